Context: an optimization exercise on an open-source flow, tuned for small area. The choices shown serve that exercise and are no tape-out recipe. Where RTL was checked, it was by simulation tests only, not by an equivalence proof against the original. Order is by start time. A run may have started before the one above it ended, and the first run may already hold edits. The series may have gaps, and a smaller design here may also do less where the tests do not look. Function not checked in runs 2 to 4: the RTL went through the layout flow alone. No activity file was given, so power comes from the tool's default toggle rates. The flow treats the clock pin as an ideal source, which a real chip does not have.

**flow/run.sh**
```bash
#!/bin/bash
# synth_recipe.tcl (not shown) runs the flow's synth.tcl, then flattens the netlist and writes it again
# the make line also repeats each setting of config.mk as NAME=value (left out here)
make -C /OpenROAD-flow-scripts/flow DESIGN_CONFIG=/design/flow/config.mk WORK_HOME=/design/flow/orfs CLKGATE_MAP_FILE= SYNTH_SCRIPT=/design/flow/synth_recipe.tcl finish
```
**flow/config.mk**
```make
export PLATFORM = sky130hd
export DESIGN_NAME = deadline_ordered_alarm_queue
export DESIGN_NICKNAME = deadline_ordered_alarm_queue
export VERILOG_FILES = /design/flow/design.v
export SDC_FILE = /design/flow/constraint.sdc
export NUM_CORES = 4
export LEC_CHECK = 0
export CAP_MARGIN = 20
export CORE_MARGIN = 2
export CORE_UTILIZATION = 40
export SLEW_MARGIN = 20
```
**flow/constraint.sdc**
```tcl
create_clock -name core_clock -period 8.0 [get_ports {clock}]
set_input_delay 1.6000 -clock core_clock [delete_from_list [all_inputs] [get_ports {clock}]]
set_output_delay 1.6000 -clock core_clock [all_outputs]
set_load 0.01 [all_outputs]
```
**flow/design.v**
```verilog
package doaq_pkg;
   localparam int OP_W = 2;
   localparam int SLOT_W = 4;
   localparam int DELAY_W = 32;
   localparam int THRESH_W = 20;
   localparam int MODE_W = 2;
   localparam int TIME_BITS = 48;
   localparam int NUM_ALARMS = 16;
   localparam logic [THRESH_W-1:0] THRESH_RESET = 20'd3000;
   localparam logic [OP_W-1:0] OP_SET = 2'd0;
   localparam logic [OP_W-1:0] OP_CANCEL = 2'd1;
   localparam logic [OP_W-1:0] OP_TICK = 2'd2;
endpackage
module deadline_ordered_alarm_queue (
   input  logic                          clock,
   input  logic                          reset,
   input  logic                          start,
   output logic                          busy,
   input  logic [doaq_pkg::OP_W-1:0]     req_op,
   input  logic [doaq_pkg::SLOT_W-1:0]   req_alarm_slot,
   input  logic [doaq_pkg::DELAY_W-1:0]  req_delay_ms,
   input  logic                          csr_wr_en,
   input  logic [doaq_pkg::THRESH_W-1:0] csr_wr_data,
   output logic                          rsp_valid,
   output logic                          rsp_kind,
   output logic [doaq_pkg::SLOT_W-1:0]   rsp_slot_out,
   output logic [doaq_pkg::MODE_W-1:0]   rsp_wake_mode,
   output logic [doaq_pkg::DELAY_W-1:0]  rsp_next_delay_ms,
   output logic                          rsp_last
);
   localparam int N = doaq_pkg::NUM_ALARMS;
   localparam int EW = doaq_pkg::SLOT_W + doaq_pkg::DELAY_W;
   localparam int TB = doaq_pkg::TIME_BITS;
   localparam logic [1:0] S_IDLE = 2'd0;
   localparam logic [1:0] S_WAIT = 2'd1;
   localparam logic [1:0] S_PASS = 2'd2;
   localparam logic [1:0] S_FIN = 2'd3;
   logic [N*EW-1:0]  ring_ff;
   logic [3:0]       ph_ff;
   logic [4:0]       count_ff, count_in;
   logic [1:0]       state_ff, state_in;
   logic [1:0]       op_ff;
   logic [3:0]       slot_ff;
   logic [EW-1:0]    c_ff, c_in;
   logic             skip_ff, skip_in;
   logic             carry_ff, carry_in;
   logic [TB-1:0]    time_ff;
   logic [doaq_pkg::THRESH_W-1:0] thresh_ff;
   logic [EW-1:0]    e0, e1, dec0, lp, o;
   logic             e0_zero;
   logic             in_pass, skip, carry, v0, v1, tgt, lp_valid, place;
   logic             accept, time_max, pass_set, pass_can, pass_dec;
   logic             at0, fin0, fire, nonempty;
   logic [31:0]      headroom, rem_new;
   assign e0 = ring_ff[EW-1:0];
   assign e1 = ring_ff[2*EW-1:EW];
   assign e0_zero = (e0[31:0] == 32'd0);
   assign nonempty = (count_ff != 5'd0);
   assign at0 = (ph_ff == 4'd0);
   assign fin0 = (state_ff == S_FIN) && at0;
   assign fire = fin0 && (op_ff == doaq_pkg::OP_TICK) && nonempty && e0_zero;
   assign busy = (state_ff != S_IDLE) && !(fin0 && !fire);
   assign accept = start && !busy;
   assign time_max = (time_ff == '1);
   assign pass_set = (state_ff == S_PASS) && (op_ff == doaq_pkg::OP_SET);
   assign pass_can = (state_ff == S_PASS) && (op_ff == doaq_pkg::OP_CANCEL);
   assign pass_dec = (state_ff == S_PASS) && (op_ff == doaq_pkg::OP_TICK);
   assign v0 = ({1'b0, ph_ff} < count_ff);
   assign v1 = ({1'b0, ph_ff} + 5'd1 < count_ff);
   assign in_pass = (state_ff == S_PASS);
   assign skip = in_pass && skip_ff;
   assign carry = in_pass && carry_ff;
   assign tgt = (pass_set || pass_can) && !skip && v0 && (e0[35:32] == slot_ff);
   assign dec0 = {e0[35:32], e0[31:0] - {31'd0, pass_dec && !e0_zero}};
   assign lp = (skip || tgt) ? e1 : dec0;
   assign lp_valid = (skip || tgt) ? v1 : v0;
   assign place = pass_set && !carry && (!lp_valid || (c_ff[31:0] <= lp[31:0]));
   assign o = (carry || place) ? c_ff : lp;
   assign headroom = (time_ff[TB-1:32] == '1) ? ~time_ff[31:0] : 32'hFFFF_FFFF;
   assign rem_new = (req_delay_ms > headroom) ? headroom : req_delay_ms;
   always_comb begin
      state_in = state_ff;
      count_in = count_ff;
      skip_in = skip_ff;
      carry_in = carry_ff;
      c_in = c_ff;
      if (carry || place) c_in = lp;
      if (tgt) skip_in = 1'b1;
      if (place) carry_in = 1'b1;
      case (state_ff)
         S_WAIT: if (ph_ff == 4'd15) state_in = S_PASS;
         S_PASS: begin
            if (ph_ff == 4'd15) begin
               state_in = S_FIN;
               count_in = count_ff - {4'd0, skip_in} + {4'd0, carry_in};
            end
         end
         S_FIN: begin
            if (fire) count_in = count_ff - 5'd1;
            else if (at0) state_in = S_IDLE;
         end
         default: ;
      endcase
      if (accept) begin
         skip_in = 1'b0;
         carry_in = 1'b0;
         c_in = {req_alarm_slot, rem_new};
         if ((req_op == doaq_pkg::OP_SET) || (req_op == doaq_pkg::OP_CANCEL) ||
             ((req_op == doaq_pkg::OP_TICK) && !time_max))
            state_in = S_WAIT;
         else
            state_in = S_FIN;
      end
   end
   always_ff @(posedge clock) begin
      if (reset) begin
         state_ff <= S_IDLE;
         count_ff <= '0;
         ph_ff <= '0;
         time_ff <= '0;
         thresh_ff <= doaq_pkg::THRESH_RESET;
      end else begin
         state_ff <= state_in;
         count_ff <= count_in;
         ph_ff <= ph_ff + {3'd0, !fire};
         if (accept && (req_op == doaq_pkg::OP_TICK) && !time_max) time_ff <= time_ff + 1'b1;
         if (csr_wr_en) thresh_ff <= csr_wr_data;
      end
   end
   always_ff @(posedge clock) begin
      ring_ff <= {o, ring_ff[N*EW-1:EW]};
      c_ff <= c_in;
      skip_ff <= skip_in;
      carry_ff <= carry_in;
      if (accept) begin
         op_ff <= req_op;
         slot_ff <= req_alarm_slot;
      end
   end
   assign rsp_valid = fin0;
   assign rsp_kind = fire;
   assign rsp_last = !fire;
   assign rsp_slot_out = nonempty ? e0[35:32] : 4'd0;
   assign rsp_next_delay_ms = nonempty ? e0[31:0] : 32'd0;
   assign rsp_wake_mode = (!nonempty || fire) ? 2'd0 :
                          ((e0[31:0] < {12'd0, thresh_ff}) ? 2'd1 : 2'd2);
endmodule
```
==> results.yml, run 1 <==
place:
  dp.final_hpwl_mm: 31.72
  dpl.cell_count: 2550
  routabilityCongestion: 0.8589
  port_buffers: 103
  place_area_mm2: 0.02365
cts:
  hold_buffers: 0
  cts_resized: 0
  cts-buffers-inserted: 70
  cts_setup_buffers: 0
  htreeDepth: 3
  worst_skew_pair.late_latency_ns: 0.59
  cts_sinks: 699
  cts_tree: "done"
  clk_pin_slew_ns: 0.06
  cts_root_buf: "clkbuf_16"
  clockBufferDepth: 3
sta:
  final.setup.tns_ns: 0
  finalClockSkew_ns: 0.01884
  finalCriticalPeriod_ns: 6.786
  slew_viol_final: 0
  fin_crit_sh_pct: 84.83
  rsz0062_at_grt: "false"
  hold_violations: 0
  max_slew_margin_pct: 38.06
  finalSetupViolCount: 0
  tightest_slew_ns: 0.9206
  fmax_mhz: 147.4
yosys:
  netlist_area_mm2: 0.02192
  ys_ff_latch: 699
  avgSynthCellArea_um2: 12.20
  ys_types: 62
  syn-instance-count: 1796
  synth.most_common_cell: "dfxtp_1"
  async_flop_share_pct: 0
  synth-edff-count: 42
  yosysTopAreaCellShare_pct: 60.01
  syn_nets: 1965
  synth.top_cells.by_count: "657 x dfxtp_1, 108 x nor2_1, 107 x inv_1"
  ys_seq_area_share_pct: 65.76
  yosys_most_used_dff: "dfxtp_1"
  synth_largest_area_cell: "dfxtp_1"
  ys_warn_count: 1
  synth_area_leaders: "dfxtp_1 60%, ha_1 6.1%, edfxtp_1 5.8%"
die:
  chipWidth_um: 238.1
  rows: 85
  start_util_pct: 40.57
  die_h_um: 238.1
  dieArea_mm2: 0.05668
  ios: 104
  coreArea_mm2: 0.05403
setup_path:
  worst-path-max-fanout: 10
  critPathCaptureType: "flip-flop"
  cp.required_ns: 8.45
  worstSetupPathType: "reg -> reg"
  max_stage_delay_ns: 0.55
  crit_top_cell: "nor2_1"
  cp-start-kind: "flip-flop"
  crit_path_top_delay_cell: "nor4_1"
  crit_arrival_ns: 7.23
global_route:
  grt_pass1_vias: 12717
  grt_start_max_net_pins: 74
  grt_pass1_wl_mm: 70.17
  grt_use_total_pct: 15.99
  antenna_found_initial: 1
  overflow: 0
layout:
  stdcell_count: 2678
  stdcell_area_mm2: 0.02594
  area_growth_pct: 18.37
  utilization_pct: 48.02
  fin_nets: 2095
  drive_above_1_share_pct: 8.834
route:
  dr.pass1.iters: 4
  drtAntennaViolNets: 0
  routed_wl_mm: 44.65
  vias: 12915
  drt_iter0_drc: 819
  routedWlPerCell_um: 16.67
  drc: 0
  viasPerCell: 4.823
worst_hold_path:
  min_path_type: "reg -> reg"
status:
  status: "complete, no violations"
power:
  p_leak_nw: 10.61
  max-vdd-ir-drop_v: 0.0001603
  pwr_density_cell_mw_per_mm2: 298.4
job:
  drv_cap: 0
[path summary, 6_finish.rpt]
path,start,endpoint,slack [ns],cells past startpoint
max reg2reg,ring_ff[20],count_ff[4],1.21,32
min,ring_ff[128],ring_ff[92],0.32,0
max,ring_ff[20],count_ff[4],1.21,32
min reg2reg,ring_ff[128],ring_ff[92],0.32,0
[logic make-up (layout without fill, tap and decap cells)]
family	Yosys count	in the layout	synth area share, %
DFF	699	699	65.76
other	0	1	0
buffers and inverters	170	355	3.271
xor gates and xnor gates	81	81	3.237
and+or+nand+nor	467	467	11.34
muxes	88	88	4.070
AOI/OAI and AO/OA	184	184	6.177
adders and majority gates	107	107	6.143
[per-stage QoR]
step / power (mW) / hold WS [ns] / setup WS [ns]
after floorplan: 4.449 / 0.3096 / 2.153
after global placement: 4.636 / 0.3099 / 1.350
after detailed placement: 4.653 / 0.3121 / 1.290
after CTS: 7.852 / 0.3135 / 1.275
after global routing: 8.093 / 0.3225 / 0.6816
final: 7.741 / 0.3168 / 1.214
[cell usage in the layout, fill, tap and decap left out, types with 6 or more instances in the layout]
master	count
a21o_1	12
a21oi_1	50
and2_1	72
and3_1	24
and4_1	6
buf_4	17
clkbuf_1	16
clkbuf_16	72
clkbuf_8	14
clkdlybuf4s50_1	102
clkinv_2	10
dfxtp_1	657
edfxtp_1	42
ha_1	106
inv_1	107
mux2_2	9
mux2i_1	79
nand2_1	51
nand2b_1	9
nand3_1	61
nand4_1	48
nor2_1	108
nor3_1	24
nor4_1	20
o211ai_1	12
o21ai_0	46
o221ai_2	22
or3_1	11
or4_1	9
xnor2_1	11
xor2_1	70
[area by class of cell]
class                      count  area, µm²
clock buffer                 102       2054
inverter                     108      406.6
fill                        4779      28080
multi-input combinational    927       6809
timing repair buffer         120       1154
tap                          696      870.8
clock inverter                25      232.7
antenna                        1      2.502
sequential                   699      14410
[metal layers]
layer	track usage [%]	wire, µm	vias up
met5	0	0	-
met4	5.133	809	0
met3	3.100	2384	64
met2	25.61	20290	285
met1	21.84	21170	6127
li1	-	-	6439
[flip-flops by register name (all words and copies together) (netlist names)]
signal / count
ring_ff: 576
time_ff: 48
c_ff: 36
thresh_ff: 20
count_ff: 5
ph_ff: 4
slot_ff: 4
op_ff: 2
state_ff: 2
carry_ff: 1
skip_ff: 1
[critical path: cells and delay by family, from the launching register on]
kind / cells / cell delay, ns
and+or+nand+nor: 17 / 3.20
adders and majority gates: 5 / 1.34
AOI/OAI and AO/OA: 4 / 0.77
xor gates and xnor gates: 3 / 0.49
muxes: 1 / 0.38
DFF: 1 / 0.36
buffers and inverters: 2 / 0.11
[where the power goes]
part | internal (mW) | switching [mW]
logic | 0.201 | 0.292
registers | 3.95 | 0.135
clock network | 1.84 | 1.32
==> inputs of run 2 (changes only) <==
==> flow/design.v (replaced) <==
package doaq_pkg;
   localparam int OP_W = 2;
   localparam int SLOT_W = 4;
   localparam int DELAY_W = 32;
   localparam int THRESH_W = 20;
   localparam int MODE_W = 2;
   localparam int TIME_BITS = 48;
   localparam int NUM_ALARMS = 16;
   localparam logic [THRESH_W-1:0] THRESH_RESET = 20'd3000;
   localparam logic [OP_W-1:0] OP_SET = 2'd0;
   localparam logic [OP_W-1:0] OP_CANCEL = 2'd1;
   localparam logic [OP_W-1:0] OP_TICK = 2'd2;
endpackage
module deadline_ordered_alarm_queue (
   input  logic                          clock,
   input  logic                          reset,
   input  logic                          start,
   output logic                          busy,
   input  logic [doaq_pkg::OP_W-1:0]     req_op,
   input  logic [doaq_pkg::SLOT_W-1:0]   req_alarm_slot,
   input  logic [doaq_pkg::DELAY_W-1:0]  req_delay_ms,
   input  logic                          csr_wr_en,
   input  logic [doaq_pkg::THRESH_W-1:0] csr_wr_data,
   output logic                          rsp_valid,
   output logic                          rsp_kind,
   output logic [doaq_pkg::SLOT_W-1:0]   rsp_slot_out,
   output logic [doaq_pkg::MODE_W-1:0]   rsp_wake_mode,
   output logic [doaq_pkg::DELAY_W-1:0]  rsp_next_delay_ms,
   output logic                          rsp_last
);
   localparam int N = doaq_pkg::NUM_ALARMS;
   localparam int EW = doaq_pkg::SLOT_W + doaq_pkg::DELAY_W;
   localparam int TB = doaq_pkg::TIME_BITS;
   localparam logic [2:0] S_IDLE = 3'd0;
   localparam logic [2:0] S_WAIT = 3'd1;
   localparam logic [2:0] S_WAITL = 3'd2;
   localparam logic [2:0] S_PASS = 3'd3;
   localparam logic [2:0] S_FIN = 3'd4;
   logic [N*EW-1:0]  ring_ff;
   logic [TB-1:0]    tr_ff;
   logic [3:0]       ph_ff;
   logic [3:0]       hd_ff;
   logic             tz_ff;
   logic             adv_ff, adv_in;
   logic             tc_ff;
   logic [4:0]       count_ff, count_in;
   logic [2:0]       state_ff, state_in;
   logic [1:0]       op_ff;
   logic [3:0]       slot_ff;
   logic [EW-1:0]    c_ff, c_in;
   logic             skip_ff, skip_in;
   logic             carry_ff, carry_in;
   logic [doaq_pkg::THRESH_W-1:0] thresh_ff;
   logic [EW-1:0]    e0, e1, dec0, lp, o;
   logic [3:0]       lab;
   logic             e0_zero;
   logic             in_pass, skip, carry, v0, v1, tgt, lp_valid, place, cmp;
   logic             is_set, is_can, is_tick;
   logic             pass_sc, pass_set, adv_pass, end_pass, hsel;
   logic             accept, fin0, fire, nonempty, ph15;
   logic [TB-1:0]    tsnap;
   logic             tmax, tnear;
   logic [2:0]       tchunk;
   logic [3:0]       tsum;
   assign e0 = ring_ff[EW-1:0];
   assign e1 = ring_ff[2*EW-1:EW];
   assign e0_zero = (e0[31:0] == 32'd0);
   assign nonempty = (count_ff != 5'd0);
   assign lab = ph_ff - hd_ff;
   assign ph15 = (ph_ff == 4'd15);
   assign is_set = (op_ff == doaq_pkg::OP_SET);
   assign is_can = (op_ff == doaq_pkg::OP_CANCEL);
   assign is_tick = (op_ff == doaq_pkg::OP_TICK);
   assign fin0 = (state_ff == S_FIN) && (lab == 4'd0);
   assign fire = fin0 && is_tick && nonempty && e0_zero;
   assign busy = (state_ff != S_IDLE) && !(fin0 && !fire);
   assign accept = start && !busy;
   assign tsnap = {tr_ff[2:0], tr_ff[TB-1:3]};
   assign tmax = !tz_ff && (tsnap == '1);
   assign tnear = !tz_ff && (tsnap[TB-1:32] == '1);
   assign in_pass = (state_ff == S_PASS);
   assign pass_sc = in_pass && !is_tick;
   assign pass_set = in_pass && is_set;
   assign adv_pass = in_pass && is_tick && adv_ff;
   assign end_pass = is_tick ? ph15 : (lab == 4'd15);
   assign skip = in_pass && skip_ff;
   assign carry = in_pass && carry_ff;
   assign v0 = ({1'b0, lab} < count_ff);
   assign v1 = ({1'b0, lab} + 5'd1 < count_ff);
   assign tgt = pass_sc && !skip && v0 && (e0[35:32] == slot_ff);
   assign dec0 = {e0[35:32], e0[31:0] - {31'd0, adv_pass && !e0_zero}};
   assign hsel = (state_ff == S_WAIT) && ph15 && is_set && tnear;
   assign lp = (skip || tgt) ? e1 : dec0;
   assign lp_valid = (skip || tgt) ? v1 : v0;
   assign cmp = (c_ff[31:0] <= lp[31:0]);
   assign place = pass_set && !carry && (!lp_valid || cmp);
   assign o = (carry || place) ? c_ff : lp;
   assign tchunk = tz_ff ? 3'd0 : tr_ff[2:0];
   assign tsum = {1'b0, tchunk} + {3'd0, (ph_ff == 4'd0) ? adv_pass : tc_ff};
   always_comb begin
      state_in = state_ff;
      count_in = count_ff;
      skip_in = skip_ff;
      carry_in = carry_ff;
      adv_in = adv_ff;
      c_in = c_ff;
      if (carry || place) c_in = lp;
      if (hsel && (c_ff[31:0] > ~tsnap[31:0])) c_in[31:0] = ~tsnap[31:0];
      if (tgt) skip_in = 1'b1;
      if (place) carry_in = 1'b1;
      case (state_ff)
         S_WAIT: begin
            if (ph15) begin
               adv_in = !tmax;
               state_in = is_tick ? S_PASS : S_WAITL;
            end
         end
         S_WAITL: if (lab == 4'd15) state_in = S_PASS;
         S_PASS: begin
            if (end_pass) begin
               state_in = S_FIN;
               count_in = count_ff - {4'd0, skip_in} + {4'd0, carry_in};
            end
         end
         S_FIN: begin
            if (fire) count_in = count_ff - 5'd1;
            else if (lab == 4'd0) state_in = S_IDLE;
         end
         default: ;
      endcase
      if (accept) begin
         skip_in = 1'b0;
         carry_in = 1'b0;
         c_in = {req_alarm_slot, req_delay_ms};
         state_in = (req_op == 2'd3) ? S_FIN : S_WAIT;
      end
   end
   always_ff @(posedge clock) begin
      if (reset) begin
         state_ff <= S_IDLE;
         count_ff <= '0;
         ph_ff <= '0;
         hd_ff <= '0;
         tz_ff <= 1'b1;
         thresh_ff <= doaq_pkg::THRESH_RESET;
      end else begin
         state_ff <= state_in;
         count_ff <= count_in;
         ph_ff <= ph_ff + 4'd1;
         hd_ff <= hd_ff + {3'd0, fire};
         if (ph15) tz_ff <= 1'b0;
         if (csr_wr_en) thresh_ff <= csr_wr_data;
      end
   end
   always_ff @(posedge clock) begin
      ring_ff <= {o, ring_ff[N*EW-1:EW]};
      tr_ff <= {tsum[2:0], tr_ff[TB-1:3]};
      tc_ff <= tsum[3];
      c_ff <= c_in;
      skip_ff <= skip_in;
      carry_ff <= carry_in;
      adv_ff <= adv_in;
      if (accept) begin
         op_ff <= req_op;
         slot_ff <= req_alarm_slot;
      end
   end
   assign rsp_valid = fin0;
   assign rsp_kind = fire;
   assign rsp_last = !fire;
   assign rsp_slot_out = nonempty ? e0[35:32] : 4'd0;
   assign rsp_next_delay_ms = nonempty ? e0[31:0] : 32'd0;
   assign rsp_wake_mode = (!nonempty || fire) ? 2'd0 :
                          ((e0[31:0] < {12'd0, thresh_ff}) ? 2'd1 : 2'd2);
endmodule
--- a/flow/config.mk
+++ b/flow/config.mk
@@ -9,3 +9,4 @@
 export CORE_MARGIN = 2
 export CORE_UTILIZATION = 40
+export CTS_BUF_LIST = sky130_fd_sc_hd__clkbuf_4
 export SLEW_MARGIN = 20
==> results.yml, run 2 <==
status:
  status: "complete, no violations"
place:
  routabilityCongestion: 0.8500
  dpl.cell_count: 2338
  dp.final_hpwl_mm: 29.82
  port_buffers: 103
  place_area_mm2: 0.02266
setup_path:
  critPathCaptureType: "flip-flop"
  crit_arrival_ns: 8.49
  worstSetupPathType: "reg -> reg"
  cp-start-kind: "flip-flop"
  worst-path-max-fanout: 10
  max_stage_delay_ns: 0.54
  crit_top_cell: "ha_1"
  crit_path_top_delay_cell: "o21ai_0"
  cp.required_ns: 8.90
route:
  drt_iter0_drc: 708
  drtAntennaViolNets: 0
  dr.pass1.iters: 4
  drc: 0
  routedWlPerCell_um: 16.36
  viasPerCell: 4.608
  routed_wl_mm: 43.26
  vias: 12183
cts:
  worst_skew_pair.late_latency_ns: 0.98
  htreeDepth: 4
  clockBufferDepth: 3
  cts_sinks: 707
  clk_pin_slew_ns: 0.07
  cts-buffers-inserted: 168
  hold_buffers: 0
  cts_setup_buffers: 0
  cts_tree: "done"
  cts_root_buf: "clkbuf_4"
yosys:
  ys_seq_area_share_pct: 69.95
  synth.top_cells.by_count: "664 x dfxtp_1, 112 x ha_1, 85 x mux2i_1"
  synth_area_leaders: "dfxtp_1 64%, ha_1 6.7%, edfxtp_1 6.2%"
  yosysTopAreaCellShare_pct: 63.75
  syn_nets: 1759
  async_flop_share_pct: 0
  synth-edff-count: 43
  ys_warn_count: 1
  synth.most_common_cell: "dfxtp_1"
  netlist_area_mm2: 0.02085
  ys_types: 72
  synth_largest_area_cell: "dfxtp_1"
  yosys_most_used_dff: "dfxtp_1"
  ys_ff_latch: 707
  syn-instance-count: 1583
  avgSynthCellArea_um2: 13.17
global_route:
  met1_usage_pct: 21.66
  antenna_found_initial: 4
  grt_start_max_net_pins: 78
  grt_util_met2_pct: 24.40
  grt_pass1_wl_mm: 67.80
  busiest_layer: "met2"
  grt_pass1_vias: 12589
  grt_use_total_pct: 16.68
  use_met3_pct: 5.464
  overflow: 0
sta:
  holdWs_ns: 0.2705
  fmax_mhz: 131.7
  final.setup.tns_ns: 0
  tightest_slew_ns: 1.074
  finalSetupViolCount: 0
  max_slew_margin_pct: 27.86
  rsz0062_at_grt: "false"
  finalCriticalPeriod_ns: 7.591
  hold_violations: 0
  finalClockSkew_ns: 0.05399
  slew_viol_final: 0
  fin_crit_sh_pct: 94.89
layout:
  most-common-layout-cells: "664 x dfxtp_1, 244 x clkbuf_4, 112 x ha_1"
  area_growth_pct: 19.32
  stdcell_count: 2644
  drive_above_1_share_pct: 16.85
  top_register: "ring_ff"
  final_common_cell: "dfxtp_1"
  fin_nets: 2004
  top_regs: "ring_ff x576, tr_ff x48, c_ff x36"
  stdcell_area_mm2: 0.02488
  largest_reg_flops: 576
power:
  pwr_density_cell_mw_per_mm2: 278.2
  p_leak_nw: 10.75
  power.total_mw: 6.920
  max-vdd-ir-drop_v: 0.0001538
die:
  dieArea_mm2: 0.05397
  rows: 83
  die_h_um: 232.3
  start_util_pct: 40.56
  coreArea_mm2: 0.05141
  chipWidth_um: 232.3
  ios: 104
worst_hold_path:
  min_path_type: "reg -> reg"
job:
  drv_cap: 0
[run 2: power by group]
group	switching, mW	internal [mW]
Clock	1.36	1.54
Combinational	0.212	0.151
Sequential	0.0404	3.61
Total	1.61	5.31
[run 2: final cells by class]
type	instances	area, µm²
clock inverter	56	370.4
clock buffer	244	1832
timing repair buffer	115	1129
tap	680	850.8
fill	4685	26530
antenna	6	15.01
multi-input combinational	753	5787
sequential	707	14580
inverter	83	311.5
[run 2: critical path, delay by kind of cell (launching register included)]
kind | cells | cell delay, ns
flip-flops | 1 | 0.36
buffers and inverters | 4 | 0.51
adder cells (fa/ha/maj) | 6 | 1.77
multiplexers | 1 | 0.33
AO/OA/AOI/OAI | 12 | 2.88
AND/OR/NAND/NOR | 7 | 1.54
XOR/XNOR | 1 | 0.13
[run 2: cells by family (layout without fill, tap and decap cells)]
| logic type | count (synthesis) | after routing | synth area share, % |
|---|---|---|---|
| flops | 707 | 707 | 69.95 |
| simple gates | 304 | 304 | 7.879 |
| xor+xnor | 44 | 44 | 1.848 |
| compound gates | 174 | 174 | 5.173 |
| other cells | 0 | 6 | 0 |
| mux | 117 | 117 | 5.809 |
| buf+inv | 123 | 498 | 2.430 |
| fa+ha+maj | 114 | 114 | 6.913 |
[run 2: repair_timing]
| action | in CTS | in global routing |
|---|---|---|
| hold endpoints to repair | 0 | 0 |
| resized for setup | 0 | 1 |
| endpoints found under the setup margin | 0 | 1 |
[run 2: layer usage]
metal	routed length [µm]	vias to the layer above
li1	-	6019
met1	20130	5723
met2	18940	340
met3	2688	101
met4	1501	0
met5	0	-
[run 2: path summary, 6_finish.rpt]
kind              cells after the start  slack, ns         start      endpoint
setup / recovery                     31       0.41      hd_ff[1]   count_ff[4]
hold / removal                        0       0.27  ring_ff[161]  ring_ff[125]
setup reg to reg                     31       0.41      hd_ff[1]   count_ff[4]
hold reg to reg                       0       0.27  ring_ff[161]  ring_ff[125]
[run 2: stage by stage]
stage,util (%),setup slack (ns)
2_1_floorplan,-,1.501
3_3_place_gp,44.09,0.4055
3_5_place_dp,44.08,0.3582
4_1_cts,48.36,0.3093
5_1_grt,48.39,0.001100
6_report,48.40,0.4088
==> inputs of run 3 (changes only) <==
==> flow/design.v (replaced) <==
package doaq_pkg;
   localparam int OP_W = 2;
   localparam int SLOT_W = 4;
   localparam int DELAY_W = 32;
   localparam int THRESH_W = 20;
   localparam int MODE_W = 2;
   localparam int TIME_BITS = 48;
   localparam int NUM_ALARMS = 16;
   localparam logic [THRESH_W-1:0] THRESH_RESET = 20'd3000;
   localparam logic [OP_W-1:0] OP_SET = 2'd0;
   localparam logic [OP_W-1:0] OP_CANCEL = 2'd1;
   localparam logic [OP_W-1:0] OP_TICK = 2'd2;
endpackage
module deadline_ordered_alarm_queue (
   input  logic                          clock,
   input  logic                          reset,
   input  logic                          start,
   output logic                          busy,
   input  logic [doaq_pkg::OP_W-1:0]     req_op,
   input  logic [doaq_pkg::SLOT_W-1:0]   req_alarm_slot,
   input  logic [doaq_pkg::DELAY_W-1:0]  req_delay_ms,
   input  logic                          csr_wr_en,
   input  logic [doaq_pkg::THRESH_W-1:0] csr_wr_data,
   output logic                          rsp_valid,
   output logic                          rsp_kind,
   output logic [doaq_pkg::SLOT_W-1:0]   rsp_slot_out,
   output logic [doaq_pkg::MODE_W-1:0]   rsp_wake_mode,
   output logic [doaq_pkg::DELAY_W-1:0]  rsp_next_delay_ms,
   output logic                          rsp_last
);
   localparam int N = doaq_pkg::NUM_ALARMS;
   localparam int EW = doaq_pkg::SLOT_W + doaq_pkg::DELAY_W;
   localparam int TB = doaq_pkg::TIME_BITS;
   localparam logic [2:0] S_IDLE = 3'd0;
   localparam logic [2:0] S_WAIT = 3'd1;
   localparam logic [2:0] S_WAITL = 3'd2;
   localparam logic [2:0] S_DEL = 3'd3;
   localparam logic [2:0] S_PICK = 3'd4;
   localparam logic [2:0] S_INS = 3'd5;
   localparam logic [2:0] S_TICK = 3'd6;
   localparam logic [2:0] S_FIN = 3'd7;
   logic [N*EW-1:0]  ring_ff;
   logic [TB-1:0]    tr_ff;
   logic [3:0]       ph_ff;
   logic [3:0]       hd_ff;
   logic             tz_ff;
   logic             adv_ff, adv_in;
   logic             tc_ff;
   logic [4:0]       count_ff, count_in;
   logic [2:0]       state_ff, state_in;
   logic [1:0]       op_ff;
   logic [3:0]       slot_ff;
   logic [EW-1:0]    c_ff, c_in;
   logic             carry_ff, carry_in;
   logic [doaq_pkg::THRESH_W-1:0] thresh_ff;
   logic [EW-1:0]    e0, dec0, o;
   logic [3:0]       lab;
   logic             lab0, lab15, ph15;
   logic             e0_zero, v0, cr, tgt, place, cmp, hsel, adv_pass, relabel;
   logic             accept, fin0, fire, nonempty;
   logic [TB-1:0]    tsnap;
   logic             tmax, tnear;
   logic [2:0]       tchunk;
   logic [3:0]       tsum;
   assign e0 = ring_ff[EW-1:0];
   assign e0_zero = (e0[31:0] == 32'd0);
   assign nonempty = (count_ff != 5'd0);
   assign lab = ph_ff - hd_ff;
   assign lab0 = (lab == 4'd0);
   assign lab15 = (lab == 4'd15);
   assign ph15 = (ph_ff == 4'd15);
   assign v0 = ({1'b0, lab} < count_ff);
   assign fin0 = (state_ff == S_FIN) && lab0;
   assign fire = fin0 && (op_ff == doaq_pkg::OP_TICK) && nonempty && e0_zero;
   assign busy = (state_ff != S_IDLE) && !(fin0 && !fire);
   assign accept = start && !busy;
   assign tsnap = {tr_ff[2:0], tr_ff[TB-1:3]};
   assign tmax = !tz_ff && (tsnap == '1);
   assign tnear = !tz_ff && (tsnap[TB-1:32] == '1);
   assign hsel = (state_ff == S_WAIT) && ph15 && (op_ff == doaq_pkg::OP_SET) && tnear;
   assign adv_pass = (state_ff == S_TICK) && adv_ff;
   assign dec0 = {e0[35:32], e0[31:0] - {31'd0, adv_pass && !e0_zero}};
   assign cmp = (c_ff[31:0] <= (hsel ? ~tsnap[31:0] : e0[31:0]));
   assign cr = (state_ff == S_PICK) ||
               (((state_ff == S_DEL) || (state_ff == S_INS)) && carry_ff);
   assign tgt = (state_ff == S_DEL) && carry_ff && v0 && (e0[35:32] == slot_ff);
   assign place = (state_ff == S_INS) && !carry_ff && (!v0 || cmp);
   assign o = (cr || place) ? c_ff : dec0;
   assign relabel = fire || ((state_ff == S_DEL) && lab15);
   assign tchunk = tz_ff ? 3'd0 : tr_ff[2:0];
   assign tsum = {1'b0, tchunk} + {3'd0, (ph_ff == 4'd0) ? adv_pass : tc_ff};
   always_comb begin
      state_in = state_ff;
      count_in = count_ff;
      carry_in = carry_ff;
      adv_in = adv_ff;
      c_in = c_ff;
      if (cr || place) c_in = dec0;
      if (hsel && !cmp) c_in[31:0] = ~tsnap[31:0];
      case (state_ff)
         S_WAIT: begin
            if (ph15) begin
               adv_in = !tmax;
               state_in = (op_ff == doaq_pkg::OP_TICK) ? S_TICK :
                          (op_ff == 2'd3) ? S_FIN : S_WAITL;
            end
         end
         S_WAITL: begin
            if (lab15) begin
               state_in = S_DEL;
               carry_in = 1'b1;
            end
         end
         S_DEL: begin
            if (tgt) carry_in = 1'b0;
            if (lab15) begin
               count_in = count_ff - {4'd0, !carry_in};
               state_in = (op_ff == doaq_pkg::OP_SET) ? S_PICK : S_FIN;
            end
         end
         S_PICK: begin
            carry_in = 1'b0;
            state_in = S_INS;
         end
         S_INS: begin
            if (place) carry_in = 1'b1;
            if (lab15) begin
               count_in = count_ff + 5'd1;
               state_in = S_FIN;
            end
         end
         S_TICK: if (ph15) state_in = S_FIN;
         S_FIN: begin
            if (fire) count_in = count_ff - 5'd1;
            else if (lab0) state_in = S_IDLE;
         end
         default: ;
      endcase
      if ((state_in == S_FIN) && (state_ff != S_FIN)) c_in = {4'd0, 12'd0, thresh_ff};
      if (accept) begin
         c_in = {req_alarm_slot, req_delay_ms};
         state_in = S_WAIT;
      end
   end
   always_ff @(posedge clock) begin
      if (reset) begin
         state_ff <= S_IDLE;
         count_ff <= '0;
         ph_ff <= '0;
         hd_ff <= '0;
         tz_ff <= 1'b1;
         thresh_ff <= doaq_pkg::THRESH_RESET;
      end else begin
         state_ff <= state_in;
         count_ff <= count_in;
         ph_ff <= ph_ff + 4'd1;
         hd_ff <= hd_ff + {3'd0, relabel};
         if (ph15) tz_ff <= 1'b0;
         if (csr_wr_en) thresh_ff <= csr_wr_data;
      end
   end
   always_ff @(posedge clock) begin
      ring_ff <= {o, ring_ff[N*EW-1:EW]};
      tr_ff <= {tsum[2:0], tr_ff[TB-1:3]};
      tc_ff <= tsum[3];
      c_ff <= c_in;
      carry_ff <= carry_in;
      adv_ff <= adv_in;
      if (accept) begin
         op_ff <= req_op;
         slot_ff <= req_alarm_slot;
      end
   end
   assign rsp_valid = fin0;
   assign rsp_kind = fire;
   assign rsp_last = !fire;
   assign rsp_slot_out = nonempty ? e0[35:32] : 4'd0;
   assign rsp_next_delay_ms = nonempty ? e0[31:0] : 32'd0;
   assign rsp_wake_mode = (!nonempty || fire) ? 2'd0 :
                          (cmp ? 2'd2 : 2'd1);
endmodule
==> flow/flow/run.sh (new file) <==
#!/bin/bash
# The standard layout (bash standard.sh), with two ORFS settings given through the environment:
# the port buffers use the smallest buffer, and the clock tree uses large leaf clusters of
# clkbuf_16 without dummy loads.
set -euo pipefail
export BUFFER_PORTS_ARGS="-buffer_cell sky130_fd_sc_hd__buf_1"
export CTS_ARGS="-sink_clustering_enable -repair_clock_nets -buf_list sky130_fd_sc_hd__clkbuf_16 -sink_clustering_size 30 -sink_clustering_max_diameter 80 -dont_use_dummy_load"
bash standard.sh finish > standard.log 2>&1
==> flow/standard.sh (new file) <==
#!/bin/bash
# synth_recipe.tcl (not shown) runs the flow's synth.tcl, then flattens the netlist and writes it again
# the make line also repeats each setting of config.mk as NAME=value (left out here)
make -C /OpenROAD-flow-scripts/flow DESIGN_CONFIG=/design/flow/config.mk WORK_HOME=/design/flow/orfs CLKGATE_MAP_FILE= SYNTH_SCRIPT=/design/flow/synth_recipe.tcl "${@:-finish}"
--- a/flow/config.mk
+++ b/flow/config.mk
@@ -9,4 +9,3 @@
 export CORE_MARGIN = 2
 export CORE_UTILIZATION = 40
-export CTS_BUF_LIST = sky130_fd_sc_hd__clkbuf_4
 export SLEW_MARGIN = 20
removed: flow/run.sh
==> results.yml, run 3 <==
status:
  status: "complete, no violations"
cts:
  hold_buffers: 0
  cts-buffers-inserted: 30
  htreeDepth: 1
  cts_resized: 0
  cts_sinks: 706
  cts_root_buf: "clkbuf_16"
  clockBufferDepth: 3
  cts_setup_buffers: 0
  worst_skew_pair.late_latency_ns: 0.60
  cts_tree: "done"
  clk_pin_slew_ns: 0.09
sta:
  tightest_slew_ns: 1.086
  fin_crit_sh_pct: 92.34
  max_slew_margin_pct: 27.62
  holdWs_ns: 0.2996
  fmax_mhz: 135.4
  hold_violations: 0
  slew_viol_final: 0
  finalCriticalPeriod_ns: 7.387
  finalSetupViolCount: 0
  rsz0062_at_grt: "false"
  finalClockSkew_ns: 0.04753
  final.setup.tns_ns: 0
setup_path:
  worstSetupPathType: "reg -> out"
  cp-start-kind: "flip-flop"
  crit_arrival_ns: 5.79
  cp.required_ns: 6.40
  ff2ff_setup_slack_ns: 1.26
  worst-path-max-fanout: 41
  critPathCaptureType: "primary output"
yosys:
  async_flop_share_pct: 0
  ys_types: 65
  syn-instance-count: 1428
  syn_nets: 1542
  netlist_area_mm2: 0.01950
  synth.top_cells.by_count: "662 x dfxtp_1, 87 x nor2_1, 55 x a21oi_1"
  ys_ff_latch: 706
  synth_largest_area_cell: "dfxtp_1"
  ys_seq_area_share_pct: 74.75
  avgSynthCellArea_um2: 13.65
  ys_warn_count: 1
  synth-edff-count: 44
  synth.most_common_cell: "dfxtp_1"
  yosys_most_used_dff: "dfxtp_1"
  synth_area_leaders: "dfxtp_1 68%, edfxtp_1 6.8%, ha_1 3.2%"
  yosysTopAreaCellShare_pct: 67.98
route:
  viasPerCell: 4.743
  drt_iter0_drc: 525
  routedWlPerCell_um: 16.42
  routed_wl_mm: 35.11
  drtAntennaViolNets: 0
  drc: 0
  vias: 10145
  dr.pass1.iters: 5
job:
  drv_cap: 0
die:
  coreArea_mm2: 0.04795
  chipWidth_um: 224.8
  start_util_pct: 40.66
  ios: 104
  dieArea_mm2: 0.05052
  die_h_um: 224.8
  rows: 80
global_route:
  grt_pass1_vias: 9749
  overflow: 0
  grt_use_total_pct: 14.04
  antenna_found_initial: 0
  grt_pass1_wl_mm: 54.99
  grt_start_max_net_pins: 49
place:
  port_buffers: 103
  place_area_mm2: 0.02055
  routabilityCongestion: 0.8372
  dp.final_hpwl_mm: 24.08
layout:
  fin_nets: 1638
  final_common_cell: "dfxtp_1"
  most-common-layout-cells: "662 x dfxtp_1, 101 x buf_1, 87 x nor2_1"
  drive_above_1_share_pct: 6.702
  top_regs: "ring_ff x576, tr_ff x48, c_ff x36"
  stdcell_area_mm2: 0.02130
  largest_reg_flops: 576
  top_register: "ring_ff"
  area_growth_pct: 9.274
power:
  pwr_density_cell_mw_per_mm2: 259.9
  p_leak_nw: 8.471
  power.total_mw: 5.536
  max-vdd-ir-drop_v: 0.0001602
worst_hold_path:
  min_path_type: "reg -> reg"
-- run 3: changes by cell type after synthesis, sizes merged, moves of 13 or more --
| cell | before | now |
|---|---|---|
| a21oi | 80 | 55 |
| a22oi | 0 | 18 |
| and2 | 41 | 1 |
| clkbuf | 20 | 33 |
| ha | 112 | 50 |
| inv | 83 | 49 |
| mux2i | 85 | 45 |
| nand2 | 45 | 27 |
| nor2b | 12 | 50 |
| nor3b | 2 | 16 |
-- run 3: per-layer routing --
metal,track usage [%],routed length (µm),vias up
met3,1.894,1413,41
met5,0,0,-
met1,19.70,17060,4908
met2,22.74,15890,195
li1,-,-,5001
met4,4.016,745,0
-- run 3: power breakdown --
part | internal (mW) | switching [mW] | leakage, nW
registers | 3.62 | 0.0513 | 5.78
clock network | 0.670 | 0.972 | 0.370
logic | 0.0930 | 0.133 | 2.32
-- run 3: per-stage QoR --
stage / std cells / setup slack, ns / util (%)
after floorplan: 1428 / 2.743 / -
after global placement: 2107 / 1.439 / 42.86
after detailed placement: 2107 / 1.281 / 42.86
after CTS: 2137 / 0.6519 / 44.42
after global routing: 2137 / 0.2247 / 44.42
final: 2139 / 0.6127 / 44.43
-- run 3: worst max-delay path, cell delays in order, from the launching register on --
cell and delay [ns]:
dfxtp_1 0.44, ha_1 0.25, nand3_1 0.22, nor4_1 0.67, nand3_2 0.54, buf_4 0.44
nor2_1 0.15, a21oi_1 0.06, ha_1 0.30, nand4_1 0.18, or4_1 0.61, or2_2 0.36
a21oi_1 0.57, nor3b_1 0.26, buf_1 0.17
-- run 3: path summary, 6_finish.rpt --
kind / to / from / depth (start not counted)
setup / recovery: rsp_wake_mode[1] / ph_ff[1] / 14
hold / removal: ring_ff[360] / ring_ff[396] / 0
setup reg to reg: c_ff[3] / ph_ff[1] / 16
hold reg to reg: ring_ff[360] / ring_ff[396] / 0
-- run 3: layout make-up --
type / count / area, µm²
Multi-Input combinational cell: 629 / 4594
Antenna cell: 2 / 5.005
Sequential cell: 706 / 14570
Fill cell: 4341 / 26640
Timing Repair Buffer: 108 / 426.7
Inverter: 49 / 183.9
Tap cell: 615 / 769.5
Clock buffer: 30 / 750.7
-- run 3: cells by family after synthesis --
group | synth area share [%]
DFF | 74.75
and+or+nand+nor | 8.189
AOI/OAI and AO/OA | 5.397
buffers and inverters | 1.906
muxes | 4.274
adders and majority gates | 3.414
xor gates and xnor gates | 2.067
==> inputs of run 4 (changes only) <==
==> flow/run.sh (new file) <==
#!/bin/bash
# synth_recipe.tcl (not shown) runs the flow's synth.tcl, then flattens the netlist and writes it again
# the make line also repeats each setting of config.mk as NAME=value (left out here)
make -C /OpenROAD-flow-scripts/flow DESIGN_CONFIG=/design/flow/config.mk WORK_HOME=/design/flow/orfs CLKGATE_MAP_FILE= SYNTH_SCRIPT=/design/flow/synth_recipe.tcl finish
--- a/flow/config.mk
+++ b/flow/config.mk
@@ -9,3 +9,6 @@
 export CORE_MARGIN = 2
 export CORE_UTILIZATION = 40
+export CTS_BUF_LIST = sky130_fd_sc_hd__clkbuf_16
+export CTS_CLUSTER_DIAMETER = 60
+export CTS_CLUSTER_SIZE = 24
 export SLEW_MARGIN = 20
removed: flow/flow/run.sh
removed: flow/standard.sh
==> results.yml, run 4 <==
yosys:
  syn-instance-count: 1428
  synth-edff-count: 44
  synth.most_common_cell: "dfxtp_1"
  netlist_area_mm2: 0.01950
  synth.top_cells.by_count: "662 x dfxtp_1, 87 x nor2_1, 55 x a21oi_1"
  avgSynthCellArea_um2: 13.65
  async_flop_share_pct: 0
  synth_largest_area_cell: "dfxtp_1"
  syn_nets: 1542
  ys_types: 65
  ys_ff_latch: 706
  yosysTopAreaCellShare_pct: 67.98
  ys_warn_count: 1
  synth_area_leaders: "dfxtp_1 68%, edfxtp_1 6.8%, ha_1 3.2%"
  yosys_most_used_dff: "dfxtp_1"
  ys_seq_area_share_pct: 74.75
layout:
  stdcell_count: 2181
  utilization_pct: 47.15
  largest_reg_flops: 576
  top_regs: "ring_ff x576, tr_ff x48, c_ff x36"
  final_common_cell: "dfxtp_1"
  antenna_cells: 0
  drive_above_1_share_pct: 9.004
  top_register: "ring_ff"
  fin_nets: 1653
  most-common-layout-cells: "662 x dfxtp_1, 101 x clkdlybuf4s50_1, 87 x nor2_1"
  area_growth_pct: 15.94
die:
  die_h_um: 224.8
  dieArea_mm2: 0.05052
  rows: 80
  ios: 104
  start_util_pct: 40.66
  chipWidth_um: 224.8
  coreArea_mm2: 0.04795
setup_path:
  critPathCaptureType: "primary output"
  crit_path_start: "ph_ff[1]"
  cp.required_ns: 6.40
  cp_cell_sequence: "ha_1 -> nand3_1 -> nor4_1 -> nand3_2 -> buf_4 -> nor2_1 -> a21oi_1 -> ha_1 -> nand4_1 -> or4_1 -> or2_2 -> a21oi_1 -> nor3b_1 -> clkdlybuf4s50_1"
  worstSetupPathType: "reg -> out"
  timing.rr.end: "c_ff[18]"
  timing.rr.start: "ph_ff[1]"
  cp-endpoint: "rsp_wake_mode[1]"
  reg2reg_depth: 16
  crit_arrival_ns: 5.73
  ff2ff_setup_slack_ns: 2.18
  worst-path-max-fanout: 65
  cp-start-kind: "flip-flop"
  crit_path_top_delay_cell: "nor4_1"
  max_stage_delay_ns: 0.67
cts:
  cts_tree: "done"
  htreeDepth: 2
  cts_sinks: 706
  clk_pin_slew_ns: 0.08
  worst_skew_pair.late_latency_ns: 0.59
  cts-buffers-inserted: 42
  cts_setup_buffers: 0
  hold_buffers: 0
  cts_root_buf: "clkbuf_16"
  clockBufferDepth: 3
  cts_resized: 0
global_route:
  grt_util_met2_pct: 23.34
  grt_pass1_vias: 10214
  overflow: 0
  busiest_layer: "met2"
  grt_pass1_wl_mm: 56.46
  grt_use_total_pct: 14.55
  antenna_found_initial: 0
  met1_usage_pct: 19.60
  grt_start_max_net_pins: 66
  use_met3_pct: 2.547
route:
  vias: 10199
  drtAntennaViolNets: 0
  viasPerCell: 4.676
  drt_iter0_drc: 698
  routedWlPerCell_um: 16.53
  drc: 0
  routed_wl_mm: 36.05
  dr.pass1.iters: 5
sta:
  fmax_mhz: 136.5
  hold_violations: 0
  tightest_slew_ns: 1.034
  finalCriticalPeriod_ns: 7.326
  holdWs_ns: 0.3102
  fin_crit_sh_pct: 91.57
  slew_viol_final: 0
  final.setup.tns_ns: 0
  rsz0062_at_grt: "false"
  max_slew_margin_pct: 31.03
  finalSetupViolCount: 0
  finalClockSkew_ns: 0.02421
job:
  drv_cap: 0
place:
  port_buffers: 103
  routabilityCongestion: 0.8277
  dp.final_hpwl_mm: 24.57
  dpl.cell_count: 2110
power:
  max-vdd-ir-drop_v: 0.0001989
  p_leak_nw: 9.075
  pwr_density_cell_mw_per_mm2: 274.1
worst_hold_path:
  min_path_type: "reg -> reg"
status:
  status: "complete, no violations"
[run 4: cell counts after synthesis]
No cell type changed its count.
[run 4: worst min path at each step]
stage                        end  cells past startpoint         start
floorplan             ring_ff[0]                      0   ring_ff[36]
global placement    ring_ff[211]                      0  ring_ff[247]
detailed placement   ring_ff[33]                      0   ring_ff[69]
CTS                 ring_ff[362]                      0  ring_ff[398]
global route        ring_ff[362]                      0  ring_ff[398]
finish              ring_ff[362]                      0  ring_ff[398]
[run 4: metal layers]
layer	routed length, µm	up-vias
met5	0	-
met4	1147	0
met3	1483	72
met2	16390	211
met1	17030	4859
li1	-	5057
[run 4: kinds of logic after synthesis]
group / share of synthesized area, %
xor gates and xnor gates: 2.067
DFF: 74.75
adders and majority gates: 3.414
AOI/OAI and AO/OA: 5.397
muxes: 4.274
buffers and inverters: 1.906
and+or+nand+nor: 8.189
[run 4: per-stage QoR]
| step | setup WS (ns) | power, mW | instance area [µm²] |
|---|---|---|---|
| finish | 0.6742 | 6.197 | 22600 |
| floorplan | 2.743 | 3.882 | 19500 |
| global route | 0.3070 | 6.446 | 22600 |
| global placement | 1.498 | 3.989 | 21200 |
| CTS | 0.6488 | 6.277 | 22600 |
| detailed placement | 1.272 | 3.998 | 21200 |
[run 4: final cells by class]
class                   count  area [µm²]
fillers                  4207       25340
flip-flops and latches    706       14570
multi-input cells         629        4594
clock buffers              46        1151
repair buffers            111        1081
well taps                 615       769.5
clock inverters            25       250.2
inverters                  49       183.9
[run 4: power by group]
part / switching, mW / internal (mW)
Sequential: 0.0518 / 3.61
Clock: 1.19 / 1.09
Combinational: 0.134 / 0.114
[run 4: worst max-delay path: cells and delay by family, from the launching register on]
kind	cells	cell delay, ns
flops	1	0.43
buf+inv	2	0.93
fa+ha+maj	2	0.60
compound gates	2	0.64
simple gates	8	2.54
==> inputs of run 5 (changes only) <==
--- a/flow/design.v
+++ b/flow/design.v
@@ -43,5 +43,5 @@
    logic [TB-1:0]    tr_ff;
    logic [3:0]       ph_ff;
-   logic [3:0]       hd_ff;
+   logic [3:0]       lab_ff;
    logic             tz_ff;
    logic             adv_ff, adv_in;
@@ -55,5 +55,4 @@
    logic [doaq_pkg::THRESH_W-1:0] thresh_ff;
    logic [EW-1:0]    e0, dec0, o;
-   logic [3:0]       lab;
    logic             lab0, lab15, ph15;
    logic             e0_zero, v0, cr, tgt, place, cmp, hsel, adv_pass, relabel;
@@ -66,9 +65,8 @@
    assign e0_zero = (e0[31:0] == 32'd0);
    assign nonempty = (count_ff != 5'd0);
-   assign lab = ph_ff - hd_ff;
-   assign lab0 = (lab == 4'd0);
-   assign lab15 = (lab == 4'd15);
+   assign lab0 = (lab_ff == 4'd0);
+   assign lab15 = (lab_ff == 4'd15);
    assign ph15 = (ph_ff == 4'd15);
-   assign v0 = ({1'b0, lab} < count_ff);
+   assign v0 = ({1'b0, lab_ff} < count_ff);
    assign fin0 = (state_ff == S_FIN) && lab0;
    assign fire = fin0 && (op_ff == doaq_pkg::OP_TICK) && nonempty && e0_zero;
@@ -148,5 +146,5 @@
          count_ff <= '0;
          ph_ff <= '0;
-         hd_ff <= '0;
+         lab_ff <= '0;
          tz_ff <= 1'b1;
          thresh_ff <= doaq_pkg::THRESH_RESET;
@@ -155,5 +153,5 @@
          count_ff <= count_in;
          ph_ff <= ph_ff + 4'd1;
-         hd_ff <= hd_ff + {3'd0, relabel};
+         lab_ff <= lab_ff + {3'd0, !relabel};
          if (ph15) tz_ff <= 1'b0;
          if (csr_wr_en) thresh_ff <= csr_wr_data;
==> flow/flow/run.sh (new file) <==
#!/bin/bash
# The standard layout (bash standard.sh), with two ORFS settings given through the environment:
# the port buffers use the smallest buffer, and the clock tree uses large leaf clusters of
# clkbuf_16 without dummy loads.
set -euo pipefail
export BUFFER_PORTS_ARGS="-buffer_cell sky130_fd_sc_hd__buf_1"
export CTS_ARGS="-sink_clustering_enable -repair_clock_nets -buf_list sky130_fd_sc_hd__clkbuf_16 -sink_clustering_size 30 -sink_clustering_max_diameter 80 -dont_use_dummy_load"
bash standard.sh finish > standard.log 2>&1
==> flow/standard.sh (new file) <==
#!/bin/bash
# synth_recipe.tcl (not shown) runs the flow's synth.tcl, then flattens the netlist and writes it again
# the make line also repeats each setting of config.mk as NAME=value (left out here)
make -C /OpenROAD-flow-scripts/flow DESIGN_CONFIG=/design/flow/config.mk WORK_HOME=/design/flow/orfs CLKGATE_MAP_FILE= SYNTH_SCRIPT=/design/flow/synth_recipe.tcl "${@:-finish}"
--- a/flow/config.mk
+++ b/flow/config.mk
@@ -9,6 +9,3 @@
 export CORE_MARGIN = 2
 export CORE_UTILIZATION = 40
-export CTS_BUF_LIST = sky130_fd_sc_hd__clkbuf_16
-export CTS_CLUSTER_DIAMETER = 60
-export CTS_CLUSTER_SIZE = 24
 export SLEW_MARGIN = 20
removed: flow/run.sh
==> results.yml, run 5 <==
yosys:
  synth-xor-area-share_pct: 1.917
  netlist_area_mm2: 0.01918
  avgSynthCellArea_um2: 13.76
  synthMuxAreaShare_pct: 4.370
  synth-simple-area-share_pct: 7.168
  syn-instance-count: 1394
  ys_ff_latch: 706
  async_flop_share_pct: 0
  yosysTopAreaCellShare_pct: 69.08
  ys_warn_count: 1
  synth_area_leaders: "dfxtp_1 69%, edfxtp_1 6.9%, mux2i_1 3.1%"
  synth_compound_gate_area_share_pct: 5.609
  synth_largest_area_cell: "dfxtp_1"
  synth-edff-count: 44
  synth-adder-area-share_pct: 3.170
  yosys_most_used_dff: "dfxtp_1"
  ys_seq_area_share_pct: 75.97
  synth.most_common_cell: "dfxtp_1"
  ys_types: 59
  synth.top_cells.by_count: "662 x dfxtp_1, 80 x nor2_1, 59 x mux2i_1"
  syn_nets: 1504
  synth_comb_area_leader: "simple AND/OR/NAND/NOR gates"
die:
  chipWidth_um: 223
  die_h_um: 223
  ios: 104
  rows: 80
  coreArea_mm2: 0.04755
  start_util_pct: 40.35
  dieArea_mm2: 0.04973
global_route:
  grt_use_total_pct: 13.75
  grt_pass1_wl_mm: 53.59
  grt_start_max_net_pins: 66
  overflow: 0
  antenna_found_initial: 0
  grt_pass1_vias: 9599
setup_path:
  critPathCaptureType: "primary output"
  cp-start-kind: "flip-flop"
  ff2ff_setup_slack_ns: 2.56
  worstSetupPathType: "reg -> out"
  crit_path_top_delay_cell: "nor4_1"
  max_stage_delay_ns: 0.64
  cp.required_ns: 6.40
  crit_arrival_ns: 5.04
  cp_cell_sequence: "clkinv_1 -> nor4_1 -> nand4_1 -> buf_4 -> nor2_1 -> a21oi_1 -> ha_1 -> a21oi_1 -> o21ai_0 -> a221oi_1 -> a31oi_1 -> nor2_1 -> nor2_1 -> nor3_1 -> buf_1"
  worst-path-max-fanout: 65
  crit_top_cell: "nor2_1"
power:
  max-vdd-ir-drop_v: 0.0001612
  pwr_density_cell_mw_per_mm2: 259.2
  p_leak_nw: 8.456
sta:
  hold_violations: 0
  tightest_slew_ns: 1.031
  fin_ws_ns: 1.357
  finalSetupViolCount: 0
  finalCriticalPeriod_ns: 6.643
  final.setup.tns_ns: 0
  finalClockSkew_ns: 0.06440
  rsz0062_at_grt: "false"
  fin_crit_sh_pct: 83.03
  fmax_mhz: 150.5
  max_slew_margin_pct: 30.61
  holdWs_ns: 0.2725
  slew_viol_final: 0
place:
  dp.final_hpwl_mm: 23.78
  routabilityCongestion: 0.8333
  dp_slack_ns: 2.015
  port_buffers: 103
cts:
  htreeDepth: 1
  hold_buffers: 0
  cts_root_buf: "clkbuf_16"
  cts_sinks: 706
  cts-buffers-inserted: 31
  clk_pin_slew_ns: 0.11
  cts_resized: 0
  worst_skew_pair.late_latency_ns: 0.62
  clockBufferDepth: 3
  cts_setup_buffers: 0
  cts_tree: "done"
layout:
  drive_above_1_share_pct: 5.080
  top_register: "ring_ff"
  fin_nets: 1608
  final_common_cell: "dfxtp_1"
  nFillCells: 4228
  top_regs: "ring_ff x576, tr_ff x48, c_ff x36"
  area_growth_pct: 9.756
  most-common-layout-cells: "662 x dfxtp_1, 102 x buf_1, 79 x nor2_1"
  largest_reg_flops: 576
route:
  viasPerCell: 4.651
  routed_wl_mm: 34.43
  drt_iter0_drc: 586
  vias: 9833
  drtAntennaViolNets: 0
  routedWlPerCell_um: 16.29
  drc: 0
  dr.pass1.iters: 5
job:
  drv_cap: 0
status:
  status: "complete, no violations"
worst_hold_path:
  min_path_type: "reg -> reg"
run 5: cell count changes in the layout (fill, tap and decap cells not counted), moves of 8 or more:
cell and change:
mux2_2 -12, buf_1 +102, nor3b_1 -15, nor2_1 -8, o21ai_0 +8, clkbuf_16 -15
mux2i_1 +14, clkdlybuf4s50_1 -101, a22o_1 +11, o21ai_2 -10
run 5: worst paths after layout:
kind / cells after the start / start / end
setup / recovery: 15 / state_ff[0] / rsp_wake_mode[1]
hold / removal: 0 / ring_ff[432] / ring_ff[396]
setup reg to reg: 15 / state_ff[0] / c_ff[4]
hold reg to reg: 0 / ring_ff[432] / ring_ff[396]
run 5: cell type report:
cell class	count	area, µm²	share of cell area [%]
timing repair buffer	111	447.9	2.127
sequential	706	14570	69.21
tap	615	769.5	3.654
multi-input combinational	598	4294	20.39
antenna	3	7.507	0.03565
clock buffer	31	775.7	3.684
inverter	50	187.7	0.8913
run 5: worst max-delay path: cells and delay by family, from the launching register on:
family / cells / cell delay (ns)
AO/OA/AOI/OAI: 5 / 1.09
adder cells (fa/ha/maj): 1 / 0.32
buffers and inverters: 3 / 0.86
flip-flops: 1 / 0.59
AND/OR/NAND/NOR: 6 / 1.52
run 5: routing by layer:
metal,vias to the layer above,GRT usage (%),part of all wire [%]
li1,4894,-,-
met1,4674,19.32,49
met2,210,21.75,44
met3,55,2.028,4.5
met4,0,4.720,2.7
met5,-,0,0
run 5: power by group:
group,internal (mW),switching [mW]
registers,3.59,0.0339
logic,0.0666,0.0944
clock network,0.690,0.977
total,4.35,1.11
run 5: logic make-up after synthesis:
kind of cell	Yosys count
flops	706
simple gates	264
compound gates	163
buf+inv	90
mux	81
fa+ha+maj	48
xor+xnor	42
run 5: through the flow:
stage	instance area [µm²]	power, mW	util, %	std cells
floorplan	19180	3.804	-	1394
global placement	20270	3.865	42.64	2080
detailed placement	20270	3.871	42.64	2080
CTS	21050	5.525	44.27	2111
global route	21050	5.674	44.27	2111
finish	21060	5.457	44.29	2114
==> inputs of run 6 (changes only) <==
==> flow/run.sh (new file) <==
#!/bin/bash
# synth_recipe.tcl (not shown) runs the flow's synth.tcl, then flattens the netlist and writes it again
# the make line also repeats each setting of config.mk as NAME=value (left out here)
make -C /OpenROAD-flow-scripts/flow DESIGN_CONFIG=/design/flow/config.mk WORK_HOME=/design/flow/orfs CLKGATE_MAP_FILE= SYNTH_SCRIPT=/design/flow/synth_recipe.tcl finish
--- a/flow/config.mk
+++ b/flow/config.mk
@@ -9,3 +9,6 @@
 export CORE_MARGIN = 2
 export CORE_UTILIZATION = 40
+export CTS_BUF_LIST = sky130_fd_sc_hd__clkbuf_16
+export CTS_CLUSTER_DIAMETER = 60
+export CTS_CLUSTER_SIZE = 24
 export SLEW_MARGIN = 20
removed: flow/flow/run.sh
removed: flow/standard.sh
==> results.yml, run 6 <==
status:
  status: "complete, no violations"
die:
  ios: 104
  chipWidth_um: 223
  die_h_um: 223
  dieArea_mm2: 0.04973
  coreArea_mm2: 0.04755
  rows: 80
  start_util_pct: 40.35
route:
  drc: 0
  drt_iter0_drc: 527
  drtAntennaViolNets: 0
  dr.pass1.iters: 4
  routed_wl_mm: 34.98
  routedWlPerCell_um: 16.26
  viasPerCell: 4.603
  vias: 9900
layout:
  regArea_mm2: 0.01457
  most-common-layout-cells: "662 x dfxtp_1, 103 x clkdlybuf4s50_1, 79 x nor2_1"
  stdcell_count: 2151
  multi_input_comb_area_mm2: 0.004294
  final_common_cell: "dfxtp_1"
  top_regs: "ring_ff x576, tr_ff x48, c_ff x36"
  area_growth_pct: 15.90
  top_register: "ring_ff"
  largest_reg_flops: 576
  fin_nets: 1620
  nFillCells: 4192
  drive_above_1_share_pct: 6.710
sta:
  finalCriticalPeriod_ns: 6.872
  finalSetupViolCount: 0
  fin_ws_ns: 1.128
  fin_crit_sh_pct: 85.90
  hold_violations: 0
  rsz0062_at_grt: "false"
  max_slew_margin_pct: 48.30
  final.setup.tns_ns: 0
  tightest_slew_ns: 0.7754
  fmax_mhz: 145.5
  slew_viol_final: 0
  finalClockSkew_ns: 0.03116
setup_path:
  cpLargestDelayFamily: "simple AND/OR/NAND/NOR gates"
  reg2reg_depth: 15
  crit_arrival_ns: 5.27
  worst-path-stages: 15
  crit_path_top_delay_cell: "nor4_1"
  crit_top_cell: "nor2_1"
  max_stage_delay_ns: 0.65
  critPathBufInv: 3
  worst-path-max-fanout: 65
  worstSetupPathType: "reg -> out"
  cp.required_ns: 6.40
  critPathCaptureType: "primary output"
  cp_cell_sequence: "clkinv_1 -> nor4_1 -> nand4_1 -> buf_4 -> nor2_1 -> a21oi_1 -> ha_1 -> a21oi_1 -> o21ai_0 -> a221oi_1 -> a31oi_1 -> nor2_1 -> nor2_1 -> nor3_1 -> clkdlybuf4s50_1"
  cp-start-kind: "flip-flop"
yosys:
  ys_ff_latch: 706
  syn-instance-count: 1394
  synth_compound_gate_area_share_pct: 5.609
  synth.top_cells.by_count: "662 x dfxtp_1, 80 x nor2_1, 59 x mux2i_1"
  synth_largest_area_cell: "dfxtp_1"
  synth-simple-area-share_pct: 7.168
  yosysTopAreaCellShare_pct: 69.08
  async_flop_share_pct: 0
  ys_seq_area_share_pct: 75.97
  ys_warn_count: 1
  synth.most_common_cell: "dfxtp_1"
  synth-adder-area-share_pct: 3.170
  ys_types: 59
  yosys_most_used_dff: "dfxtp_1"
  synth_comb_area_leader: "simple AND/OR/NAND/NOR gates"
  avgSynthCellArea_um2: 13.76
  synthMuxAreaShare_pct: 4.370
  synth_area_leaders: "dfxtp_1 69%, edfxtp_1 6.9%, mux2i_1 3.1%"
  synth-edff-count: 44
  synth-xor-area-share_pct: 1.917
  netlist_area_mm2: 0.01918
  syn_nets: 1504
cts:
  cts-buffers-inserted: 41
  cts_sinks: 706
  cts_setup_buffers: 0
  worst_skew_pair.late_latency_ns: 0.58
  hold_buffers: 0
  cts_root_buf: "clkbuf_16"
  cts_tree: "done"
  cts_resized: 0
  clk_pin_slew_ns: 0.09
  htreeDepth: 2
  clockBufferDepth: 3
global_route:
  busiest_layer: "met2"
  use_met3_pct: 2.660
  antenna_found_initial: 0
  grt_util_met2_pct: 22.01
  grt_use_total_pct: 14.14
  met1_usage_pct: 19.48
  overflow: 0
  grt_pass1_vias: 9733
  grt_start_max_net_pins: 66
  grt_pass1_wl_mm: 54.37
power:
  max-vdd-ir-drop_v: 0.0001378
  p_comb_share_pct: 3.1
  p_int_mw: 4.687
  clkPwrFrac_pct: 36.4
  p_sw_mw: 1.307
  p_leak_nw: 9.010
  switching_share_pct: 21.80
  pwr_density_cell_mw_per_mm2: 269.6
  seqPwrFrac_pct: 60.5
place:
  routabilityCongestion: 0.8278
  dpl.cell_count: 2082
  port_buffers: 103
  dp_slack_ns: 1.594
  dp.final_hpwl_mm: 23.55
worst_hold_path:
  min_path_type: "reg -> reg"
  hold_path_depth: 0
job:
  drv_cap: 0
## run 6: power by group through the flow
stage | logic, mW | registers (mW) | clock network [mW]
global placement | 0.178 | 3.71 | 0
finish | 0.183 | 3.63 | 2.18
global route | 0.204 | 3.63 | 2.40
CTS | 0.185 | 3.63 | 2.26
floorplan | 0.111 | 3.69 | 0
detailed placement | 0.183 | 3.71 | 0
## run 6: worst paths after layout
check / start / to / slack (ns)
worst max-delay path: state_ff[0] / rsp_wake_mode[1] / 1.13
worst min-delay path: ring_ff[555] / ring_ff[519] / 0.32
worst max register to register: state_ff[0] / c_ff[15] / 2.60
worst min register to register: ring_ff[555] / ring_ff[519] / 0.32
## run 6: worst reg2reg max path, cell delays in order (launching register included)
cell      delay [ns]
dfxtp_1         0.56
clkinv_1        0.33
nor4_1          0.65
nand4_1         0.15
buf_4           0.34
nor2_1          0.23
a21oi_1         0.06
ha_1            0.33
a21oi_1         0.15
o21ai_0         0.11
a221oi_1        0.48
a31oi_1         0.22
o21ai_0         0.42
nand2_2         0.10
nand3_1         0.47
buf_4           0.46
## run 6: layout make-up
class                      count  area share [%]
antenna                        1         0.01125
clock buffer                  42           4.727
clock inverter                26           1.125
inverter                      50          0.8441
multi-input combinational    598           19.31
sequential                   706           65.55
tap                          615           3.461
timing repair buffer         113           4.974
## run 6: logic make-up after synthesis
group	Yosys count
AO/OA/AOI/OAI	163
XOR/XNOR	42
adder cells (fa/ha/maj)	48
buffers and inverters	90
flip-flops	706
multiplexers	81
AND/OR/NAND/NOR	264
## run 6: routing by layer
| layer | wire length, µm | up-vias | share of wire, % |
|---|---|---|---|
| met5 | 0 | - | 0 |
| met4 | 1014 | 0 | 2.9 |
| met3 | 1452 | 55 | 4.2 |
| met2 | 15560 | 198 | 44 |
| met1 | 16960 | 4685 | 48 |
| li1 | - | 4962 | - |
## run 6: metrics by stage
stage	instance area, µm²	hold slack (ns)	power [mW]	utilization, %
after floorplan	19180	0.3096	3.804	-
after global placement	20930	0.3098	3.887	44.02
after detailed placement	20930	0.3121	3.893	44.02
after CTS	22230	0.3159	6.072	46.76
after global routing	22230	0.3212	6.233	46.76
final	22240	0.3171	5.994	46.77
==> inputs of run 7 (changes only) <==
==> flow/flow/run.sh (new file) <==
#!/bin/bash
# The standard layout (standard.sh) in two parts: after the floorplan, the combinational logic is
# restructured for area with OpenROAD's restructure (registers untouched); then placement to the
# final layout. ORFS settings given through the environment: the port buffers use the smallest
# buffer, and the clock tree uses large leaf clusters of clkbuf_16 without dummy loads.
set -euo pipefail
export BUFFER_PORTS_ARGS="-buffer_cell sky130_fd_sc_hd__buf_1"
export CTS_ARGS="-sink_clustering_enable -repair_clock_nets -buf_list sky130_fd_sc_hd__clkbuf_16 -sink_clustering_size 30 -sink_clustering_max_diameter 80 -dont_use_dummy_load"
bash standard.sh floorplan > standard_floorplan.log 2>&1
export FULL_LIB="$FLOW_HOME/platforms/sky130hd/lib/sky130_fd_sc_hd__tt_025C_1v80.lib"
export AREA_LIB="$PWD/area.lib"
export RES_DIR="$PWD/orfs/results/sky130hd/deadline_ordered_alarm_queue/base"
export RS_WORK="$PWD/rs_work"
mkdir -p "$RS_WORK"
python3 flow/filter_lib.py "$FULL_LIB" "$AREA_LIB" > filter_lib.log 2>&1
openroad -no_init -exit flow/restructure.tcl > restructure.log 2>&1
bash standard.sh finish > standard_finish.log 2>&1
==> flow/flow/filter_lib.py (new file) <==
"""Copy a Liberty file without the cells the platform marks don't-use (probe and lpflow cells),
so that restructuring maps only to usable cells. usage: filter_lib.py IN OUT"""
import re
import sys

src = open(sys.argv[1]).read()
out = []
i = 0
pat = re.compile(r'^\s*cell\s*\(\s*"?([A-Za-z0-9_]+)"?\s*\)\s*\{', re.M)
drop = re.compile(r'sky130_fd_sc_hd__(probe|probec|lpflow)_')
while True:
    m = pat.search(src, i)
    if not m:
        out.append(src[i:])
        break
    # find the matching closing brace of this cell group
    depth = 0
    j = m.end() - 1
    while True:
        c = src[j]
        if c == '{':
            depth += 1
        elif c == '}':
            depth -= 1
            if depth == 0:
                break
        j += 1
    out.append(src[i:m.start()])
    if not drop.search(m.group(1)):
        out.append(src[m.start():j + 1])
    i = j + 1
open(sys.argv[2], 'w').write(''.join(out))
==> flow/flow/restructure.tcl (new file) <==
# Area-oriented restructuring of the combinational logic of the floorplanned netlist, before
# placement. Registers are left as they are. Reads and rewrites 2_floorplan.odb.
set res $::env(RES_DIR)
read_liberty $::env(FULL_LIB)
read_db $res/2_floorplan.odb
read_sdc $res/2_floorplan.sdc
report_design_area
restructure -target area -liberty_file $::env(AREA_LIB) \
   -tielo_port sky130_fd_sc_hd__conb_1/LO -tiehi_port sky130_fd_sc_hd__conb_1/HI \
   -work_dir $::env(RS_WORK) -abc_logfile $::env(RS_WORK)/abc.log
report_design_area
write_db $res/2_floorplan.odb
==> flow/standard.sh (new file) <==
#!/bin/bash
# synth_recipe.tcl (not shown) runs the flow's synth.tcl, then flattens the netlist and writes it again
# the make line also repeats each setting of config.mk as NAME=value (left out here)
make -C /OpenROAD-flow-scripts/flow DESIGN_CONFIG=/design/flow/config.mk WORK_HOME=/design/flow/orfs CLKGATE_MAP_FILE= SYNTH_SCRIPT=/design/flow/synth_recipe.tcl "${@:-finish}"
--- a/flow/config.mk
+++ b/flow/config.mk
@@ -9,6 +9,3 @@
 export CORE_MARGIN = 2
 export CORE_UTILIZATION = 40
-export CTS_BUF_LIST = sky130_fd_sc_hd__clkbuf_16
-export CTS_CLUSTER_DIAMETER = 60
-export CTS_CLUSTER_SIZE = 24
 export SLEW_MARGIN = 20
removed: flow/run.sh
==> results.yml, run 7 <==
status:
  status: "complete, no violations"
global_route:
  grt_use_total_pct: 14.11
  antenna_found_initial: 0
  grt_pass1_vias: 9614
  overflow: 0
  grt_start_max_net_pins: 47
  grt_pass1_wl_mm: 54.58
yosys:
  ys_types: 59
  ys_ff_latch: 706
  syn-instance-count: 1394
  synth_largest_area_cell: "dfxtp_1"
  synth-edff-count: 44
  ys_seq_area_share_pct: 75.97
  yosys_most_used_dff: "dfxtp_1"
  async_flop_share_pct: 0
  synth.most_common_cell: "dfxtp_1"
  syn_nets: 1504
  avgSynthCellArea_um2: 13.76
  netlist_area_mm2: 0.01918
  yosysTopAreaCellShare_pct: 69.08
  synth_area_leaders: "dfxtp_1 69%, edfxtp_1 6.9%, mux2i_1 3.1%"
  synth.top_cells.by_count: "662 x dfxtp_1, 80 x nor2_1, 59 x mux2i_1"
  ys_warn_count: 1
sta:
  max_slew_margin_pct: 38.67
  finalCriticalPeriod_ns: 6.733
  tightest_slew_ns: 0.9115
  rsz0062_at_grt: "false"
  slew_viol_final: 0
  finalClockSkew_ns: 0.06061
  fin_ws_ns: 1.267
  hold_violations: 0
  fin_crit_sh_pct: 84.16
  fmax_mhz: 148.5
  finalSetupViolCount: 0
  final.setup.tns_ns: 0
  holdWs_ns: 0.2963
cts:
  clockBufferDepth: 3
  cts_root_buf: "clkbuf_16"
  cts-buffers-inserted: 29
  cts_resized: 0
  worst_skew_pair.late_latency_ns: 0.62
  clk_pin_slew_ns: 0.10
  cts_tree: "done"
  cts_setup_buffers: 0
  hold_buffers: 0
  htreeDepth: 1
  cts_sinks: 706
layout:
  antenna_cells: 0
  fin_nets: 1525
  area_growth_pct: 4.585
  drive_above_1_share_pct: 3.285
  top_register: "ring_ff"
  multi_input_comb_area_mm2: 0.003131
  nFillCells: 4337
  regArea_mm2: 0.01457
  final_common_cell: "dfxtp_1"
  top_regs: "ring_ff x576, tr_ff x48, c_ff x36"
  stdcell_count: 2076
  most-common-layout-cells: "662 x dfxtp_1, 107 x clkinv_1, 102 x buf_1"
  largest_reg_flops: 576
setup_path:
  reg2reg_depth: 17
  cp.required_ns: 6.40
  ff2ff_setup_slack_ns: 1.48
  cp-start-kind: "flip-flop"
  timing.rr.start: "state_ff[2]"
  critPathCaptureType: "primary output"
  timing.rr.end: "c_ff[19]"
  crit_arrival_ns: 5.13
  worst-path-max-fanout: 32
  worstSetupPathType: "reg -> out"
  crit_path_start: "state_ff[2]"
route:
  routedWlPerCell_um: 17.17
  drc: 0
  drtAntennaViolNets: 0
  dr.pass1.iters: 5
  vias: 10027
  drt_iter0_drc: 829
  routed_wl_mm: 35.64
  viasPerCell: 4.830
job:
  drv_cap: 0
place:
  routabilityCongestion: 0.8531
  dpl.cell_count: 2047
  port_buffers: 103
  dp.final_hpwl_mm: 25.02
  dp_slack_ns: 1.528
die:
  rows: 80
  coreArea_mm2: 0.04755
  start_util_pct: 40.35
  ios: 104
  chipWidth_um: 223
  dieArea_mm2: 0.04973
  die_h_um: 223
power:
  pwr_density_cell_mw_per_mm2: 272.2
  p_leak_nw: 7.440
  max-vdd-ir-drop_v: 0.0002496
worst_hold_path:
  hold_path_depth: 0
  min_path_type: "reg -> reg"
  min_from: "ring_ff[320]"
  hold_end: "ring_ff[284]"
==> run 7: cell counts after synthesis <==
Identical to the previous run, type by type.
==> run 7: area by class of cell <==
| type | count | area share [%] |
|---|---|---|
| timing repair buffer | 113 | 2.307 |
| inverter | 107 | 2.002 |
| sequential | 706 | 72.64 |
| clock buffer | 29 | 3.617 |
| multi-input combinational | 506 | 15.60 |
| tap | 615 | 3.835 |
==> run 7: worst max-delay path by stage <==
stage | cells past startpoint | slack, ns | to
3_3_place_gp | 34 | 1.58 | c_ff[30]
2_1_floorplan | 17 | 2.83 | c_ff[0]
4_1_cts | 15 | 1.25 | rsp_wake_mode[1]
3_5_place_dp | 17 | 1.53 | c_ff[16]
5_1_grt | 34 | 0.78 | c_ff[30]
6_report | 15 | 1.27 | rsp_wake_mode[1]
==> run 7: logic make-up (layout without fill, tap and decap cells) <==
family,Yosys count,in the layout,synth area share [%]
multiplexers,81,0,4.370
adder cells (fa/ha/maj),48,0,3.170
AO/OA/AOI/OAI,163,286,5.609
AND/OR/NAND/NOR,264,217,7.168
buffers and inverters,90,249,1.800
flip-flops,706,706,75.97
XOR/XNOR,42,3,1.917
==> run 7: worst max-delay path: stages (launching register included) <==
cell and delay, ns:
dfxtp_1 0.53, clkinv_1 0.19, nand2_1 0.16, nor3_1 0.10, nand2_1 0.14, clkinv_1 0.69, o22ai_1 0.50, o22ai_1 0.14
a2111oi_0 0.42, o2111ai_1 0.20, or4_1 0.49, o32ai_1 0.26, buf_4 0.18, clkinv_1 0.15, nor2_1 0.21, buf_1 0.17
==> run 7: metal layers <==
layer	routed length, µm	vias to the layer above	global-route usage, %
met5	0	-	0
met4	1076	0	4.503
met3	1495	57	1.883
met2	15550	238	21.68
met1	17520	4830	20.62
li1	-	4902	-
==> run 7: metrics by stage <==
step / power (mW) / instance area (µm²) / util [%]
floorplan: 3.804 / 19180 / -
global placement: 3.913 / 19330 / 40.66
detailed placement: 3.915 / 19340 / 40.67
CTS: 5.522 / 20060 / 42.20
global route: 5.668 / 20060 / 42.20
finish: 5.461 / 20060 / 42.20
==> run 7: power by group <==
part	switching, mW	internal [mW]
registers	0.0387	3.61
logic	0.114	0.0710
clock network	0.977	0.649
==> inputs of run 8 (changes only) <==
--- a/flow/flow/run.sh
+++ b/flow/flow/run.sh
@@ -6,5 +6,5 @@
 set -euo pipefail
 export BUFFER_PORTS_ARGS="-buffer_cell sky130_fd_sc_hd__buf_1"
-export CTS_ARGS="-sink_clustering_enable -repair_clock_nets -buf_list sky130_fd_sc_hd__clkbuf_16 -sink_clustering_size 30 -sink_clustering_max_diameter 80 -dont_use_dummy_load"
+export CTS_ARGS="-sink_clustering_enable -repair_clock_nets -buf_list sky130_fd_sc_hd__clkbuf_16 -sink_clustering_size 36 -sink_clustering_max_diameter 60 -dont_use_dummy_load"
 bash standard.sh floorplan > standard_floorplan.log 2>&1
 export FULL_LIB="$FLOW_HOME/platforms/sky130hd/lib/sky130_fd_sc_hd__tt_025C_1v80.lib"
==> results.yml, run 8 <==
status:
  status: "complete, no violations"
power:
  p_comb_share_pct: 3.3
  switching_share_pct: 20.55
  clkPwrFrac_pct: 32.1
  p_int_mw: 4.490
  seqPwrFrac_pct: 64.6
  p_sw_mw: 1.161
  power.total_mw: 5.651
  pwr_density_cell_mw_per_mm2: 279.2
  max-vdd-ir-drop_v: 0.0001936
  p_leak_nw: 7.526
setup_path:
  timing.rr.start: "state_ff[2]"
  crit_arrival_ns: 5.08
  cp.required_ns: 6.40
  crit_path_start: "state_ff[2]"
  cp-start-kind: "flip-flop"
  max_stage_delay_ns: 0.69
  crit_path_top_delay_cell: "clkinv_1"
  critPathCaptureType: "primary output"
  cp_cell_sequence: "clkinv_1 -> nand2_1 -> nor3_1 -> nand2_1 -> clkinv_1 -> o22ai_1 -> o22ai_1 -> a2111oi_0 -> o2111ai_1 -> or4_1 -> o32ai_1 -> buf_4 -> clkinv_1 -> nor2_1 -> buf_1"
  crit_top_cell: "clkinv_1"
  worstSetupPathType: "reg -> out"
  critPathBufInv: 5
  cpLargestDelayFamily: "compound AO/OA/AOI/OAI gates"
  worst-path-max-fanout: 32
cts:
  cts_root_buf: "clkbuf_16"
  cts_tree: "done"
  clk_pin_slew_ns: 0.11
  htreeDepth: 2
  worst_skew_pair.late_latency_ns: 0.60
  cts-buffers-inserted: 36
  cts_resized: 0
  hold_buffers: 0
  clockBufferDepth: 3
  cts_setup_buffers: 0
  cts_sinks: 706
sta:
  slew_viol_final: 0
  finalClockSkew_ns: 0.1016
  fmax_mhz: 149.7
  finalCriticalPeriod_ns: 6.681
  rsz0062_at_grt: "false"
  fin_crit_sh_pct: 83.51
  hold_violations: 0
  fin_ws_ns: 1.319
  max_slew_margin_pct: 37.70
  holdWs_ns: 0.2504
  final.setup.tns_ns: 0
  tightest_slew_ns: 0.9260
  finalSetupViolCount: 0
yosys:
  ys_warn_count: 1
  netlist_area_mm2: 0.01918
  synth.top_cells.by_count: "662 x dfxtp_1, 80 x nor2_1, 59 x mux2i_1"
  yosysTopAreaCellShare_pct: 69.08
  yosys_most_used_dff: "dfxtp_1"
  ys_seq_area_share_pct: 75.97
  ys_types: 59
  ys_ff_latch: 706
  synth_area_leaders: "dfxtp_1 69%, edfxtp_1 6.9%, mux2i_1 3.1%"
  synth-edff-count: 44
  avgSynthCellArea_um2: 13.76
  synth_largest_area_cell: "dfxtp_1"
  synth.most_common_cell: "dfxtp_1"
  syn_nets: 1504
  syn-instance-count: 1394
  async_flop_share_pct: 0
layout:
  top_regs: "ring_ff x576, tr_ff x48, c_ff x36"
  area_growth_pct: 5.498
  multi_input_comb_area_mm2: 0.003131
  nFillCells: 4317
  largest_reg_flops: 576
  antenna_cells: 0
  fin_nets: 1532
  top_register: "ring_ff"
  drive_above_1_share_pct: 3.747
  stdcell_count: 2083
  utilization_pct: 42.57
  stdcell_area_mm2: 0.02024
  final_common_cell: "dfxtp_1"
  regArea_mm2: 0.01457
  most-common-layout-cells: "662 x dfxtp_1, 107 x clkinv_1, 102 x buf_1"
global_route:
  overflow: 0
  grt_use_total_pct: 14.32
  grt_pass1_wl_mm: 54.79
  grt_pass1_vias: 9703
  grt_start_max_net_pins: 47
  antenna_found_initial: 0
place:
  dp.final_hpwl_mm: 25.02
  dp_slack_ns: 1.528
  port_buffers: 103
  dpl.cell_count: 2047
  routabilityCongestion: 0.8531
  place_area_mm2: 0.01934
route:
  drt_iter0_drc: 742
  vias: 10148
  route.met3.wl_mm: 2.052
  drc: 0
  viasPerCell: 4.872
  wl_met1_mm: 17.22
  drtAntennaViolNets: 0
  routed.top_layer: "met4"
  routedWlPerCell_um: 17.27
  dr.pass1.iters: 5
  wl_met2_mm: 15.59
  routed_wl_mm: 35.97
die:
  rows: 80
  chipWidth_um: 223
  coreArea_mm2: 0.04755
  ios: 104
  die_h_um: 223
  start_util_pct: 40.35
  dieArea_mm2: 0.04973
job:
  drv_cap: 0
worst_hold_path:
  min_path_type: "reg -> reg"
  min_from: "ring_ff[127]"
==> run 8: changes by cell type in the layout (fill, tap and decap cells not counted) <==
cell / change
clkbuf_16: +7
==> run 8: area by class of cell <==
class	instances	share of cell area, %
Sequential cell	706	72.01
Multi-Input combinational cell	506	15.47
Clock buffer	36	4.451
Tap cell	615	3.802
Timing Repair Buffer	113	2.287
Inverter	107	1.984
==> run 8: per-layer routing <==
layer  GRT usage, %  vias up
met2          21.76      291
li1               -     4920
met3          2.937       69
met4          4.914        0
met5              0        -
met1          20.34     4868
==> run 8: path summary, 6_finish.rpt <==
check,cells after the start,endpoint,slack (ns)
worst max-delay path,15,rsp_wake_mode[1],1.32
worst min-delay path,0,ring_ff[91],0.25
worst max register to register,17,c_ff[12],1.40
worst min register to register,0,ring_ff[91],0.25
==> run 8: power by group through the flow <==
stage                     logic, mW  clock network [mW]  registers [mW]
after floorplan               0.111                   0            3.69
after global placement        0.181                   0            3.73
after detailed placement      0.184                   0            3.73
after CTS                     0.185                1.88            3.65
after global routing          0.204                2.00            3.66
final                         0.185                1.81            3.65
==> run 8: cells by family after synthesis <==
group                    Yosys count  share of synthesized area (%)
AO/OA/AOI/OAI                    163                          5.609
multiplexers                      81                          4.370
flip-flops                       706                          75.97
XOR/XNOR                          42                          1.917
AND/OR/NAND/NOR                  264                          7.168
adder cells (fa/ha/maj)           48                          3.170
buffers and inverters             90                          1.800
==> inputs of run 9 (changes only) <==
--- a/flow/flow/run.sh
+++ b/flow/flow/run.sh
@@ -6,5 +6,5 @@
 set -euo pipefail
 export BUFFER_PORTS_ARGS="-buffer_cell sky130_fd_sc_hd__buf_1"
-export CTS_ARGS="-sink_clustering_enable -repair_clock_nets -buf_list sky130_fd_sc_hd__clkbuf_16 -sink_clustering_size 36 -sink_clustering_max_diameter 60 -dont_use_dummy_load"
+export CTS_ARGS="-sink_clustering_enable -repair_clock_nets -buf_list sky130_fd_sc_hd__clkbuf_8 -sink_clustering_size 18 -sink_clustering_max_diameter 50 -dont_use_dummy_load"
 bash standard.sh floorplan > standard_floorplan.log 2>&1
 export FULL_LIB="$FLOW_HOME/platforms/sky130hd/lib/sky130_fd_sc_hd__tt_025C_1v80.lib"
==> results.yml, run 9 <==
status:
  status: "complete, no violations"
route:
  drt_iter0_drc: 736
  drc: 0
  routed_wl_mm: 36.19
  viasPerCell: 4.849
  dr.pass1.iters: 5
  drtAntennaViolNets: 0
  vias: 10178
  routedWlPerCell_um: 17.24
cts:
  clk_pin_slew_ns: 0.10
  htreeDepth: 2
  cts_resized: 0
  cts_setup_buffers: 0
  cts_tree: "done"
  cts_sinks: 706
  cts_root_buf: "clkbuf_8"
  clockBufferDepth: 3
  worst_skew_pair.late_latency_ns: 0.66
  hold_buffers: 0
  cts-buffers-inserted: 52
sta:
  tightest_slew_ns: 0.9180
  finalSetupViolCount: 0
  slew_viol_final: 0
  fin_crit_sh_pct: 84.56
  max_slew_margin_pct: 38.23
  rsz0062_at_grt: "false"
  final.setup.tns_ns: 0
  finalCriticalPeriod_ns: 6.765
  finalClockSkew_ns: 0.09362
  holdWs_ns: 0.2676
  hold_violations: 0
  fmax_mhz: 147.8
power:
  pwr_density_cell_mw_per_mm2: 270.2
  p_int_mw: 4.265
  p_comb_share_pct: 3.4
  p_sw_mw: 1.153
  seqPwrFrac_pct: 67.4
  max-vdd-ir-drop_v: 0.0001521
  switching_share_pct: 21.28
  clkPwrFrac_pct: 29.2
  p_leak_nw: 7.456
die:
  dieArea_mm2: 0.04973
  rows: 80
  start_util_pct: 40.35
  ios: 104
  die_h_um: 223
  chipWidth_um: 223
  coreArea_mm2: 0.04755
job:
  drv_cap: 0
layout:
  nFillCells: 4353
  top_register: "ring_ff"
  drive_above_1_share_pct: 4.784
  regArea_mm2: 0.01457
  largest_reg_flops: 576
  utilization_pct: 42.18
  multi_input_comb_area_mm2: 0.003131
  final_common_cell: "dfxtp_1"
  most-common-layout-cells: "662 x dfxtp_1, 107 x clkinv_1, 102 x buf_1"
  fin_nets: 1548
  antenna_cells: 0
  top_regs: "ring_ff x576, tr_ff x48, c_ff x36"
  area_growth_pct: 4.533
global_route:
  grt_start_max_net_pins: 47
  grt_pass1_wl_mm: 55.31
  grt_pass1_vias: 9793
  antenna_found_initial: 0
  overflow: 0
  grt_use_total_pct: 14.47
yosys:
  async_flop_share_pct: 0
  ys_ff_latch: 706
  netlist_area_mm2: 0.01918
  synth_largest_area_cell: "dfxtp_1"
  synth_area_leaders: "dfxtp_1 69%, edfxtp_1 6.9%, mux2i_1 3.1%"
  ys_types: 59
  yosys_most_used_dff: "dfxtp_1"
  ys_warn_count: 1
  synth.top_cells.by_count: "662 x dfxtp_1, 80 x nor2_1, 59 x mux2i_1"
  syn-instance-count: 1394
  ys_seq_area_share_pct: 75.97
  synth.most_common_cell: "dfxtp_1"
  syn_nets: 1504
  synth-edff-count: 44
  avgSynthCellArea_um2: 13.76
  yosysTopAreaCellShare_pct: 69.08
setup_path:
  critPathCaptureType: "primary output"
  crit_arrival_ns: 5.16
  worstSetupPathType: "reg -> out"
  cp-start-kind: "flip-flop"
  timing.rr.start: "ring_ff[17]"
  cp.required_ns: 6.40
  worst-path-max-fanout: 32
  crit_path_start: "state_ff[2]"
place:
  port_buffers: 103
  dp.final_hpwl_mm: 25.02
  routabilityCongestion: 0.8531
worst_hold_path:
  min_from: "ring_ff[127]"
  min_path_type: "reg -> reg"
run 9: cell types whose count changed in the layout (fill, tap and decap cells not counted), sizes merged:
cell and change:
clkbuf +16
run 9: final cells by class:
cell class | count | share of cell area (%)
sequential | 706 | 72.67
multi-input combinational | 506 | 15.61
clock buffer | 52 | 3.569
inverter | 107 | 2.003
tap | 615 | 3.837
timing repair buffer | 113 | 2.308
run 9: power groups by stage:
stage / clock network, mW / registers (mW) / logic, mW
after floorplan: 0 / 3.69 / 0.111
after global placement: 0 / 3.73 / 0.181
after detailed placement: 0 / 3.73 / 0.184
after CTS: 1.65 / 3.65 / 0.185
after global routing: 1.78 / 3.66 / 0.204
final: 1.58 / 3.65 / 0.185
run 9: through the flow:
step	cell area [µm²]	std cells	power [mW]	setup slack, ns
final	20050	2099	5.418	1.235
after global routing	20050	2099	5.641	0.7696
after CTS	20050	2099	5.489	1.147
after detailed placement	19340	2047	3.915	1.528
after global placement	19330	2047	3.913	1.584
after floorplan	19180	1394	3.804	2.827
run 9: cells by family after synthesis:
kind of cell / Yosys count / synth area share (%)
compound gates: 163 / 5.609
buf+inv: 90 / 1.800
fa+ha+maj: 48 / 3.170
simple gates: 264 / 7.168
xor+xnor: 42 / 1.917
mux: 81 / 4.370
flops: 706 / 75.97
run 9: path summary, 6_finish.rpt:
check	end	slack [ns]	cells past startpoint
worst min-delay path	ring_ff[91]	0.27	0
worst max register to register	c_ff[30]	1.45	34
worst min register to register	ring_ff[91]	0.27	0
worst max-delay path	rsp_wake_mode[0]	1.24	15
run 9: routing by layer:
metal | share of wire (%) | track usage (%) | vias to the layer above
met4 | 3.3 | 5.477 | 0
met3 | 5.8 | 3.279 | 73
met5 | 0 | 0 | -
met1 | 48 | 20.56 | 4878
met2 | 43 | 21.51 | 290
li1 | - | - | 4937
run 9: critical path, cell delays in order, from the launching register on:
cell and delay [ns]:
dfxtp_1 0.54, clkinv_1 0.20, nand2_1 0.15, nor3_1 0.10, nand2_1 0.14, clkinv_1 0.68
o22ai_1 0.50, o22ai_1 0.14, a2111oi_0 0.42, o2111ai_1 0.20, or4_1 0.49, a31oi_1 0.17
o32ai_1 0.11, buf_4 0.16, nor2_1 0.32, buf_1 0.20
==> inputs of run 10 (changes only) <==
--- a/flow/flow/run.sh
+++ b/flow/flow/run.sh
@@ -6,5 +6,5 @@
 set -euo pipefail
 export BUFFER_PORTS_ARGS="-buffer_cell sky130_fd_sc_hd__buf_1"
-export CTS_ARGS="-sink_clustering_enable -repair_clock_nets -buf_list sky130_fd_sc_hd__clkbuf_8 -sink_clustering_size 18 -sink_clustering_max_diameter 50 -dont_use_dummy_load"
+export CTS_ARGS="-sink_clustering_enable -repair_clock_nets -buf_list sky130_fd_sc_hd__clkbuf_16 -sink_clustering_size 34 -sink_clustering_max_diameter 70 -dont_use_dummy_load"
 bash standard.sh floorplan > standard_floorplan.log 2>&1
 export FULL_LIB="$FLOW_HOME/platforms/sky130hd/lib/sky130_fd_sc_hd__tt_025C_1v80.lib"
--- a/flow/config.mk
+++ b/flow/config.mk
@@ -6,6 +6,7 @@
 export NUM_CORES = 4
 export LEC_CHECK = 0
-export CAP_MARGIN = 20
+export CAP_MARGIN = 0
 export CORE_MARGIN = 2
-export CORE_UTILIZATION = 40
-export SLEW_MARGIN = 20
+export CORE_UTILIZATION = 65
+export PLACE_DENSITY = 0.75
+export SLEW_MARGIN = 0
==> results.yml, run 10 <==
status:
  status: "complete, no violations"
die:
  die_h_um: 175.8
  rows: 62
  dieArea_mm2: 0.03091
  ios: 104
  start_util_pct: 66.48
  coreArea_mm2: 0.02886
  chipWidth_um: 175.8
yosys:
  ys_ff_latch: 706
  yosysTopAreaCellShare_pct: 69.08
  synth.top_cells.by_count: "662 x dfxtp_1, 80 x nor2_1, 59 x mux2i_1"
  ys_seq_area_share_pct: 75.97
  async_flop_share_pct: 0
  netlist_area_mm2: 0.01918
  ys_warn_count: 1
  ys_types: 59
  synth-edff-count: 44
  yosys_most_used_dff: "dfxtp_1"
  syn_nets: 1504
  synth.most_common_cell: "dfxtp_1"
  avgSynthCellArea_um2: 13.76
  syn-instance-count: 1394
  synth_largest_area_cell: "dfxtp_1"
  synth_area_leaders: "dfxtp_1 69%, edfxtp_1 6.9%, mux2i_1 3.1%"
global_route:
  grt_use_total_pct: 22.45
  use_met3_pct: 3.009
  antenna_found_initial: 1
  grt_pass1_wl_mm: 53.69
  busiest_layer: "met2"
  grt_start_max_net_pins: 47
  grt_pass1_vias: 9823
  grt_util_met2_pct: 35.25
  met1_usage_pct: 32.79
  overflow: 0
layout:
  nFillCells: 2105
  multi_input_comb_area_mm2: 0.003119
  final_common_cell: "dfxtp_1"
  antenna_cells: 0
  top_regs: "ring_ff x576, tr_ff x48, c_ff x36"
  area_growth_pct: 2.798
  largest_reg_flops: 576
  regArea_mm2: 0.01457
  most-common-layout-cells: "662 x dfxtp_1, 107 x clkinv_1, 102 x buf_1"
  top_register: "ring_ff"
  stdcell_area_mm2: 0.01972
  fin_nets: 1524
  utilization_pct: 68.34
  stdcell_count: 1844
  drive_above_1_share_pct: 3.151
place:
  place_area_mm2: 0.01905
  dp_slack_ns: 1.626
  routabilityCongestion: 0.9019
  dp.final_hpwl_mm: 23.40
  dpl.cell_count: 1817
  port_buffers: 103
setup_path:
  cp-endpoint: "rsp_wake_mode[1]"
  reg2reg_depth: 34
  ff2ff_setup_slack_ns: 1.40
  crit_arrival_ns: 5.10
  worstSetupPathType: "reg -> out"
  worst-path-max-fanout: 34
  cp.required_ns: 6.40
  timing.rr.end: "c_ff[30]"
  cp_cell_sequence: "clkinv_1 -> nand2_1 -> nor3_1 -> nand2_1 -> buf_4 -> clkinv_1 -> buf_4 -> o22a_1 -> a22oi_1 -> o211ai_1 -> nor2_1 -> o2111ai_1 -> or4_1 -> o32ai_1 -> buf_4 -> clkinv_1 -> nor2_1 -> buf_1"
  timing.rr.start: "ring_ff[2]"
  crit_path_top_delay_cell: "clkinv_1"
  critPathCaptureType: "primary output"
  crit_path_start: "state_ff[2]"
  cp-start-kind: "flip-flop"
  max_stage_delay_ns: 0.56
cts:
  clockBufferDepth: 3
  clk_pin_slew_ns: 0.11
  cts_root_buf: "clkbuf_16"
  cts_setup_buffers: 0
  htreeDepth: 1
  cts_sinks: 706
  worst_skew_pair.late_latency_ns: 0.58
  cts_resized: 0
  cts-buffers-inserted: 27
  cts_tree: "done"
  hold_buffers: 0
sta:
  rsz0062_at_grt: "false"
  finalSetupViolCount: 0
  fin_crit_sh_pct: 83.74
  max_slew_margin_pct: 33.81
  finalClockSkew_ns: 0.05235
  holdWs_ns: 0.2979
  slew_viol_final: 0
  hold_violations: 0
  fin_ws_ns: 1.301
  finalCriticalPeriod_ns: 6.699
  fmax_mhz: 149.3
  final.setup.tns_ns: 0
  tightest_slew_ns: 0.9838
route:
  drc: 0
  viasPerCell: 5.540
  drt_iter0_drc: 906
  drtAntennaViolNets: 0
  vias: 10216
  routed_wl_mm: 34.85
  dr.pass1.iters: 6
  routedWlPerCell_um: 18.90
power:
  p_comb_share_pct: 3.4
  max-vdd-ir-drop_v: 0.0002327
  clkPwrFrac_pct: 28.8
  p_leak_nw: 7.420
  seqPwrFrac_pct: 67.8
  power.total_mw: 5.391
  p_sw_mw: 1.098
  pwr_density_cell_mw_per_mm2: 273.3
  p_int_mw: 4.293
  switching_share_pct: 20.37
job:
  drv_cap: 0
worst_hold_path:
  min_path_type: "reg -> reg"
[run 10: changes by cell type in the layout (fill, tap and decap cells not counted), sizes merged]
cell    delta
clkbuf    -25
buf        +1
[run 10: worst max-delay path, delay by kind of cell (launching register included)]
kind                   cells  cell delay [ns]
buffers and inverters      7             1.92
and+or+nand+nor            6             1.12
AOI/OAI and AO/OA          5             0.97
DFF                        1             0.53
[run 10: cells by family after synthesis]
family	Yosys count	synth area share, %
AO/OA/AOI/OAI	163	5.609
XOR/XNOR	42	1.917
adder cells (fa/ha/maj)	48	3.170
buffers and inverters	90	1.800
flip-flops	706	75.97
multiplexers	81	4.370
AND/OR/NAND/NOR	264	7.168
[run 10: power groups by stage]
stage	logic, mW	clock network, mW	registers [mW]
after floorplan	0.111	0	3.69
final	0.182	1.55	3.65
after CTS	0.180	1.58	3.65
after global routing	0.199	1.70	3.66
after global placement	0.176	0	3.73
after detailed placement	0.179	0	3.73
[run 10: how the worst min path moves through the flow]
stage                 startpoint            to  slack [ns]  cells past startpoint
global route        ring_ff[574]  ring_ff[538]        0.30                      0
global placement    ring_ff[534]  ring_ff[498]        0.31                      0
floorplan            ring_ff[36]    ring_ff[0]        0.31                      0
detailed placement  ring_ff[475]  ring_ff[439]        0.31                      0
CTS                 ring_ff[212]  ring_ff[176]        0.30                      0
finish              ring_ff[212]  ring_ff[176]        0.30                      0
[run 10: final cells by class]
class | count | area share, %
Tap cell | 384 | 2.436
Timing Repair Buffer | 114 | 2.385
Multi-Input combinational cell | 506 | 15.82
Sequential cell | 706 | 73.90
Clock buffer | 27 | 3.426
Inverter | 107 | 2.037
[run 10: layer usage]
| layer | vias to the layer above | routed length [µm] |
|---|---|---|
| li1 | 4891 | - |
| met1 | 4863 | 15990 |
| met2 | 391 | 15510 |
| met3 | 71 | 2313 |
| met4 | 0 | 1043 |
| met5 | - | 0 |
==> inputs of run 11 (changes only) <==
--- a/flow/flow/run.sh
+++ b/flow/flow/run.sh
@@ -6,5 +6,5 @@
 set -euo pipefail
 export BUFFER_PORTS_ARGS="-buffer_cell sky130_fd_sc_hd__buf_1"
-export CTS_ARGS="-sink_clustering_enable -repair_clock_nets -buf_list sky130_fd_sc_hd__clkbuf_16 -sink_clustering_size 34 -sink_clustering_max_diameter 70 -dont_use_dummy_load"
+export CTS_ARGS="-sink_clustering_enable -repair_clock_nets -buf_list sky130_fd_sc_hd__clkbuf_16 -sink_clustering_size 30 -sink_clustering_max_diameter 80 -dont_use_dummy_load"
 bash standard.sh floorplan > standard_floorplan.log 2>&1
 export FULL_LIB="$FLOW_HOME/platforms/sky130hd/lib/sky130_fd_sc_hd__tt_025C_1v80.lib"
==> results.yml, run 11 <==
route:
  drtAntennaViolNets: 0
  dr.pass1.iters: 5
  vias: 10159
  drt_iter0_drc: 1055
  drc: 0
  routed_wl_mm: 34.48
  viasPerCell: 5.509
  routedWlPerCell_um: 18.70
sta:
  finalClockSkew_ns: 0.05551
  final.setup.tns_ns: 0
  fmax_mhz: 148.5
  tightest_slew_ns: 1.046
  finalCriticalPeriod_ns: 6.736
  rsz0062_at_grt: "false"
  fin_crit_sh_pct: 84.20
  hold_violations: 0
  max_slew_margin_pct: 29.61
  slew_viol_final: 0
  finalSetupViolCount: 0
yosys:
  yosys_most_used_dff: "dfxtp_1"
  synth_comb_area_leader: "simple AND/OR/NAND/NOR gates"
  synth_largest_area_cell: "dfxtp_1"
  synth_area_leaders: "dfxtp_1 69%, edfxtp_1 6.9%, mux2i_1 3.1%"
  synthMuxAreaShare_pct: 4.370
  ys_types: 59
  synth.most_common_cell: "dfxtp_1"
  synth.top_cells.by_count: "662 x dfxtp_1, 80 x nor2_1, 59 x mux2i_1"
  avgSynthCellArea_um2: 13.76
  syn_nets: 1504
  synth-xor-area-share_pct: 1.917
  ys_warn_count: 1
  synth-simple-area-share_pct: 7.168
  syn-instance-count: 1394
  yosysTopAreaCellShare_pct: 69.08
  synth-edff-count: 44
  ys_ff_latch: 706
  netlist_area_mm2: 0.01918
  ys_seq_area_share_pct: 75.97
  synth-adder-area-share_pct: 3.170
  synth_compound_gate_area_share_pct: 5.609
  async_flop_share_pct: 0
global_route:
  antenna_found_initial: 1
  grt_util_met2_pct: 34.51
  busiest_layer: "met2"
  grt_pass1_wl_mm: 53.34
  grt_start_max_net_pins: 47
  overflow: 0
  use_met3_pct: 2.900
  grt_use_total_pct: 22.23
  met1_usage_pct: 32.97
  grt_pass1_vias: 9673
job:
  drv_cap: 0
setup_path:
  critPathBufInv: 7
  max_stage_delay_ns: 0.55
  worstSetupPathType: "reg -> out"
  worst-path-max-fanout: 34
  cp.required_ns: 6.40
  crit_path_top_delay_cell: "clkinv_1"
  crit_path_start: "state_ff[2]"
  cp-start-kind: "flip-flop"
  cp_cell_sequence: "clkinv_1 -> nand2_1 -> nor3_1 -> nand2_1 -> buf_4 -> clkinv_1 -> buf_4 -> o22a_1 -> a22oi_1 -> o211ai_1 -> nor2_1 -> o2111ai_1 -> or4_1 -> o32ai_1 -> buf_4 -> clkinv_1 -> nor2_1 -> buf_1"
  crit_arrival_ns: 5.14
  critPathCaptureType: "primary output"
  cpLargestDelayFamily: "buffers and inverters"
  timing.rr.start: "ring_ff[17]"
layout:
  fin_nets: 1524
  final_common_cell: "dfxtp_1"
  area_growth_pct: 2.798
  stdcell_count: 1844
  drive_above_1_share_pct: 3.151
  nFillCells: 2091
  largest_reg_flops: 576
  stdcell_area_mm2: 0.01972
  antenna_cells: 0
  top_regs: "ring_ff x576, tr_ff x48, c_ff x36"
  most-common-layout-cells: "662 x dfxtp_1, 107 x clkinv_1, 102 x buf_1"
  top_register: "ring_ff"
place:
  dp.final_hpwl_mm: 23.40
  routabilityCongestion: 0.9019
  port_buffers: 103
  place_area_mm2: 0.01905
  dpl.cell_count: 1817
cts:
  cts_resized: 0
  clockBufferDepth: 3
  cts-buffers-inserted: 27
  cts_root_buf: "clkbuf_16"
  cts_setup_buffers: 0
  worst_skew_pair.late_latency_ns: 0.59
  htreeDepth: 1
  clk_pin_slew_ns: 0.11
  hold_buffers: 0
  cts_tree: "done"
  cts_sinks: 706
status:
  status: "complete, no violations"
power:
  power.total_mw: 5.381
  p_leak_nw: 7.420
  pwr_density_cell_mw_per_mm2: 272.8
  max-vdd-ir-drop_v: 0.0001840
die:
  start_util_pct: 66.48
  dieArea_mm2: 0.03091
  chipWidth_um: 175.8
  die_h_um: 175.8
  rows: 62
  ios: 104
  coreArea_mm2: 0.02886
worst_hold_path:
  min_path_type: "reg -> reg"
  min_from: "ring_ff[507]"
[run 11: cell counts in the layout (fill, tap and decap cells not counted)]
Identical to the previous run, type by type.
[run 11: final cells by class]
cell class / instances / area, µm² / share of cell area (%)
multi-input cells: 506 / 3119 / 15.82
well taps: 384 / 480.5 / 2.436
clock buffers: 27 / 675.6 / 3.426
repair buffers: 114 / 470.5 / 2.385
flip-flops and latches: 706 / 14570 / 73.90
inverters: 107 / 401.6 / 2.037
[run 11: where the power goes]
| part | leakage [nW] | total (mW) | switching (mW) | internal, mW |
|---|---|---|---|---|
| registers | 5.79 | 3.65 | 0.0400 | 3.61 |
| clock network | 0.333 | 1.55 | 0.939 | 0.607 |
| logic | 1.30 | 0.181 | 0.110 | 0.0710 |
[run 11: final timing paths]
kind,endpoint,cells past startpoint,slack (ns)
setup / recovery,rsp_wake_mode[1],18,1.26
hold / removal,ring_ff[471],0,0.29
setup reg to reg,c_ff[30],34,1.46
hold reg to reg,ring_ff[471],0,0.29
[run 11: per-layer routing]
layer  up-vias  part of all wire [%]
met5         -                     0
met4         0                   3.0
met3        60                   6.1
met2       368                    44
met1      4836                    47
li1       4895                     -
[run 11: per-stage QoR]
stage / hold WS (ns) / setup slack (ns) / utilization [%]
floorplan: 0.3096 / 2.827 / -
global placement: 0.3096 / 1.762 / 66.00
detailed placement: 0.3121 / 1.626 / 66.00
CTS: 0.2870 / 1.354 / 68.34
global route: 0.2955 / 0.8818 / 68.34
finish: 0.2934 / 1.264 / 68.34
[run 11: worst reg2reg max path: cells and delay by family, from the launching register on]
kind	cells	cell delay, ns
simple gates	27	4.81
compound gates	3	0.63
buf+inv	4	0.36
flops	1	0.52
[run 11: cell families (layout without fill, tap and decap cells)]
logic type	Yosys count	after routing
flops	706	706
simple gates	264	217
compound gates	163	286
buf+inv	90	248
mux	81	0
fa+ha+maj	48	0
xor+xnor	42	3
==> inputs of run 12 (changes only) <==
--- a/flow/config.mk
+++ b/flow/config.mk
@@ -9,4 +9,6 @@
 export CORE_MARGIN = 2
 export CORE_UTILIZATION = 65
+export GPL_ROUTABILITY_DRIVEN = 0
+export GPL_TIMING_DRIVEN = 0
 export PLACE_DENSITY = 0.75
 export SLEW_MARGIN = 0
==> results.yml, run 12 <==
setup_path:
  cp_cell_sequence: "clkinv_1 -> nand2_1 -> nor3_1 -> nand2_2 -> clkinv_2 -> o22ai_1 -> o22ai_1 -> a2111oi_0 -> o2111ai_1 -> or4_1 -> o32ai_2 -> clkinv_1 -> nor2_1 -> buf_1"
  crit_path_top_delay_cell: "clkinv_2"
  max_stage_delay_ns: 0.67
  critPathCaptureType: "primary output"
  cp.required_ns: 6.40
  worst-path-max-fanout: 34
  crit_arrival_ns: 5.75
  cp-start-kind: "flip-flop"
  ff2ff_setup_slack_ns: 0.71
  reg2reg_depth: 18
  worstSetupPathType: "reg -> out"
yosys:
  syn_nets: 1504
  synth-edff-count: 44
  ys_ff_latch: 706
  async_flop_share_pct: 0
  synth.most_common_cell: "dfxtp_1"
  yosys_most_used_dff: "dfxtp_1"
  synth_area_leaders: "dfxtp_1 69%, edfxtp_1 6.9%, mux2i_1 3.1%"
  synth.top_cells.by_count: "662 x dfxtp_1, 80 x nor2_1, 59 x mux2i_1"
  ys_types: 59
  yosysTopAreaCellShare_pct: 69.08
  avgSynthCellArea_um2: 13.76
  ys_warn_count: 1
  ys_seq_area_share_pct: 75.97
  netlist_area_mm2: 0.01918
  syn-instance-count: 1394
  synth_largest_area_cell: "dfxtp_1"
route:
  vias: 10255
  dr.pass1.iters: 9
  drt_iter0_drc: 1188
  drtAntennaViolNets: 0
  viasPerCell: 5.561
  routedWlPerCell_um: 18.09
  drc: 0
  routed_wl_mm: 33.36
sta:
  rsz0062_at_grt: "false"
  finalSetupViolCount: 0
  max_slew_margin_pct: 21.17
  finalClockSkew_ns: 0.05214
  fmax_mhz: 136.0
  fin_ws_ns: 0.6464
  hold_violations: 0
  fin_crit_sh_pct: 91.92
  finalCriticalPeriod_ns: 7.354
  tightest_slew_ns: 1.182
  slew_viol_final: 0
place:
  port_buffers: 103
  dp_slack_ns: -0.2271
  dp.final_hpwl_mm: 22.99
  dpl.cell_count: 1817
die:
  die_h_um: 175.8
  coreArea_mm2: 0.02886
  rows: 62
  dieArea_mm2: 0.03091
  start_util_pct: 66.48
  chipWidth_um: 175.8
  ios: 104
cts:
  cts_sinks: 706
  clockBufferDepth: 3
  worst_skew_pair.late_latency_ns: 0.57
  htreeDepth: 1
  hold_buffers: 0
  clk_pin_slew_ns: 0.11
  cts_root_buf: "clkbuf_16"
  cts-buffers-inserted: 27
  cts_tree: "done"
power:
  p_comb_share_pct: 3.5
  clkPwrFrac_pct: 28.7
  seqPwrFrac_pct: 67.8
  max-vdd-ir-drop_v: 0.0001784
  p_int_mw: 4.295
  p_sw_mw: 1.089
  switching_share_pct: 20.22
  p_leak_nw: 7.481
  pwr_density_cell_mw_per_mm2: 270.7
status:
  status: "complete, no violations"
layout:
  most-common-layout-cells: "662 x dfxtp_1, 106 x clkinv_1, 102 x buf_1"
  top_register: "ring_ff"
  fin_nets: 1524
  stdcell_count: 1844
  largest_reg_flops: 576
  area_growth_pct: 3.672
  antenna_cells: 0
  top_regs: "ring_ff x576, tr_ff x48, c_ff x36"
  nFillCells: 2047
  drive_above_1_share_pct: 3.356
  final_common_cell: "dfxtp_1"
job:
  drv_cap: 0
global_route:
  overflow: 0
  antenna_found_initial: 0
  grt_use_total_pct: 21.35
  grt_pass1_vias: 9738
  grt_pass1_wl_mm: 51.47
  grt_start_max_net_pins: 37
worst_hold_path:
  min_path_type: "reg -> reg"
  hold_path_depth: 0
run 12: cell counts after synthesis:
Identical to the previous run, type by type.
run 12: what timing repair did:
item,in CTS,in global routing
pin swaps,0,0
setup buffers,0,0
setup endpoints to repair,35,1
cloned,0,0
gates resized for setup,2,1
run 12: power by group through the flow:
stage / logic, mW / clock network (mW) / registers [mW]
4_1_cts: 0.185 / 1.58 / 3.65
5_1_grt: 0.204 / 1.71 / 3.66
2_1_floorplan: 0.111 / 0 / 3.69
3_5_place_dp: 0.183 / 0 / 3.73
6_report: 0.188 / 1.55 / 3.65
3_3_place_gp: 0.171 / 0 / 3.73
run 12: per-stage QoR:
stage,cell area (µm²),setup TNS (ns),hold slack [ns],power [mW],utilization (%)
after floorplan,19180,0,0.3096,3.804,-
after global placement,18930,-397.57,0.3096,3.898,65.58
after detailed placement,19200,-4.981,0.3121,3.911,66.54
after CTS,19880,0,0.2920,5.417,68.90
after global routing,19890,0,0.2900,5.571,68.92
final,19890,0,0.2900,5.384,68.92
run 12: routing by layer:
layer	part of all wire, %	track usage, %	wire length, µm
met5	0	0	0
met4	3.1	7.128	1042
met3	7.1	2.641	2360
met2	45	33.65	14970
met1	45	30.96	14990
run 12: cells by family after synthesis:
logic type / Yosys count / synth area share, %
muxes: 81 / 4.370
buffers and inverters: 90 / 1.800
DFF: 706 / 75.97
adders and majority gates: 48 / 3.170
AOI/OAI and AO/OA: 163 / 5.609
xor gates and xnor gates: 42 / 1.917
and+or+nand+nor: 264 / 7.168
run 12: critical path: cells and delay by family, from the launching register on:
family	cells	cell delay [ns]
AO/OA/AOI/OAI	5	1.77
AND/OR/NAND/NOR	5	1.57
flip-flops	1	0.59
buffers and inverters	4	1.24
run 12: final timing paths:
check / startpoint / to
setup / recovery: state_ff[2] / rsp_wake_mode[1]
hold / removal: ring_ff[259] / ring_ff[223]
setup reg to reg: state_ff[2] / c_ff[6]
hold reg to reg: ring_ff[259] / ring_ff[223]
run 12: layout make-up:
cell class                      count  area [µm²]  share of cell area (%)
Inverter                          107       402.9                   2.026
Clock buffer                       27       675.6                   3.397
Multi-Input combinational cell    506        3142                   15.80
Timing Repair Buffer              114       614.3                   3.089
Tap cell                          384       480.5                   2.416
Sequential cell                   706       14570                   73.28
==> inputs of run 13 (changes only) <==
--- a/flow/flow/run.sh
+++ b/flow/flow/run.sh
@@ -6,5 +6,5 @@
 set -euo pipefail
 export BUFFER_PORTS_ARGS="-buffer_cell sky130_fd_sc_hd__buf_1"
-export CTS_ARGS="-sink_clustering_enable -repair_clock_nets -buf_list sky130_fd_sc_hd__clkbuf_16 -sink_clustering_size 30 -sink_clustering_max_diameter 80 -dont_use_dummy_load"
+export CTS_ARGS="-sink_clustering_enable -repair_clock_nets -buf_list sky130_fd_sc_hd__clkbuf_16 -sink_clustering_size 34 -sink_clustering_max_diameter 80 -dont_use_dummy_load"
 bash standard.sh floorplan > standard_floorplan.log 2>&1
 export FULL_LIB="$FLOW_HOME/platforms/sky130hd/lib/sky130_fd_sc_hd__tt_025C_1v80.lib"
--- a/flow/config.mk
+++ b/flow/config.mk
@@ -8,7 +8,5 @@
 export CAP_MARGIN = 0
 export CORE_MARGIN = 2
-export CORE_UTILIZATION = 65
-export GPL_ROUTABILITY_DRIVEN = 0
-export GPL_TIMING_DRIVEN = 0
-export PLACE_DENSITY = 0.75
+export CORE_UTILIZATION = 75
+export PLACE_DENSITY = 0.9
 export SLEW_MARGIN = 0
==> results.yml, run 13 <==
status:
  status: "complete, no violations"
yosys:
  yosysTopAreaCellShare_pct: 69.08
  synth.most_common_cell: "dfxtp_1"
  ys_types: 59
  synth_area_leaders: "dfxtp_1 69%, edfxtp_1 6.9%, mux2i_1 3.1%"
  ys_seq_area_share_pct: 75.97
  ys_warn_count: 1
  synth_largest_area_cell: "dfxtp_1"
  synth-edff-count: 44
  netlist_area_mm2: 0.01918
  syn-instance-count: 1394
  ys_ff_latch: 706
  synth.top_cells.by_count: "662 x dfxtp_1, 80 x nor2_1, 59 x mux2i_1"
  async_flop_share_pct: 0
  syn_nets: 1504
  avgSynthCellArea_um2: 13.76
  yosys_most_used_dff: "dfxtp_1"
setup_path:
  worst-path-max-fanout: 4
  crit_path_start: "ring_ff[17]"
  cp.required_ns: 8.33
  timing.rr.start: "ring_ff[17]"
  critPathCaptureType: "flip-flop"
  max_stage_delay_ns: 0.50
  worstSetupPathType: "reg -> reg"
  crit_arrival_ns: 7.28
  timing.rr.end: "c_ff[30]"
  cp-start-kind: "flip-flop"
  crit_top_cell: "nor2_1"
  reg2reg_depth: 34
  ff2ff_setup_slack_ns: 1.05
  cp-endpoint: "c_ff[30]"
  crit_path_top_delay_cell: "dfxtp_1"
cts:
  htreeDepth: 1
  cts_root_buf: "clkbuf_16"
  cts-buffers-inserted: 24
  worst_skew_pair.late_latency_ns: 0.56
  cts_resized: 0
  clk_pin_slew_ns: 0.11
  cts_sinks: 706
  cts_tree: "done"
  cts_setup_buffers: 0
  hold_buffers: 0
  clockBufferDepth: 3
layout:
  nFillCells: 1423
  most-common-layout-cells: "662 x dfxtp_1, 107 x clkinv_1, 103 x buf_1"
  top_regs: "ring_ff x576, tr_ff x48, c_ff x36"
  final_common_cell: "dfxtp_1"
  regArea_mm2: 0.01457
  area_growth_pct: 2.100
  multi_input_comb_area_mm2: 0.003119
  fin_nets: 1522
  top_register: "ring_ff"
  utilization_pct: 77.79
  drive_above_1_share_pct: 2.949
  largest_reg_flops: 576
  stdcell_count: 1789
sta:
  final.setup.tns_ns: 0
  slew_viol_final: 0
  finalCriticalPeriod_ns: 6.950
  finalClockSkew_ns: 0.02346
  hold_violations: 0
  tightest_slew_ns: 0.9089
  fmax_mhz: 143.9
  fin_crit_sh_pct: 86.87
  holdWs_ns: 0.3207
  fin_ws_ns: 1.050
  max_slew_margin_pct: 39.34
  rsz0062_at_grt: "false"
  finalSetupViolCount: 0
power:
  pwr_density_cell_mw_per_mm2: 271.6
  seqPwrFrac_pct: 68.7
  p_comb_share_pct: 3.5
  p_leak_nw: 7.385
  clkPwrFrac_pct: 27.9
  p_int_mw: 4.231
  switching_share_pct: 20.46
  p_sw_mw: 1.088
  max-vdd-ir-drop_v: 0.0002829
route:
  vias: 10251
  dr.pass1.iters: 6
  routed_wl_mm: 36.72
  viasPerCell: 5.730
  drc: 0
  routedWlPerCell_um: 20.53
  drtAntennaViolNets: 0
  drt_iter0_drc: 1111
die:
  rows: 58
  ios: 104
  die_h_um: 163.9
  coreArea_mm2: 0.02518
  start_util_pct: 76.19
  chipWidth_um: 163.9
  dieArea_mm2: 0.02687
global_route:
  grt_pass1_wl_mm: 56.39
  grt_pass1_vias: 10232
  overflow: 0
  grt_start_max_net_pins: 47
  grt_use_total_pct: 27.56
  antenna_found_initial: 1
place:
  dp.final_hpwl_mm: 24.44
  port_buffers: 103
  routabilityCongestion: 0.9051
  dpl.cell_count: 1764
  dp_slack_ns: 1.315
job:
  drv_cap: 0
worst_hold_path:
  min_path_type: "reg -> reg"
[run 13: power groups by stage]
stage	clock network, mW	logic, mW	registers [mW]
2_1_floorplan	0	0.111	3.69
3_3_place_gp	0	0.173	3.73
3_5_place_dp	0	0.178	3.73
4_1_cts	1.50	0.181	3.65
5_1_grt	1.61	0.200	3.66
6_report	1.48	0.184	3.65
[run 13: metal layers]
metal	vias to the layer above	wire length, µm	share of wire (%)	track usage (%)
li1	4889	-	-	-
met1	4944	16180	44	38.20
met2	358	17800	48	46.85
met3	60	1788	4.9	2.727
met4	0	952	2.6	7.576
met5	-	0	0	0
[run 13: worst min-delay path by stage]
stage | slack, ns | endpoint | cells past startpoint | start
2_1_floorplan | 0.31 | ring_ff[0] | 0 | ring_ff[36]
3_3_place_gp | 0.31 | ring_ff[525] | 0 | ring_ff[561]
3_5_place_dp | 0.31 | ring_ff[410] | 0 | ring_ff[446]
4_1_cts | 0.32 | ring_ff[402] | 0 | ring_ff[438]
5_1_grt | 0.33 | ring_ff[259] | 0 | ring_ff[295]
6_report | 0.32 | ring_ff[402] | 0 | ring_ff[438]
[run 13: critical path: cells and delay by family (launching register included)]
| family | cells | cell delay, ns |
|---|---|---|
| AOI/OAI and AO/OA | 3 | 0.70 |
| buffers and inverters | 4 | 0.36 |
| DFF | 1 | 0.50 |
| and+or+nand+nor | 27 | 5.13 |
[run 13: stage by stage]
step | instance area, µm² | power, mW
floorplan | 19180 | 3.804
global placement | 18980 | 3.903
detailed placement | 18980 | 3.909
CTS | 19590 | 5.330
global route | 19590 | 5.466
finish | 19590 | 5.320
[run 13: cell type report]
cell class	count	share of cell area, %
antenna	1	0.01278
sequential	706	74.40
inverter	107	2.050
clock buffer	24	3.066
multi-input combinational	506	15.92
tap	330	2.108
timing repair buffer	115	2.434
[run 13: kinds of logic after synthesis]
kind of cell	count (synthesis)	share of synthesized area, %
AOI/OAI and AO/OA	163	5.609
xor gates and xnor gates	42	1.917
adders and majority gates	48	3.170
buffers and inverters	90	1.800
DFF	706	75.97
muxes	81	4.370
and+or+nand+nor	264	7.168

-- what the ideal ports hide --
Ports are ideal in the flow. The routed layouts listed here were re-timed in OpenROAD. Step 1 (the two cells are an assumption about what drives the block):
set clk [get_ports {clock}]
set_driving_cell -lib_cell sky130_fd_sc_hd__clkbuf_16 $clk
set_driving_cell -lib_cell sky130_fd_sc_hd__buf_2 [delete_from_list [all_inputs] $clk]
Step 2 moves the port delays by t, midway between the first and last clock arrival at a register: inputs arrive t later, outputs are due t later. That takes back most of the time a late clock gives input paths. a / b / c = no drivers / after step 1 / after step 2; a / b = the first two.
run | shift t [ns] | setup WS [ns] | clock arrival spread, ns | pins driven straight from the clock port
run 1 | 0.640 | 1.214 / 1.214 / 1.214 | 0.020 / 0.020 | 1
run 2 | 1.000 | 0.409 / 0.409 / 0.409 | 0.058 / 0.058 | 1
run 3 | 0.628 | 0.613 / 0.561 / 1.189 | 0.048 / 0.048 | 1
run 4 | 0.625 | 0.674 / 0.623 / 1.248 | 0.026 / 0.026 | 1
run 5 | 0.639 | 1.357 / 1.304 / 1.943 | 0.064 / 0.064 | 1
run 6 | 0.621 | 1.128 / 1.074 / 1.695 | 0.031 / 0.031 | 1
run 7 | 0.627 | 1.267 / 1.220 / 1.483 | 0.078 / 0.078 | 1
run 8 | 0.596 | 1.319 / 1.273 / 1.397 | 0.102 / 0.103 | 1
run 9 | 0.660 | 1.235 / 1.191 / 1.447 | 0.093 / 0.094 | 1
run 10 | 0.605 | 1.301 / 1.250 / 1.403 | 0.054 / 0.054 | 1
run 11 | 0.613 | 1.264 / 1.212 / 1.461 | 0.056 / 0.055 | 1
run 12 | 0.597 | 0.646 / 0.596 / 0.707 | 0.054 / 0.054 | 1
run 13 | 0.599 | 1.050 / 1.050 / 1.050 | 0.024 / 0.025 | 1
After both steps every run listed still meets setup and hold.
